What follows belongs to an exercise in optimizing a design on an open flow for a short achievable clock period and few clock cycles; a production flow would make more cautious choices. Function was checked by simulation only, so behaviour that the tests miss may differ from the original. Runs are listed by start time; runs that overlapped did not see each other's results, and the first one shown may already differ from the original design. Some runs may be left out. An edit can pass the tests and still lose a function that they never use.

**flow/run.sh**
```bash
#!/bin/bash
# synth_recipe.tcl (not shown) runs the flow's synth.tcl, then flattens the netlist and writes it again
# the make line also repeats each setting of config.mk as NAME=value (left out here)
make -C /OpenROAD-flow-scripts/flow DESIGN_CONFIG=/design/flow/config.mk WORK_HOME=/design/flow/orfs CLKGATE_MAP_FILE= SYNTH_SCRIPT=/design/flow/synth_recipe.tcl finish
```
**flow/config.mk**
```make
export PLATFORM = sky130hd
export DESIGN_NAME = tiny_core
export DESIGN_NICKNAME = tiny_core
export VERILOG_FILES = /design/flow/design.v
export SDC_FILE = /design/flow/constraint.sdc
export NUM_CORES = 4
export LEC_CHECK = 0
export CAP_MARGIN = 20
export CELL_PAD_IN_SITES_DETAIL_PLACEMENT = 1
export CELL_PAD_IN_SITES_GLOBAL_PLACEMENT = 2
export CORE_MARGIN = 2
export CORE_UTILIZATION = 30
export PLACE_DENSITY = 0.45
export SLEW_MARGIN = 20
```
**flow/constraint.sdc**
```tcl
create_clock -name core_clock -period 10.5 [get_ports {clk}]
set_input_delay 2.1000 -clock core_clock [delete_from_list [all_inputs] [get_ports {clk}]]
set_output_delay 2.1000 -clock core_clock [all_outputs]
set_load 0.01 [all_outputs]
```
**flow/design.v**
```verilog
`timescale 1ns/1ns
module ram_array #(
    parameter int WIDTH = 8,
    parameter int DEPTH = 16,
    localparam int AW = (DEPTH > 1) ? $clog2(DEPTH) : 1
) (
    input  logic             clk,
    input  logic             we,     
    input  logic [AW-1:0]    waddr,
    input  logic [WIDTH-1:0] wdata,
    input  logic [AW-1:0]    raddr,
    output logic [WIDTH-1:0] rdata   
);
    logic [WIDTH-1:0] mem [DEPTH];  
    always_ff @(posedge clk) begin
        if (we) begin
            mem[waddr] <= wdata;  
        end
    end
    assign rdata = mem[raddr];  
endmodule
`timescale 1ns/1ns
module fetch_unit #(
    parameter int PROG_DEPTH = 128,
    localparam int PW = (PROG_DEPTH > 1) ? $clog2(PROG_DEPTH) : 1
) (
    input  logic          clk,
    input  logic          rst,
    input  logic          prog_we,     
    input  logic [PW-1:0] prog_addr,
    input  logic [8:0]    prog_data,
    input  logic          start,       
    input  logic          done,        
    input  logic          redirect,    
    input  logic [PW-1:0] target,
    output logic          launch,      
    output logic          busy,
    output logic          done_pulse,  
    output logic [PW-1:0] pc,
    output logic [8:0]    instr
);
    logic [PW-1:0] pc_next;  
    assign launch  = start && !busy;  
    assign pc_next = (pc == PW'(PROG_DEPTH - 1)) ? '0 : pc + PW'(1);
    ram_array #(
        .WIDTH (9),
        .DEPTH (PROG_DEPTH)
    ) i_prog_mem (
        .clk   (clk),
        .we    (prog_we && !busy),  
        .waddr (prog_addr),
        .wdata (prog_data),
        .raddr (pc),
        .rdata (instr)
    );
    always_ff @(posedge clk) begin
        if (rst) begin
            busy       <= 1'b0;
            done_pulse <= 1'b0;
            pc         <= '0;
        end else begin
            done_pulse <= 1'b0;  
            if (launch) begin
                busy <= 1'b1;
                pc   <= '0;  
            end else if (busy) begin
                if (done) begin
                    busy       <= 1'b0;  
                    done_pulse <= 1'b1;
                end else if (redirect) begin
                    pc <= target;
                end else begin
                    pc <= pc_next;
                end
            end
        end
    end
endmodule
`timescale 1ns/1ns
module control_decoder (
    input  logic [8:0] instr,
    input  logic       valid,          
    output logic       done,           
    output logic       branch_en,      
    output logic       write_en,       
    output logic       mem_read,       
    output logic       mem_write,      
    output logic       use_immediate,  
    output logic [2:0] alu_op,
    output logic [1:0] rd,             
    output logic [1:0] rs,             
    output logic [1:0] addr_reg,       
    output logic [6:0] imm             
);
    localparam logic [1:0] ITYPE_ALU    = 2'b00;  
    localparam logic [1:0] ITYPE_BRANCH = 2'b01;  
    localparam logic [1:0] ITYPE_IMM    = 2'b10;  
    localparam logic [8:0] INSTR_DONE   = 9'b010000000;  
    logic [1:0] i_type;  
    logic       r_w;     
    assign i_type = instr[8:7];
    assign r_w    = instr[6];
    always_comb begin
        done          = 1'b0;
        branch_en     = 1'b0;
        write_en      = 1'b0;
        mem_read      = 1'b0;
        mem_write     = 1'b0;
        use_immediate = 1'b0;
        alu_op   = instr[6:4];
        rd       = instr[3:2];
        rs       = instr[1:0];
        addr_reg = instr[3:2];  
        imm      = instr[6:0];
        if (valid) begin
            if (instr == INSTR_DONE) begin
                done = 1'b1;  
            end else begin
                case (i_type)
                    ITYPE_ALU: begin
                        write_en = 1'b1;  
                    end
                    ITYPE_BRANCH: begin
                        branch_en = 1'b1;  
                    end
                    ITYPE_IMM: begin
                        write_en      = 1'b1;
                        use_immediate = 1'b1;
                        rd            = 2'd1;  
                        rs            = 2'd0;  
                    end
                    default: begin  
                        rd = instr[5:4];  
                        if (r_w) begin
                            mem_write = 1'b1;
                        end else begin
                            mem_read = 1'b1;
                            write_en = 1'b1;  
                        end
                    end
                endcase
            end
        end
    end
endmodule
`timescale 1ns/1ns
module execute_unit #(
    parameter int PROG_DEPTH = 128,
    localparam int PW = (PROG_DEPTH > 1) ? $clog2(PROG_DEPTH) : 1
) (
    input  logic          clk,
    input  logic          rst,
    input  logic          launch,    
    input  logic [PW-1:0] pc,
    input  logic          branch_en,
    input  logic          write_en,
    input  logic          mem_read,
    input  logic          mem_write,
    input  logic          use_immediate,
    input  logic [2:0]    alu_op,
    input  logic [1:0]    rd,
    input  logic [1:0]    rs,
    input  logic [1:0]    addr_reg,
    input  logic [6:0]    imm,
    output logic          mem_we,    
    output logic [7:0]    mem_addr,
    output logic [7:0]    mem_wdata,
    input  logic [7:0]    mem_rdata,  
    output logic          redirect,  
    output logic [PW-1:0] target,
    output logic          wb_valid,
    output logic [1:0]    wb_dest,
    output logic [7:0]    wb_data,
    output logic          st_valid,
    output logic [7:0]    st_addr,
    output logic [7:0]    st_data
);
    localparam logic [2:0] ALU_AND = 3'd0;
    localparam logic [2:0] ALU_ADD = 3'd1;
    localparam logic [2:0] ALU_SUB = 3'd2;
    localparam logic [2:0] ALU_OR  = 3'd3;
    localparam logic [2:0] ALU_XOR = 3'd4;
    localparam logic [2:0] ALU_SHL = 3'd5;  
    localparam logic [2:0] ALU_SHR = 3'd6;  
    logic [7:0] regs [4];  
    logic [7:0] op_a;      
    logic [7:0] op_b;      
    logic [7:0] imm_ext;   
    logic [7:0] alu_res;
    logic [7:0] result;    
    int         br_sum;    
    assign op_a    = regs[rd];
    assign op_b    = regs[rs];
    assign imm_ext = {imm[6], imm};
    always_comb begin
        case (alu_op)
            ALU_AND: alu_res = op_a & op_b;
            ALU_ADD: alu_res = op_a + op_b;
            ALU_SUB: alu_res = op_a - op_b;
            ALU_OR:  alu_res = op_a | op_b;
            ALU_XOR: alu_res = op_a ^ op_b;
            ALU_SHL: alu_res = op_a << op_b[2:0];  
            ALU_SHR: alu_res = op_a >> op_b[2:0];
            default: alu_res = op_b;  
        endcase
    end
    always_comb begin
        if (mem_read) begin
            result = mem_rdata;  
        end else if (use_immediate) begin
            result = op_b + imm_ext;  
        end else begin
            result = alu_res;
        end
    end
    always_comb begin
        br_sum = int'(pc) + int'($signed(imm));
        if (br_sum < 0) begin
            br_sum = br_sum + PROG_DEPTH;
        end else if (br_sum >= PROG_DEPTH) begin
            br_sum = br_sum - PROG_DEPTH;
        end
        target = PW'(br_sum);
    end
    assign redirect = branch_en && (regs[0] != '0);
    assign mem_we    = mem_write;
    assign mem_addr  = regs[addr_reg];
    assign mem_wdata = op_a;
    always_ff @(posedge clk) begin
        if (rst || launch) begin
            regs[0] <= '0;  
            regs[1] <= '0;
            regs[2] <= '0;
            regs[3] <= '0;
        end else if (write_en) begin
            regs[rd] <= result;
        end
    end
    always_ff @(posedge clk) begin
        if (rst) begin
            wb_valid <= 1'b0;
            st_valid <= 1'b0;
        end else begin
            wb_valid <= write_en;  
            st_valid <= mem_write;
        end
    end
    always_ff @(posedge clk) begin
        wb_dest <= rd;  
        wb_data <= result;
        st_addr <= mem_addr;
        st_data <= mem_wdata;
    end
endmodule
`timescale 1ns/1ns
module data_memory #(
    parameter int DATA_DEPTH = 256,
    localparam int DW = (DATA_DEPTH > 1) ? $clog2(DATA_DEPTH) : 1
) (
    input  logic       clk,
    input  logic       busy,        
    input  logic       host_we,
    input  logic [7:0] host_addr,
    input  logic [7:0] host_wdata,
    output logic [7:0] host_data,
    input  logic       mem_we,
    input  logic [7:0] mem_addr,
    input  logic [7:0] mem_wdata,
    output logic [7:0] mem_rdata
);
    logic          wr_en;   
    logic [DW-1:0] wr_addr;
    logic [7:0]    wr_data;
    logic [DW-1:0] rd_addr;
    logic [7:0]    rd_data;
    assign wr_en   = busy ? mem_we : host_we;
    assign wr_addr = busy ? mem_addr[DW-1:0] : host_addr[DW-1:0];  
    assign wr_data = busy ? mem_wdata : host_wdata;
    assign rd_addr = busy ? mem_addr[DW-1:0] : host_addr[DW-1:0];
    ram_array #(
        .WIDTH (8),
        .DEPTH (DATA_DEPTH)
    ) i_data_mem (
        .clk   (clk),
        .we    (wr_en),
        .waddr (wr_addr),
        .wdata (wr_data),
        .raddr (rd_addr),
        .rdata (rd_data)
    );
    assign mem_rdata = rd_data;  
    assign host_data = rd_data;  
endmodule
`timescale 1ns/1ns
module tiny_core #(
    parameter int PROG_DEPTH = 128,
    parameter int DATA_DEPTH = 256,
    localparam int PW = (PROG_DEPTH > 1) ? $clog2(PROG_DEPTH) : 1
) (
    input  logic          clk,
    input  logic          rst,
    input  logic          prog_we,     
    input  logic [PW-1:0] prog_addr,
    input  logic [8:0]    prog_data,
    input  logic          start,
    output logic          busy,
    output logic          done_pulse,
    input  logic          host_we,     
    input  logic [7:0]    host_addr,
    input  logic [7:0]    host_wdata,
    output logic [7:0]    host_data,
    output logic          wb_valid,    
    output logic [1:0]    wb_reg,
    output logic [7:0]    wb_data,
    output logic          st_valid,    
    output logic [7:0]    st_addr,
    output logic [7:0]    st_data
);
    logic          launch;
    logic          done;
    logic          redirect;
    logic [PW-1:0] target;
    logic [PW-1:0] pc;
    logic [8:0]    instr;
    logic       branch_en, write_en, mem_read, mem_write, use_immediate;
    logic [2:0] alu_op;
    logic [1:0] rd, rs, addr_reg;
    logic [6:0] imm;
    logic       mem_we;
    logic [7:0] mem_addr, mem_wdata, mem_rdata;
    fetch_unit #(.PROG_DEPTH(PROG_DEPTH)) i_fetch_unit (
        .clk(clk), .rst(rst), .prog_we(prog_we), .prog_addr(prog_addr),
        .prog_data(prog_data), .start(start), .done(done), .redirect(redirect),
        .target(target), .launch(launch), .busy(busy), .done_pulse(done_pulse),
        .pc(pc), .instr(instr)
    );
    control_decoder i_control_decoder (
        .instr(instr), .valid(busy), .done(done),
        .branch_en(branch_en), .write_en(write_en), .mem_read(mem_read),
        .mem_write(mem_write), .use_immediate(use_immediate), .alu_op(alu_op),
        .rd(rd), .rs(rs), .addr_reg(addr_reg), .imm(imm)
    );
    execute_unit #(.PROG_DEPTH(PROG_DEPTH)) i_execute_unit (
        .clk(clk), .rst(rst), .launch(launch), .pc(pc),
        .branch_en(branch_en), .write_en(write_en), .mem_read(mem_read),
        .mem_write(mem_write), .use_immediate(use_immediate), .alu_op(alu_op),
        .rd(rd), .rs(rs), .addr_reg(addr_reg), .imm(imm),
        .mem_we(mem_we), .mem_addr(mem_addr), .mem_wdata(mem_wdata), .mem_rdata(mem_rdata),
        .redirect(redirect), .target(target),
        .wb_valid(wb_valid), .wb_dest(wb_reg), .wb_data(wb_data),
        .st_valid(st_valid), .st_addr(st_addr), .st_data(st_data)
    );
    data_memory #(.DATA_DEPTH(DATA_DEPTH)) i_data_memory (
        .clk(clk), .busy(busy), .host_we(host_we), .host_addr(host_addr),
        .host_wdata(host_wdata), .host_data(host_data),
        .mem_we(mem_we), .mem_addr(mem_addr), .mem_wdata(mem_wdata), .mem_rdata(mem_rdata)
    );
endmodule
```
==> results of run 1 <==
==> how the worst min path moves through the flow <==
stage                       start   endpoint  slack, ns  cells after the start
5_1_grt        i_fetch_unit.pc[6]  flip-flop       0.63                      2
2_1_floorplan  i_fetch_unit.pc[6]  flip-flop       0.49                      2
3_5_place_dp   i_fetch_unit.pc[6]  flip-flop       0.53                      2
6_report       i_fetch_unit.pc[6]  flip-flop       0.54                      2
4_1_cts        i_fetch_unit.pc[6]  flip-flop       0.55                      2
3_3_place_gp   i_fetch_unit.pc[6]  flip-flop       0.53                      2
==> area by class of cell <==
cell class / count / area share, %
antenna: 18 / 0.0273
inverter: 105 / 0.248
clock buffer: 479 / 6.24
multi-input combinational: 4627 / 23.9
sequential: 3276 / 59.4
timing repair buffer: 702 / 4.16
clock inverter: 241 / 1.33
tap: 6174 / 4.69
==> worst max-delay path, delay by kind of cell (launching register included) <==
family                 cells  cell delay (ns)
and+or+nand+nor            4             1.07
muxes                      4             1.56
AOI/OAI and AO/OA          5             2.10
DFF                        1             0.35
buffers and inverters     10             2.00
==> through the flow <==
stage	hold slack, ns	area, sq um	cells	util (%)	worst slack, ns
finish	0.542	165000	15600	35.5	0.177
floorplan	0.486	140000	8706	-	-0.867
CTS	0.547	165000	15600	35.5	0.00823
global route	0.629	165000	15600	35.5	0.00558
detailed placement	0.530	152000	14900	32.7	-0.226
global placement	0.531	152000	14800	32.6	-0.363
==> cell families after synthesis <==
logic type                 synth area share (%)
AOI/OAI and AO/OA                          13.4
xor gates and xnor gates                  0.185
adders and majority gates                 0.383
buffers and inverters                      2.53
DFF                                        70.0
muxes                                      9.67
and+or+nand+nor                            3.82
==> cells in the mapped netlist, types with 21 or more instances <==
cell type / count / share of area (%)
a22oi_1: 597 / 3.2
and2_1: 49 / 0.22
nor4b_1: 26 / 0.16
nor2_1: 569 / 1.5
o22ai_1: 38 / 0.17
a31oi_1: 74 / 0.33
buf_1: 58 / 0.16
ha_1: 38 / 0.34
o41ai_1: 91 / 0.57
o32ai_1: 28 / 0.18
mux4_2: 298 / 4.8
buf_4: 21 / 0.11
mux2i_1: 160 / 1.1
o21ai_0: 111 / 0.40
inv_1: 98 / 0.26
clkbuf_1: 426 / 1.1
nor4_1: 70 / 0.31
buf_2: 166 / 0.59
a222oi_1: 397 / 2.8
nand2b_1: 23 / 0.10
edfxtp_1: 3232 / 69
nand3_1: 38 / 0.14
dfxtp_1: 44 / 0.63
mux2_2: 455 / 3.7
a221oi_1: 73 / 0.46
nor2b_1: 27 / 0.12
nand4_1: 22 / 0.098
nand2_1: 234 / 0.63
a22o_1: 362 / 2.3
a21oi_1: 548 / 2.0
nor3_1: 21 / 0.075
==> per-layer routing <==
layer / track usage (%) / vias to the layer above / wire length, microns / part of all wire [%]
met1: 37.0 / 49600 / 283000 / 48
met4: 4.83 / 4 / 12000 / 2.0
met3: 3.21 / 567 / 33000 / 5.6
li1: - / 37200 / - / -
met5: 0 / - / 27 / 0.0046
met2: 37.3 / 3034 / 263000 / 44
==> repair_timing <==
item,4_1_cts,5_1_grt
pin swaps,4,3
setup endpoints to repair,8,7
cloned,0,0
gates resized for setup,31,7
setup buffers,12,5
==> results.yml, run 1 <==
status:
  status: "finished clean"
setup_path:
  reg2reg_depth: 29
  critical_path.cell_chain: "buf_12, mux4_1, mux4_2, o22ai_1, nor2_1, a41o_1, nor3_4, buf_4, inv_4, mux2i_1, buf_4, mux2_2, inv_1, a32o_2, o21ai_0, o41ai_1, buf_4, nor4_1, buf_4, nor4_4, buf_4, inv_1, clkdlybuf4s50_1"
  critical-path-slowest-cell: "a32o_2"
  cp_max_fo: 12
  arrival_ns: 8.22
  critPathCaptureType: "primary output"
  slowest_delay_ns: 0.93
  r2r_end: "i_execute_unit.regs[3][4]"
  start_kind: "flip-flop"
  rrSetupSlack_ns: 1.28
  endpoint: "host_data[2]"
  critPathKind: "flip-flop to primary output"
  worst_ep_required_time_ns: 8.40
  crit_top_cell: "buf_4"
clock_tree:
  cts_hold_buf: 0
  cts-root-buf: "clkbuf_16"
  clkSinkCount: 3276
  clk_latency_ns: 1.02
  clockBufferDepth: 4
  cts_buffers: 393
  htreeDepth: 5
  clk_pin_slew_ns: 0.06
  cts_tree: "built"
job:
  drv_cap: 0
logic_synthesis:
  synthesis.area_sq_um: 140000
  synth.avg_cell_area_sq_um: 16.1
  yosysSeqAreaShare_pct: 70.0
  yosysUniqueCellTypes: 101
  ys_warn_count: 5
  synth-main-ff-cell: "edfxtp_1"
  netlist_instances: 8706
  ys_ff_latch: 3276
  ys_async_sr_fraction_pct: 0
  synth_edf_count: 3232
timing:
  fin_crit_ns: 10.32
  clock_skew_ns: 0.0881
  setup_tns_ns: 0
  slew_violations: 0
  finalHoldViolations: 0
  timing_worst_slew_pin_value_ns: 1.19
  fmax_mhz: 96.9
  layout_worst_path_cycle_share_pct: 98.3
  setup_viol: 0
  grt_setup_unrepaired: "no"
  maxSlewHeadroom_pct: 20.3
detailed_routing:
  dr.pass1.iters: 9
  totalWireLength_mm: 591
  first_iter_violations: 10500
  via_per_inst: 5.79
  num_vias: 90500
  drtAntennaViolNets: 0
  drcViolationCount: 0
  routedWlPerCell_microns: 37.8
grt:
  grt_pass1_vias: 92600
  grt_pass1_wl_mm: 809
  overflow: 0
  grt_max_degree: 145
  grt_use_total_pct: 24.4
  antenna_found_initial: 45
placed_design:
  gp_routability_congestion: 0.808
  port_buffers: 74
  hpwl_mm: 376
floorplan:
  dieHeight_microns: 687
  die_w_microns: 687
  dieArea_sq_um: 472000
  design.core.area_sq_um: 464000
  num_rows: 250
  start_util_pct: 30.1
  io_pins: 75
min_path:
  min_path_type: "flip-flop to flip-flop"
final_layout:
  top_regs: "i_data_memory.i_data_mem.mem (2048), i_fetch_unit.i_prog_mem.mem (1152), i_execute_unit.regs (32)"
  layout_common_cells: "edfxtp_1, a22oi_1, a21oi_1, nor2_1, buf_4"
  largest_register_ff_count: 2048
  area_growth_pct: 17.8
  drive_gt1_share_pct: 22.8
  regArea_sq_um: 98000
  layout_commonest_cell: "edfxtp_1"
  regMostFlops: "i_data_memory.i_data_mem.mem"
  multiInputGateArea_sq_um: 39400
  n_fill_cell: 46500
  nNetsFinal: 9183
Testbench counts, summed over its fixed seeds: cycles 56,777.
Power of run 1 is not shown: the default activity estimate is doubtful for this run.
==> run 2: changes to the inputs <==
==> flow/design.v (replaced) <==
`timescale 1ns/1ns
module ram_array #(
    parameter int DEPTH = 128,
    localparam int AW = (DEPTH > 1) ? $clog2(DEPTH) : 1
) (
    input  logic          clk,
    input  logic          we,
    input  logic [AW-1:0] waddr,
    input  logic [8:0]    wdata,
    input  logic [AW-1:0] ra0, ra1, ra2, ra3, ra4, ra5,
    output logic [33:0]   rd0, rd1, rd2, rd3, rd4, rd5,
    output logic [33:0]   l0, l1, l2   
);
    localparam logic [8:0] DONE_W = 9'b010000000;
    logic [33:0] mem [DEPTH];
    logic [AW-1:0] tgt;
    logic isdone, isbr, isst, iswr;
    assign tgt    = waddr + wdata[6:0];
    assign isdone = wdata == DONE_W;
    assign isbr   = wdata[8:7] == 2'b01 && !isdone;
    assign isst   = wdata[8:7] == 2'b11 && wdata[6];
    assign iswr   = !isdone && !isbr && !isst;
    logic [33:0] went;
    assign went = {iswr, isst, isdone, isbr, tgt + AW'(2), tgt + AW'(1), tgt, wdata};
    always_ff @(posedge clk) begin
        if (we) begin
            mem[waddr] <= went;
        end
    end
    assign rd0 = mem[ra0];
    assign rd1 = mem[ra1];
    assign rd2 = mem[ra2];
    assign rd3 = mem[ra3];
    assign rd4 = mem[ra4];
    assign rd5 = mem[ra5];
    assign l0 = (we && waddr == AW'(0)) ? went : mem[0];
    assign l1 = (we && waddr == AW'(1)) ? went : mem[1];
    assign l2 = (we && waddr == AW'(2)) ? went : mem[2];
endmodule
`timescale 1ns/1ns
module fetch_unit (
    input  logic       clk,
    input  logic       load,
    input  logic       bubble,    
    input  logic       d_cond, d_wv, d_sv, d_sfirst,
    input  logic [8:0] d_ww, d_sw,
    input  logic [6:0] d_t, d_t1, d_t2, d_n, d_n1, d_n2,
    output logic       q_cond, q_wv, q_sv, q_sfirst,
    output logic [8:0] q_ww, q_sw,
    output logic [6:0] q_t, q_t1, q_t2, q_n, q_n1, q_n2
);
    always_ff @(posedge clk) begin
        if (bubble) begin
            q_cond <= 1'b0;
            q_wv   <= 1'b0;
            q_sv   <= 1'b0;
            q_n    <= 7'd0;
            q_n1   <= 7'd1;
            q_n2   <= 7'd2;
        end else if (load) begin
            q_cond   <= d_cond;
            q_wv     <= d_wv;
            q_sv     <= d_sv;
            q_sfirst <= d_sfirst;
            q_ww     <= d_ww;
            q_sw     <= d_sw;
            q_t      <= d_t;
            q_t1     <= d_t1;
            q_t2     <= d_t2;
            q_n      <= d_n;
            q_n1     <= d_n1;
            q_n2     <= d_n2;
        end
    end
endmodule
`timescale 1ns/1ns
module control_decoder (
    input  logic [6:0]  y1,       
    input  logic [6:0]  y2,       
    input  logic [33:0] e0,       
    input  logic [33:0] e1,       
    input  logic [33:0] e2,       
    output logic        isdone,
    output logic        isbr,     
    output logic        cond,     
    output logic        wv,       
    output logic [8:0]  ww,
    output logic        sv,       
    output logic [8:0]  sw,
    output logic        sfirst,   
    output logic [6:0]  t, t1, t2,
    output logic [6:0]  n, n1, n2
);
    localparam int BR = 30, DN = 31, ST = 32, WR = 33;
    logic pair, fold;
    logic [33:0] eb;  
    assign isdone = e0[DN];
    assign isbr   = e0[BR];
    assign pair   = (e0[WR] && e1[ST]) || (e0[ST] && e1[WR]);
    assign fold   = !e0[BR] && (pair ? e2[BR] : e1[BR]);
    assign eb     = e0[BR] ? e0 : pair ? e2 : e1;
    assign cond   = e0[BR] || fold;
    assign wv     = e0[WR] || (pair && e1[WR]);
    assign ww     = e0[WR] ? e0[8:0] : e1[8:0];
    assign sv     = e0[ST] || (pair && e1[ST]);
    assign sw     = e0[ST] ? e0[8:0] : e1[8:0];
    assign sfirst = e0[ST];
    assign t      = eb[15:9];
    assign t1     = eb[22:16];
    assign t2     = eb[29:23];
    always_comb begin
        if (e0[BR]) begin
            n = y1; n1 = y2; n2 = y2 + 7'd1;
        end else if (pair && fold) begin
            n = y2 + 7'd1; n1 = y2 + 7'd2; n2 = y2 + 7'd3;
        end else if (pair || fold) begin
            n = y2; n1 = y2 + 7'd1; n2 = y2 + 7'd2;
        end else begin
            n = y1; n1 = y2; n2 = y2 + 7'd1;
        end
    end
endmodule
`timescale 1ns/1ns
module execute_unit (
    input  logic [2:0] op,
    input  logic [7:0] a,
    input  logic [7:0] b,
    output logic [7:0] y
);
    always_comb begin
        case (op)
            3'd0: y = a & b;
            3'd1: y = a + b;
            3'd2: y = a - b;
            3'd3: y = a | b;
            3'd4: y = a ^ b;
            3'd5: y = a << b[2:0];
            3'd6: y = a >> b[2:0];
            default: y = b;
        endcase
    end
endmodule
`timescale 1ns/1ns
module data_memory (
    input  logic       clk,
    input  logic       we,
    input  logic [7:0] waddr,
    input  logic [7:0] wdata,
    input  logic [7:0] core_addr,
    output logic [7:0] core_rdata,
    input  logic [7:0] host_addr,
    output logic [7:0] host_rdata
);
    logic [7:0] mem [256];
    always_ff @(posedge clk) begin
        if (we) begin
            mem[waddr] <= wdata;
        end
    end
    assign core_rdata = mem[core_addr];
    assign host_rdata = mem[host_addr];
endmodule
`timescale 1ns/1ns
module tiny_core #(
    parameter int PROG_DEPTH = 128,
    parameter int DATA_DEPTH = 256,
    localparam int PW = (PROG_DEPTH > 1) ? $clog2(PROG_DEPTH) : 1
) (
    input  logic          clk,
    input  logic          rst,
    input  logic          prog_we,     
    input  logic [PW-1:0] prog_addr,
    input  logic [8:0]    prog_data,
    input  logic          start,
    output logic          busy,
    output logic          done_pulse,
    input  logic          host_we,     
    input  logic [7:0]    host_addr,
    input  logic [7:0]    host_wdata,
    output logic [7:0]    host_data,
    output logic          wb_valid,    
    output logic [1:0]    wb_reg,
    output logic [7:0]    wb_data,
    output logic          st_valid,    
    output logic [7:0]    st_addr,
    output logic [7:0]    st_data
);
    logic launch;
    assign launch = start && !busy;
    logic       g_cond, g_wv, g_sv, g_sfirst;
    logic [8:0] g_ww, g_sw;
    logic [6:0] g_t, g_t1, g_t2, g_n, g_n1, g_n2;
    logic [33:0] pn0, pn1, pn2, pt0, pt1, pt2, pl0, pl1, pl2;
    ram_array #(.DEPTH(PROG_DEPTH)) i_prog_mem (
        .clk(clk), .we(prog_we && !busy), .waddr(prog_addr), .wdata(prog_data),
        .ra0(g_n), .ra1(g_n1), .ra2(g_n2), .ra3(g_t), .ra4(g_t1), .ra5(g_t2),
        .rd0(pn0), .rd1(pn1), .rd2(pn2), .rd3(pt0), .rd4(pt1), .rd5(pt2),
        .l0(pl0), .l1(pl1), .l2(pl2)
    );
    logic       cn_done, cn_isbr, cn_cond, cn_wv, cn_sv, cn_sfirst;
    logic       ct_done, ct_isbr, ct_cond, ct_wv, ct_sv, ct_sfirst;
    logic [8:0] cn_ww, cn_sw, ct_ww, ct_sw;
    logic [6:0] cn_t, cn_t1, cn_t2, cn_n, cn_n1, cn_n2;
    logic [6:0] ct_t, ct_t1, ct_t2, ct_n, ct_n1, ct_n2;
    control_decoder i_cand_n (
        .y1(g_n1), .y2(g_n2), .e0(pn0), .e1(pn1), .e2(pn2),
        .isdone(cn_done), .isbr(cn_isbr), .cond(cn_cond),
        .wv(cn_wv), .ww(cn_ww), .sv(cn_sv), .sw(cn_sw), .sfirst(cn_sfirst),
        .t(cn_t), .t1(cn_t1), .t2(cn_t2), .n(cn_n), .n1(cn_n1), .n2(cn_n2)
    );
    control_decoder i_cand_t (
        .y1(g_t1), .y2(g_t2), .e0(pt0), .e1(pt1), .e2(pt2),
        .isdone(ct_done), .isbr(ct_isbr), .cond(ct_cond),
        .wv(ct_wv), .ww(ct_ww), .sv(ct_sv), .sw(ct_sw), .sfirst(ct_sfirst),
        .t(ct_t), .t1(ct_t1), .t2(ct_t2), .n(ct_n), .n1(ct_n1), .n2(ct_n2)
    );
    logic       cl_done, cl_isbr, cl_cond, cl_wv, cl_sv, cl_sfirst;
    logic [8:0] cl_ww, cl_sw;
    logic [6:0] cl_t, cl_t1, cl_t2, cl_n, cl_n1, cl_n2;
    control_decoder i_cand_l (
        .y1(7'd1), .y2(7'd2), .e0(pl0), .e1(pl1), .e2(pl2),
        .isdone(cl_done), .isbr(cl_isbr), .cond(cl_cond),
        .wv(cl_wv), .ww(cl_ww), .sv(cl_sv), .sw(cl_sw), .sfirst(cl_sfirst),
        .t(cl_t), .t1(cl_t1), .t2(cl_t2), .n(cl_n), .n1(cl_n1), .n2(cl_n2)
    );
    logic [7:0] regs [4];
    logic [1:0] wtyp;
    logic       wr_en, st_en, is_ld, is_imm;
    logic [1:0] dest;
    logic [7:0] op_a, op_b, alu_res, result, ld_mem, ld_data, r0_new;
    assign wtyp   = g_ww[8:7];
    assign wr_en  = busy && g_wv;
    assign is_ld  = wtyp == 2'b11;
    assign is_imm = wtyp == 2'b10;
    assign dest   = (wtyp == 2'b00) ? g_ww[3:2] : (wtyp == 2'b10) ? 2'd1 : g_ww[5:4];
    assign op_a   = regs[g_ww[3:2]];
    assign op_b   = regs[g_ww[1:0]];
    execute_unit i_alu (.op(g_ww[6:4]), .a(op_a), .b(op_b), .y(alu_res));
    logic [7:0] s_addr, s_val;
    logic       fwd_a, fwd_v, s_hit;
    assign fwd_a  = g_wv && !g_sfirst && dest == g_sw[3:2];
    assign fwd_v  = g_wv && !g_sfirst && dest == g_sw[5:4];
    assign s_addr = fwd_a ? result : regs[g_sw[3:2]];
    assign s_val  = fwd_v ? result : regs[g_sw[5:4]];
    assign st_en  = busy && g_sv;
    assign s_hit   = g_sv && g_sfirst && regs[g_sw[3:2]] == op_a;
    assign ld_data = s_hit ? regs[g_sw[5:4]] : ld_mem;
    assign result = is_ld ? ld_data : is_imm ? regs[0] + {g_ww[6], g_ww[6:0]} : alu_res;
    data_memory i_data_mem (
        .clk(clk),
        .we(busy ? st_en : host_we),
        .waddr(busy ? s_addr : host_addr),
        .wdata(busy ? s_val : host_wdata),
        .core_addr(op_a), .core_rdata(ld_mem),
        .host_addr(host_addr), .host_rdata(host_data)
    );
    logic take;
    assign r0_new = (wr_en && dest == 2'd0) ? result : regs[0];
    assign take   = g_cond && (r0_new != 8'd0);
    logic       nx_done, nx_cond, nx_wv, nx_sv, nx_sfirst;
    logic [8:0] nx_ww, nx_sw;
    logic [6:0] nx_t, nx_t1, nx_t2, nx_n, nx_n1, nx_n2;
    always_comb begin
        if (!busy) begin
            nx_done = cl_done; nx_cond = cl_cond; nx_wv = cl_wv; nx_sv = cl_sv;
            nx_sfirst = cl_sfirst; nx_ww = cl_ww; nx_sw = cl_sw;
            nx_t = cl_t; nx_t1 = cl_t1; nx_t2 = cl_t2;
            nx_n = cl_n; nx_n1 = cl_n1; nx_n2 = cl_n2;
        end else if (take) begin
            nx_done = ct_done; nx_cond = ct_cond; nx_wv = ct_wv; nx_sv = ct_sv;
            nx_sfirst = ct_sfirst; nx_ww = ct_ww; nx_sw = ct_sw;
            nx_t = ct_t; nx_t1 = ct_t1; nx_t2 = ct_t2;
            nx_n = ct_n; nx_n1 = ct_n1; nx_n2 = ct_n2;
        end else begin
            nx_done = cn_done; nx_cond = cn_cond; nx_wv = cn_wv; nx_sv = cn_sv;
            nx_sfirst = cn_sfirst; nx_ww = cn_ww; nx_sw = cn_sw;
            nx_t = cn_t; nx_t1 = cn_t1; nx_t2 = cn_t2;
            nx_n = cn_n; nx_n1 = cn_n1; nx_n2 = cn_n2;
        end
    end
    fetch_unit i_group (
        .clk(clk), .load(busy || launch), .bubble(rst || ((busy || launch) && nx_done)),
        .d_cond(nx_cond), .d_wv(nx_wv), .d_sv(nx_sv), .d_sfirst(nx_sfirst),
        .d_ww(nx_ww), .d_sw(nx_sw),
        .d_t(nx_t), .d_t1(nx_t1), .d_t2(nx_t2), .d_n(nx_n), .d_n1(nx_n1), .d_n2(nx_n2),
        .q_cond(g_cond), .q_wv(g_wv), .q_sv(g_sv), .q_sfirst(g_sfirst),
        .q_ww(g_ww), .q_sw(g_sw),
        .q_t(g_t), .q_t1(g_t1), .q_t2(g_t2), .q_n(g_n), .q_n1(g_n1), .q_n2(g_n2)
    );
    always_ff @(posedge clk) begin
        if (rst) begin
            busy       <= 1'b0;
            done_pulse <= 1'b0;
        end else begin
            done_pulse <= busy && nx_done;
            if (launch) begin
                busy <= 1'b1;
            end else if (busy && nx_done) begin
                busy <= 1'b0;
            end
        end
    end
    always_ff @(posedge clk) begin
        if (rst || launch) begin
            regs[0] <= '0;  
            regs[1] <= '0;
            regs[2] <= '0;
            regs[3] <= '0;
        end else if (wr_en) begin
            regs[dest] <= result;
        end
    end
    always_ff @(posedge clk) begin
        if (rst) begin
            wb_valid <= 1'b0;
            st_valid <= 1'b0;
        end else begin
            wb_valid <= wr_en;
            st_valid <= st_en;
        end
    end
    always_ff @(posedge clk) begin
        wb_reg  <= dest;
        wb_data <= result;
        st_addr <= s_addr;
        st_data <= s_val;
    end
endmodule
--- a/flow/config.mk
+++ b/flow/config.mk
@@ -5,10 +5,13 @@
 export SDC_FILE = /design/flow/constraint.sdc
 export NUM_CORES = 4
 export LEC_CHECK = 0
+export ABC_CLOCK_PERIOD_IN_PS = 5500
 export CAP_MARGIN = 20
 export CELL_PAD_IN_SITES_DETAIL_PLACEMENT = 1
 export CELL_PAD_IN_SITES_GLOBAL_PLACEMENT = 2
 export CORE_MARGIN = 2
 export CORE_UTILIZATION = 30
 export PLACE_DENSITY = 0.45
+export SETUP_SLACK_MARGIN = 4.5
 export SLEW_MARGIN = 20
+export TNS_END_PERCENT = 100
==> run 2 against run 1 <==
  * The run now fails in 1_2_yosys
==> results.yml, run 2 <==
status:
  status: "stopped before the end"
  failed_stage: "1_2_yosys"
  tool.error: "ERROR: TCL interpreter returned an error: Source files actually used in the design:"
logic_synthesis:
  ys_warn_count: 6
Testbench counts for the RTL of run 2, summed over its fixed seeds: cycles 43,715.
==> run 3: changes to the inputs <==
--- a/flow/config.mk
+++ b/flow/config.mk
@@ -14,4 +14,5 @@
 export PLACE_DENSITY = 0.45
 export SETUP_SLACK_MARGIN = 4.5
 export SLEW_MARGIN = 20
+export SYNTH_MEMORY_MAX_BITS = 65536
 export TNS_END_PERCENT = 100
==> run 3 against run 2 <==
  * The run now finishes clean
==> results.yml, run 3 <==
logic_synthesis:
  ys_ff_latch: 6441
  synth_comb_area_leader: "multiplexers"
  synth-main-ff-cell: "edfxtp_1"
  synth_edf_count: 6338
  synthesis.area_sq_um: 411000
  ys_async_sr_fraction_pct: 0
  yosysSeqAreaShare_pct: 46.9
  synth-xor-area-share_pct: 0.130
  yosysTopAreaCellShare_pct: 46.4
  yosysMostFrequentCell: "mux4_2"
  synth_fa_ha_area_share_pct: 0.167
  yosysUniqueCellTypes: 101
  synth.area.top_cells: "edfxtp_1, mux4_2, mux2i_1"
  yosys.area.top_type: "edfxtp_1"
  netlist_instances: 21100
  ys_warn_count: 6
  synth.area.mux_share_pct: 46.2
  synth-simple-area-share_pct: 2.12
  ys_top_cells_by_count: "mux4_2, edfxtp_1, clkbuf_1"
  synth.avg_cell_area_sq_um: 19.5
  synth_compound_area_share_pct: 2.08
timing:
  setup_viol: 0
  fin_crit_ns: 7.70
  grt_setup_unrepaired: "yes"
  maxSlewHeadroom_pct: 3.37
  timing_worst_slew_pin_value_ns: 1.44
  finalHoldViolations: 0
  setup_tns_ns: 0
  clock_skew_ns: 0.103
  fmax_mhz: 130
  slew_violations: 0
  layout_worst_path_cycle_share_pct: 73.3
detailed_routing:
  first_iter_violations: 40500
  via_per_inst: 6.83
  routedWlPerCell_microns: 57.1
  drtAntennaViolNets: 0
  dr.pass1.iters: 6
  num_vias: 280000
  drcViolationCount: 0
  totalWireLength_mm: 2340
min_path:
  min_from: "i_group.q_n[2]"
  min_path_cells: 2
  min_path_type: "flip-flop to flip-flop"
setup_path:
  path_delay_family: "multiplexers"
  reg2reg_depth: 35
  cp_max_fo: 10
  critPathCaptureType: "primary output"
  worst_ep_required_time_ns: 8.40
  crit_top_cell: "mux4_2"
  r2r_end: "i_data_mem.mem[235][2]"
  crit_buf_inv: 5
  slowest_delay_ns: 0.77
  start_kind: "input pin"
  rrSetupSlack_ns: 3.78
  arrival_ns: 5.60
  critical_path.cell_chain: "buf_16, buf_16, buf_12, buf_16, mux4_2, mux4_2, mux4_2, mux4_2, buf_6"
  critPathKind: "input pin to primary output"
  critical-path-slowest-cell: "mux4_2"
clock_tree:
  clkSinkCount: 6441
  clockBufferDepth: 5
  clk_latency_ns: 1.25
  cts_hold_buf: 0
  cts-root-buf: "clkbuf_16"
  htreeDepth: 6
  cts_buffers: 834
  clk_pin_slew_ns: 0.06
  cts_tree: "built"
placed_design:
  gp_routability_congestion: 0.867
  port_buffers: 74
  hpwl_mm: 1470
final_layout:
  n_fill_cell: 132000
  multiInputGateArea_sq_um: 216000
  regArea_sq_um: 193000
  top_regs: "i_prog_mem.mem (4224), i_data_mem.mem (2048), regs (32)"
  nNetsFinal: 22100
  layout_commonest_cell: "mux4_2"
  area_growth_pct: 18.8
  drive_gt1_share_pct: 55.3
  regMostFlops: "i_prog_mem.mem"
  largest_register_ff_count: 4224
  layout_common_cells: "mux4_2, edfxtp_1, buf_4, clkbuf_16, mux2i_1"
floorplan:
  dieHeight_mm: 1.17
  num_rows: 429
  design.core.area_sq_um: 1360000
  die_w_mm: 1.17
  dieArea_sq_um: 1380000
  start_util_pct: 30.1
  io_pins: 75
grt:
  grt_pass1_vias: 276000
  grt_max_degree: 131
  overflow: 0
  antenna_found_initial: 237
  grt_use_total_pct: 33.1
  grt_pass1_wl_mm: 3020
status:
  status: "finished clean"
job:
  drv_cap: 0
## run 3: worst max path at each step
stage                  from  depth (start not counted)                     end
2_1_floorplan  prog_addr[0]                          8   i_prog_mem.mem[0][22]
3_3_place_gp      flip-flop                         17   i_data_mem.mem[65][1]
3_5_place_dp      flip-flop                         19  i_data_mem.mem[211][7]
4_1_cts        host_addr[0]                         10            host_data[0]
5_1_grt        host_addr[0]                          9            host_data[2]
6_report       host_addr[0]                          9            host_data[2]
## run 3: worst min-delay path: cells and delay by family, from the launching register on
| family | cells | cell delay, ns |
|---|---|---|
| compound gates | 1 | 0.06 |
| simple gates | 1 | 0.07 |
| flops | 1 | 0.29 |
## run 3: cell type report
| type | instances | share of cell area [%] |
|---|---|---|
| Inverter | 100 | 0.120 |
| Antenna cell | 142 | 0.0728 |
| Timing Repair Buffer | 2264 | 5.80 |
| Timing Repair inverter | 15 | 0.0549 |
| Sequential cell | 6441 | 39.5 |
| Clock inverter | 484 | 1.06 |
| Multi-Input combinational cell | 12300 | 44.3 |
| Tap cell | 18100 | 4.64 |
| Clock buffer | 1044 | 4.52 |
## run 3: per-stage QoR
stage | hold WS [ns] | cells | setup WS (ns) | instance area, sq um | utilization, %
after global placement | 0.442 | 38400 | 1.11 | 439000 | 32.2
final | 0.462 | 40900 | 2.80 | 488000 | 35.7
after floorplan | 0.433 | 21100 | 1.16 | 411000 | -
after CTS | 0.454 | 40600 | 2.83 | 484000 | 35.4
after detailed placement | 0.446 | 38400 | 1.13 | 440000 | 32.2
after global routing | 0.480 | 40800 | 2.85 | 488000 | 35.7
## run 3: logic make-up after synthesis
logic type | after synthesis
AO/OA/AOI/OAI | 1252
XOR/XNOR | 61
adder cells (fa/ha/maj) | 53
buffers and inverters | 2323
flip-flops | 6441
multiplexers | 8996
AND/OR/NAND/NOR | 1929
## run 3: timing repair
action	4_1_cts	5_1_grt
gates resized for setup	1929	521
setup endpoints to repair	4302	2842
endpoints found under the hold margin	0	0
setup buffers	599	137
cloned	106	15
pin swaps	221	186
## run 3: per-layer routing
metal	global-route usage (%)	share of wire, %
met2	51.0	46
met3	6.90	8.4
met1	44.8	40
met5	0	0.014
met4	16.0	5.7
Power of run 3 is not shown: the default activity estimate is doubtful for this run.
==> run 4: changes to the inputs <==
==> flow/design.v (replaced) <==
`timescale 1ns/1ns
module ram_array #(
    parameter int DEPTH = 128,
    localparam int AW = (DEPTH > 1) ? $clog2(DEPTH) : 1
) (
    input  logic          clk,
    input  logic          we,
    input  logic [AW-1:0] waddr,
    input  logic [8:0]    wdata,
    input  logic [AW-1:0] ra0, ra1, ra2, ra3,
    output logic [19:0]   rd0, rd1, rd2, rd3,
    output logic [19:0]   l0, l1   
);
    localparam logic [8:0] DONE_W = 9'b010000000;
    logic [19:0] mem [DEPTH];
    logic [AW-1:0] tgt;
    logic isdone, isbr, isst, iswr;
    assign tgt    = waddr + wdata[6:0];
    assign isdone = wdata == DONE_W;
    assign isbr   = wdata[8:7] == 2'b01 && !isdone;
    assign isst   = wdata[8:7] == 2'b11 && wdata[6];
    assign iswr   = !isdone && !isbr && !isst;
    logic [19:0] went;
    assign went = {iswr, isst, isdone, isbr, tgt, wdata};
    always_ff @(posedge clk) begin
        if (we) begin
            mem[waddr] <= went;
        end
    end
    assign rd0 = mem[ra0];
    assign rd1 = mem[ra1];
    assign rd2 = mem[ra2];
    assign rd3 = mem[ra3];
    assign l0 = (we && waddr == AW'(0)) ? went : mem[0];
    assign l1 = (we && waddr == AW'(1)) ? went : mem[1];
endmodule
`timescale 1ns/1ns
module fetch_unit (
    input  logic       clk,
    input  logic       load,
    input  logic       bubble,    
    input  logic       d_cond, d_wv, d_sv, d_sfirst,
    input  logic [8:0] d_ww, d_sw,
    input  logic [6:0] d_t, d_t1, d_n, d_n1,
    output logic       q_cond, q_wv, q_sv, q_sfirst,
    output logic [8:0] q_ww, q_sw,
    output logic [6:0] q_t, q_t1, q_n, q_n1
);
    always_ff @(posedge clk) begin
        if (bubble) begin
            q_cond <= 1'b0;
            q_wv   <= 1'b0;
            q_sv   <= 1'b0;
            q_n    <= 7'd0;
            q_n1   <= 7'd1;
        end else if (load) begin
            q_cond   <= d_cond;
            q_wv     <= d_wv;
            q_sv     <= d_sv;
            q_sfirst <= d_sfirst;
            q_ww     <= d_ww;
            q_sw     <= d_sw;
            q_t      <= d_t;
            q_t1     <= d_t1;
            q_n      <= d_n;
            q_n1     <= d_n1;
        end
    end
endmodule
`timescale 1ns/1ns
module control_decoder (
    input  logic [6:0]  y1,       
    input  logic [19:0] e0,       
    input  logic [19:0] e1,       
    output logic        isdone,
    output logic        cond,     
    output logic        wv,       
    output logic [8:0]  ww,
    output logic        sv,       
    output logic [8:0]  sw,
    output logic        sfirst,   
    output logic [6:0]  t, t1,    
    output logic [6:0]  n, n1     
);
    localparam int BR = 16, DN = 17, ST = 18, WR = 19;
    logic pair, fold, ld0, ld1, ldr0;
    logic [19:0] eb;  
    assign isdone = e0[DN];
    assign ld0    = e0[8:6] == 3'b110;
    assign ld1    = e1[8:6] == 3'b110;
    assign pair   = (e0[WR] && e1[ST] && !(ld0 && e1[3:2] == e0[5:4])) || (e0[ST] && e1[WR]);
    assign ldr0   = ld0 && e0[5:4] == 2'd0;
    assign fold   = !e0[BR] && !pair && !ldr0 && e1[BR];
    assign eb     = e0[BR] ? e0 : e1;
    assign cond   = e0[BR] || fold;
    assign wv     = e0[WR] || (pair && e1[WR]);
    assign ww     = e0[WR] ? e0[8:0] : e1[8:0];
    assign sv     = e0[ST] || (pair && e1[ST]);
    assign sw     = e0[ST] ? e0[8:0] : e1[8:0];
    assign sfirst = e0[ST];
    assign t      = eb[15:9];
    assign t1     = eb[15:9] + 7'd1;
    assign n      = (pair || fold) ? y1 + 7'd1 : y1;
    assign n1     = (pair || fold) ? y1 + 7'd2 : y1 + 7'd1;
endmodule
`timescale 1ns/1ns
module execute_unit (
    input  logic [2:0] op,
    input  logic [7:0] a,
    input  logic [7:0] b,
    output logic [7:0] y
);
    always_comb begin
        case (op)
            3'd0: y = a & b;
            3'd1: y = a + b;
            3'd2: y = a - b;
            3'd3: y = a | b;
            3'd4: y = a ^ b;
            3'd5: y = a << b[2:0];
            3'd6: y = a >> b[2:0];
            default: y = b;
        endcase
    end
endmodule
module mux2i_w #(
    parameter int W = 8
) (
    input  logic         s,
    input  logic [W-1:0] a,
    input  logic [W-1:0] b,
    output logic [W-1:0] y
);
    assign y = ~(s ? b : a);
endmodule
module rd_tree #(
    parameter int W = 8,
    parameter int L = 8
) (
    input  logic [L-1:0]        sel,
    input  logic [(W << L)-1:0] d,
    output logic [W-1:0]        y
);
    wire [(W << L)-1:0] lv [L+1];
    assign lv[0] = d;
    for (genvar k = 0; k < L; k++) begin : g_lv
        for (genvar i = 0; i < (1 << (L - k - 1)); i++) begin : g_n
            mux2i_w #(.W(W)) u_mux (
                .s(sel[k]),
                .a(lv[k][(2 * i) * W +: W]),
                .b(lv[k][(2 * i + 1) * W +: W]),
                .y(lv[k + 1][i * W +: W])
            );
        end
        assign lv[k + 1][(W << L)-1 : (W << (L - k - 1))] = '0;
    end
    assign y = lv[L][W-1:0];
endmodule
`timescale 1ns/1ns
module data_memory (
    input  logic       clk,
    input  logic       we,
    input  logic [7:0] waddr,
    input  logic [7:0] wdata,
    input  logic [7:0] core_addr,
    output logic [7:0] core_rdata,
    input  logic [7:0] host_addr,
    output logic [7:0] host_rdata
);
    logic [7:0] mem [256];
    always_ff @(posedge clk) begin
        if (we) begin
            mem[waddr] <= wdata;
        end
    end
    logic [2047:0] flat;
    for (genvar i = 0; i < 256; i++) begin : g_flat
        assign flat[i * 8 +: 8] = mem[i];
    end
    rd_tree #(.W(8), .L(8)) i_core_rd (.sel(core_addr), .d(flat), .y(core_rdata));
    rd_tree #(.W(8), .L(8)) i_host_rd (.sel(host_addr), .d(flat), .y(host_rdata));
endmodule
`timescale 1ns/1ns
module tiny_core #(
    parameter int PROG_DEPTH = 128,
    parameter int DATA_DEPTH = 256,
    localparam int PW = (PROG_DEPTH > 1) ? $clog2(PROG_DEPTH) : 1
) (
    input  logic          clk,
    input  logic          rst,
    input  logic          prog_we,     
    input  logic [PW-1:0] prog_addr,
    input  logic [8:0]    prog_data,
    input  logic          start,
    output logic          busy,
    output logic          done_pulse,
    input  logic          host_we,     
    input  logic [7:0]    host_addr,
    input  logic [7:0]    host_wdata,
    output logic [7:0]    host_data,
    output logic          wb_valid,    
    output logic [1:0]    wb_reg,
    output logic [7:0]    wb_data,
    output logic          st_valid,    
    output logic [7:0]    st_addr,
    output logic [7:0]    st_data
);
    logic launch;
    assign launch = start && !busy;
    logic       g_cond, g_wv, g_sv, g_sfirst;
    logic [8:0] g_ww, g_sw;
    logic [6:0] g_t, g_t1, g_n, g_n1;
    logic [19:0] pn0, pn1, pt0, pt1, pl0, pl1;
    ram_array #(.DEPTH(PROG_DEPTH)) i_prog_mem (
        .clk(clk), .we(prog_we && !busy), .waddr(prog_addr), .wdata(prog_data),
        .ra0(g_n), .ra1(g_n1), .ra2(g_t), .ra3(g_t1),
        .rd0(pn0), .rd1(pn1), .rd2(pt0), .rd3(pt1),
        .l0(pl0), .l1(pl1)
    );
    logic       cn_done, cn_cond, cn_wv, cn_sv, cn_sfirst;
    logic       ct_done, ct_cond, ct_wv, ct_sv, ct_sfirst;
    logic [8:0] cn_ww, cn_sw, ct_ww, ct_sw;
    logic [6:0] cn_t, cn_t1, cn_n, cn_n1;
    logic [6:0] ct_t, ct_t1, ct_n, ct_n1;
    control_decoder i_cand_n (
        .y1(g_n1), .e0(pn0), .e1(pn1), .isdone(cn_done), .cond(cn_cond),
        .wv(cn_wv), .ww(cn_ww), .sv(cn_sv), .sw(cn_sw), .sfirst(cn_sfirst),
        .t(cn_t), .t1(cn_t1), .n(cn_n), .n1(cn_n1)
    );
    control_decoder i_cand_t (
        .y1(g_t1), .e0(pt0), .e1(pt1), .isdone(ct_done), .cond(ct_cond),
        .wv(ct_wv), .ww(ct_ww), .sv(ct_sv), .sw(ct_sw), .sfirst(ct_sfirst),
        .t(ct_t), .t1(ct_t1), .n(ct_n), .n1(ct_n1)
    );
    logic       cl_done, cl_cond, cl_wv, cl_sv, cl_sfirst;
    logic [8:0] cl_ww, cl_sw;
    logic [6:0] cl_t, cl_t1, cl_n, cl_n1;
    control_decoder i_cand_l (
        .y1(7'd1), .e0(pl0), .e1(pl1), .isdone(cl_done), .cond(cl_cond),
        .wv(cl_wv), .ww(cl_ww), .sv(cl_sv), .sw(cl_sw), .sfirst(cl_sfirst),
        .t(cl_t), .t1(cl_t1), .n(cl_n), .n1(cl_n1)
    );
    logic [7:0] regs [4];
    logic [1:0] wtyp;
    logic       wr_en, st_en, is_ld, is_imm;
    logic [1:0] dest;
    logic [7:0] op_a, op_b, alu_res, calc, result, ld_mem, ld_data, r0_new;
    assign wtyp   = g_ww[8:7];
    assign wr_en  = busy && g_wv;
    assign is_ld  = wtyp == 2'b11;
    assign is_imm = wtyp == 2'b10;
    assign dest   = (wtyp == 2'b00) ? g_ww[3:2] : (wtyp == 2'b10) ? 2'd1 : g_ww[5:4];
    assign op_a   = regs[g_ww[3:2]];
    assign op_b   = regs[g_ww[1:0]];
    execute_unit i_alu (.op(g_ww[6:4]), .a(op_a), .b(op_b), .y(alu_res));
    logic [7:0] s_addr, s_val;
    logic       fwd_a, fwd_v, s_hit;
    assign fwd_a  = g_wv && !g_sfirst && dest == g_sw[3:2];
    assign fwd_v  = g_wv && !g_sfirst && dest == g_sw[5:4];
    assign s_addr = fwd_a ? calc : regs[g_sw[3:2]];
    assign s_val  = fwd_v ? result : regs[g_sw[5:4]];
    assign st_en  = busy && g_sv;
    assign s_hit   = g_sv && g_sfirst && regs[g_sw[3:2]] == op_a;
    assign ld_data = s_hit ? regs[g_sw[5:4]] : ld_mem;
    assign calc   = is_imm ? regs[0] + {g_ww[6], g_ww[6:0]} : alu_res;
    assign result = is_ld ? ld_data : calc;
    data_memory i_data_mem (
        .clk(clk),
        .we(busy ? st_en : host_we),
        .waddr(busy ? s_addr : host_addr),
        .wdata(busy ? s_val : host_wdata),
        .core_addr(op_a), .core_rdata(ld_mem),
        .host_addr(host_addr), .host_rdata(host_data)
    );
    logic take;
    assign r0_new = (wr_en && dest == 2'd0) ? calc : regs[0];
    assign take   = g_cond && (r0_new != 8'd0);
    logic       nx_done, nx_cond, nx_wv, nx_sv, nx_sfirst;
    logic [8:0] nx_ww, nx_sw;
    logic [6:0] nx_t, nx_t1, nx_n, nx_n1;
    always_comb begin
        if (!busy) begin
            nx_done = cl_done; nx_cond = cl_cond; nx_wv = cl_wv; nx_sv = cl_sv;
            nx_sfirst = cl_sfirst; nx_ww = cl_ww; nx_sw = cl_sw;
            nx_t = cl_t; nx_t1 = cl_t1;
            nx_n = cl_n; nx_n1 = cl_n1;
        end else if (take) begin
            nx_done = ct_done; nx_cond = ct_cond; nx_wv = ct_wv; nx_sv = ct_sv;
            nx_sfirst = ct_sfirst; nx_ww = ct_ww; nx_sw = ct_sw;
            nx_t = ct_t; nx_t1 = ct_t1;
            nx_n = ct_n; nx_n1 = ct_n1;
        end else begin
            nx_done = cn_done; nx_cond = cn_cond; nx_wv = cn_wv; nx_sv = cn_sv;
            nx_sfirst = cn_sfirst; nx_ww = cn_ww; nx_sw = cn_sw;
            nx_t = cn_t; nx_t1 = cn_t1;
            nx_n = cn_n; nx_n1 = cn_n1;
        end
    end
    fetch_unit i_group (
        .clk(clk), .load(busy || launch), .bubble(rst || ((busy || launch) && nx_done)),
        .d_cond(nx_cond), .d_wv(nx_wv), .d_sv(nx_sv), .d_sfirst(nx_sfirst),
        .d_ww(nx_ww), .d_sw(nx_sw),
        .d_t(nx_t), .d_t1(nx_t1), .d_n(nx_n), .d_n1(nx_n1),
        .q_cond(g_cond), .q_wv(g_wv), .q_sv(g_sv), .q_sfirst(g_sfirst),
        .q_ww(g_ww), .q_sw(g_sw),
        .q_t(g_t), .q_t1(g_t1), .q_n(g_n), .q_n1(g_n1)
    );
    always_ff @(posedge clk) begin
        if (rst) begin
            busy       <= 1'b0;
            done_pulse <= 1'b0;
        end else begin
            done_pulse <= busy && nx_done;
            if (launch) begin
                busy <= 1'b1;
            end else if (busy && nx_done) begin
                busy <= 1'b0;
            end
        end
    end
    always_ff @(posedge clk) begin
        if (rst || launch) begin
            regs[0] <= '0;  
            regs[1] <= '0;
            regs[2] <= '0;
            regs[3] <= '0;
        end else if (wr_en) begin
            regs[dest] <= result;
        end
    end
    always_ff @(posedge clk) begin
        if (rst) begin
            wb_valid <= 1'b0;
            st_valid <= 1'b0;
        end else begin
            wb_valid <= wr_en;
            st_valid <= st_en;
        end
    end
    always_ff @(posedge clk) begin
        wb_reg  <= dest;
        wb_data <= result;
        st_addr <= s_addr;
        st_data <= s_val;
    end
endmodule
--- a/flow/config.mk
+++ b/flow/config.mk
@@ -8,11 +8,13 @@
 export ABC_CLOCK_PERIOD_IN_PS = 5500
 export CAP_MARGIN = 20
 export CELL_PAD_IN_SITES_DETAIL_PLACEMENT = 1
-export CELL_PAD_IN_SITES_GLOBAL_PLACEMENT = 2
+export CELL_PAD_IN_SITES_GLOBAL_PLACEMENT = 1
 export CORE_MARGIN = 2
-export CORE_UTILIZATION = 30
-export PLACE_DENSITY = 0.45
+export CORE_UTILIZATION = 60
+export PLACE_DENSITY = 0.68
 export SETUP_SLACK_MARGIN = 4.5
 export SLEW_MARGIN = 20
+export SYNTH_HIERARCHICAL = 1
 export SYNTH_MEMORY_MAX_BITS = 65536
-export TNS_END_PERCENT = 100
+export SYNTH_MINIMUM_KEEP_SIZE = 0
+export TNS_END_PERCENT = 5
==> run 4 against run 3 <==
  * Die area is 66% lower
  * Core utilization is 31 points higher
  * First-iteration DRC count is 41% lower
  * Critical path type unchanged
  * Highest routed layer unchanged
==> results.yml, run 4 <==
setup_path:
  crit_top_cell: "mux2i_4"
  start_kind: "input pin"
  worst_ep_required_time_ns: 8.40
  rr_startpoint: "i_group.q_ww[2]"
  cp_max_fo: 11
  critical_path.cell_chain: "buf_16, buf_16, buf_4, buf_12, buf_16, mux2i_1, mux2i_1, mux2i_1, mux2i_2, mux2i_4, mux2i_4, mux2i_4, mux2i_4, buf_2"
  critPathKind: "input pin to primary output"
  arrival_ns: 4.97
  rrSetupSlack_ns: 3.55
  critical-path-slowest-cell: "mux2i_4"
  r2r_end: "i_data_mem.mem[78][0]"
  slowest_delay_ns: 0.37
  critPathCaptureType: "primary output"
  reg2reg_depth: 13
timing:
  maxSlewHeadroom_pct: 15.9
  setup_tns_ns: 0
  slew_violations: 0
  grt_setup_unrepaired: "yes"
  layout_worst_path_cycle_share_pct: 67.3
  setup_viol: 0
  timing_worst_slew_pin_value_ns: 1.25
  fmax_mhz: 141
  finalHoldViolations: 0
  clock_skew_ns: 0.0547
  fin_crit_ns: 7.07
final_layout:
  nNetsFinal: 15300
  layout_common_cells: "edfxtp_1, mux2i_1, mux4_2, buf_4, clkbuf_16"
  area_growth_pct: 10.9
  drive_gt1_share_pct: 36.4
  top_regs: "i_prog_mem.mem (2560), i_data_mem.mem (2048), regs (32)"
  regMostFlops: "i_prog_mem.mem"
  largest_register_ff_count: 2560
  layout_commonest_cell: "edfxtp_1"
clock_tree:
  cts_buffers: 535
  cts_hold_buf: 0
  clk_pin_slew_ns: 0.05
  htreeDepth: 6
  cts_tree: "built"
  cts-root-buf: "clkbuf_16"
  clkSinkCount: 4715
  clockBufferDepth: 4
  clk_latency_ns: 1.14
grt:
  grt_pass1_vias: 179000
  grt_use_total_pct: 43.1
  overflow: 0
  grt_pass1_wl_mm: 1410
  grt_max_degree: 225
  antenna_found_initial: 75
detailed_routing:
  drcViolationCount: 0
  dr.pass1.iters: 8
  num_vias: 172000
  routedWlPerCell_microns: 46.3
  drtAntennaViolNets: 0
  via_per_inst: 7.89
  first_iter_violations: 23700
  totalWireLength_mm: 1010
placed_design:
  hpwl_mm: 586
  gp_routability_congestion: 0.933
  port_buffers: 74
floorplan:
  dieArea_sq_um: 467000
  io_pins: 75
  die_w_microns: 683
  num_rows: 249
  dieHeight_microns: 683
  start_util_pct: 60.2
  design.core.area_sq_um: 460000
logic_synthesis:
  ys_warn_count: 12
  synth.avg_cell_area_sq_um: 18.3
  netlist_instances: 15100
  synthesis.area_sq_um: 277000
min_path:
  min_path_type: "flip-flop to flip-flop"
  min_path_cells: 2
  min_from: "i_group.q_cond"
  holdPathEnd: "i_group.q_cond"
job:
  drv_cap: 0
status:
  status: "finished clean"
## run 4: worst max-delay path by stage
stage,start,endpoint,slack [ns]
2_1_floorplan,i_group.q_ww[2],i_data_mem.mem[0][7],2.40
3_3_place_gp,host_addr[1],host_data[6],1.88
3_5_place_dp,host_addr[0],host_data[2],1.70
4_1_cts,host_addr[0],host_data[4],3.65
5_1_grt,host_addr[0],host_data[7],3.49
6_report,host_addr[0],host_data[2],3.43
## run 4: repair_timing
| item | in CTS | in global routing |
|---|---|---|
| setup buffers | 209 | 15 |
| pin swaps | 83 | 0 |
| endpoints found under the setup margin | 4220 | 4176 |
| resized for setup | 528 | 52 |
| cloned | 65 | 4 |
## run 4: layout make-up
cell class / count / area, sq um
Antenna cell: 60 / 150
Clock buffer: 664 / 14300
Clock inverter: 302 / 2910
Fill cell: 36900 / 153000
Inverter: 108 / 419
Multi-Input combinational cell: 8903 / 130000
Sequential cell: 4715 / 141000
Tap cell: 6149 / 7690
Timing Repair Buffer: 932 / 10900
## run 4: stage by stage
| step | hold WS (ns) | instance area [sq um] | util [%] | cells | setup slack, ns |
|---|---|---|---|---|---|
| 3_3_place_gp | 0.526 | 283000 | 61.5 | 20500 | 1.88 |
| 5_1_grt | 0.553 | 307000 | 66.8 | 21800 | 3.49 |
| 4_1_cts | 0.544 | 307000 | 66.7 | 21700 | 3.65 |
| 6_report | 0.547 | 307000 | 66.8 | 21800 | 3.43 |
| 2_1_floorplan | 0.455 | 277000 | - | 15200 | 2.40 |
| 3_5_place_dp | 0.529 | 283000 | 61.5 | 20500 | 1.70 |
## run 4: per-layer routing
| layer | up-vias | global-route usage [%] | share of wire [%] |
|---|---|---|---|
| met5 | - | 0.571 | 0.080 |
| met4 | 74 | 31.4 | 8.9 |
| met3 | 3346 | 11.7 | 12 |
| met2 | 12800 | 65.5 | 46 |
| met1 | 91000 | 53.6 | 33 |
| li1 | 65000 | - | - |
## run 4: worst max-delay path, delay by kind of cell
kind                   cells  cell delay, ns
buffers and inverters      6            0.94
multiplexers               8            1.82
Testbench counts for the RTL of run 4, summed over its fixed seeds: cycles 43,873.
Power of run 4 is not shown: the default activity estimate is doubtful for this run.
==> run 5: changes to the inputs <==
--- a/flow/design.v
+++ b/flow/design.v
@@ -7,9 +7,9 @@
     input  logic          we,
     input  logic [AW-1:0] waddr,
     input  logic [8:0]    wdata,
-    input  logic [AW-1:0] ra0, ra1, ra2, ra3,
-    output logic [19:0]   rd0, rd1, rd2, rd3,
-    output logic [19:0]   l0, l1   
+    input  logic [AW-1:0] ra0, ra1, ra2, ra3, ra4, ra5,
+    output logic [19:0]   rd0, rd1, rd2, rd3, rd4, rd5,
+    output logic [19:0]   l0, l1, l2, l3, l4   
 );
     localparam logic [8:0] DONE_W = 9'b010000000;
     logic [19:0] mem [DEPTH];
@@ -31,8 +31,13 @@
     assign rd1 = mem[ra1];
     assign rd2 = mem[ra2];
     assign rd3 = mem[ra3];
+    assign rd4 = mem[ra4];
+    assign rd5 = mem[ra5];
     assign l0 = (we && waddr == AW'(0)) ? went : mem[0];
     assign l1 = (we && waddr == AW'(1)) ? went : mem[1];
+    assign l2 = (we && waddr == AW'(2)) ? went : mem[2];
+    assign l3 = (we && waddr == AW'(3)) ? went : mem[3];
+    assign l4 = (we && waddr == AW'(4)) ? went : mem[4];
 endmodule
 `timescale 1ns/1ns
 module fetch_unit (
@@ -41,10 +46,10 @@
     input  logic       bubble,    
     input  logic       d_cond, d_wv, d_sv, d_sfirst,
     input  logic [8:0] d_ww, d_sw,
-    input  logic [6:0] d_t, d_t1, d_n, d_n1,
+    input  logic [6:0] d_t, d_t1, d_t2, d_n, d_n1, d_n2,
     output logic       q_cond, q_wv, q_sv, q_sfirst,
     output logic [8:0] q_ww, q_sw,
-    output logic [6:0] q_t, q_t1, q_n, q_n1
+    output logic [6:0] q_t, q_t1, q_t2, q_n, q_n1, q_n2
 );
     always_ff @(posedge clk) begin
         if (bubble) begin
@@ -53,6 +58,7 @@
             q_sv   <= 1'b0;
             q_n    <= 7'd0;
             q_n1   <= 7'd1;
+            q_n2   <= 7'd2;
         end else if (load) begin
             q_cond   <= d_cond;
             q_wv     <= d_wv;
@@ -62,16 +68,20 @@
             q_sw     <= d_sw;
             q_t      <= d_t;
             q_t1     <= d_t1;
+            q_t2     <= d_t2;
             q_n      <= d_n;
             q_n1     <= d_n1;
+            q_n2     <= d_n2;
         end
     end
 endmodule
 `timescale 1ns/1ns
 module control_decoder (
     input  logic [6:0]  y1,       
+    input  logic [6:0]  y2,       
     input  logic [19:0] e0,       
     input  logic [19:0] e1,       
+    input  logic [19:0] e2,       
     output logic        isdone,
     output logic        cond,     
     output logic        wv,       
@@ -79,8 +89,8 @@
     output logic        sv,       
     output logic [8:0]  sw,
     output logic        sfirst,   
-    output logic [6:0]  t, t1,    
-    output logic [6:0]  n, n1     
+    output logic [6:0]  t, t1, t2,   
+    output logic [6:0]  n, n1, n2    
 );
     localparam int BR = 16, DN = 17, ST = 18, WR = 19;
     logic pair, fold, ld0, ld1, ldr0;
@@ -89,9 +99,9 @@
     assign ld0    = e0[8:6] == 3'b110;
     assign ld1    = e1[8:6] == 3'b110;
     assign pair   = (e0[WR] && e1[ST] && !(ld0 && e1[3:2] == e0[5:4])) || (e0[ST] && e1[WR]);
-    assign ldr0   = ld0 && e0[5:4] == 2'd0;
-    assign fold   = !e0[BR] && !pair && !ldr0 && e1[BR];
-    assign eb     = e0[BR] ? e0 : e1;
+    assign ldr0   = (ld0 && e0[5:4] == 2'd0) || (pair && ld1 && e1[5:4] == 2'd0);
+    assign fold   = !e0[BR] && !ldr0 && (pair ? e2[BR] : e1[BR]);
+    assign eb     = e0[BR] ? e0 : pair ? e2 : e1;
     assign cond   = e0[BR] || fold;
     assign wv     = e0[WR] || (pair && e1[WR]);
     assign ww     = e0[WR] ? e0[8:0] : e1[8:0];
@@ -100,8 +110,16 @@
     assign sfirst = e0[ST];
     assign t      = eb[15:9];
     assign t1     = eb[15:9] + 7'd1;
-    assign n      = (pair || fold) ? y1 + 7'd1 : y1;
-    assign n1     = (pair || fold) ? y1 + 7'd2 : y1 + 7'd1;
+    assign t2     = eb[15:9] + 7'd2;
+    always_comb begin
+        if (pair && fold) begin
+            n = y2 + 7'd1; n1 = y2 + 7'd2; n2 = y2 + 7'd3;
+        end else if (pair || fold) begin
+            n = y2; n1 = y2 + 7'd1; n2 = y2 + 7'd2;
+        end else begin
+            n = y1; n1 = y2; n2 = y2 + 7'd1;
+        end
+    end
 endmodule
 `timescale 1ns/1ns
 module execute_unit (
@@ -165,7 +183,8 @@
     input  logic [7:0] core_addr,
     output logic [7:0] core_rdata,
     input  logic [7:0] host_addr,
-    output logic [7:0] host_rdata
+    output logic [7:0] host_rdata,
+    output logic [7:0] byte0        
 );
     logic [7:0] mem [256];
     always_ff @(posedge clk) begin
@@ -173,6 +192,7 @@
             mem[waddr] <= wdata;
         end
     end
+    assign byte0 = mem[0];
     logic [2047:0] flat;
     for (genvar i = 0; i < 256; i++) begin : g_flat
         assign flat[i * 8 +: 8] = mem[i];
@@ -209,42 +229,60 @@
     assign launch = start && !busy;
     logic       g_cond, g_wv, g_sv, g_sfirst;
     logic [8:0] g_ww, g_sw;
-    logic [6:0] g_t, g_t1, g_n, g_n1;
-    logic [19:0] pn0, pn1, pt0, pt1, pl0, pl1;
+    logic [6:0] g_t, g_t1, g_t2, g_n, g_n1, g_n2;
+    logic [19:0] pn0, pn1, pn2, pt0, pt1, pt2, pl0, pl1, pl2, pl3, pl4;
     ram_array #(.DEPTH(PROG_DEPTH)) i_prog_mem (
         .clk(clk), .we(prog_we && !busy), .waddr(prog_addr), .wdata(prog_data),
-        .ra0(g_n), .ra1(g_n1), .ra2(g_t), .ra3(g_t1),
-        .rd0(pn0), .rd1(pn1), .rd2(pt0), .rd3(pt1),
-        .l0(pl0), .l1(pl1)
+        .ra0(g_n), .ra1(g_n1), .ra2(g_n2), .ra3(g_t), .ra4(g_t1), .ra5(g_t2),
+        .rd0(pn0), .rd1(pn1), .rd2(pn2), .rd3(pt0), .rd4(pt1), .rd5(pt2),
+        .l0(pl0), .l1(pl1), .l2(pl2), .l3(pl3), .l4(pl4)
     );
     logic       cn_done, cn_cond, cn_wv, cn_sv, cn_sfirst;
     logic       ct_done, ct_cond, ct_wv, ct_sv, ct_sfirst;
     logic [8:0] cn_ww, cn_sw, ct_ww, ct_sw;
-    logic [6:0] cn_t, cn_t1, cn_n, cn_n1;
-    logic [6:0] ct_t, ct_t1, ct_n, ct_n1;
+    logic [6:0] cn_t, cn_t1, cn_t2, cn_n, cn_n1, cn_n2;
+    logic [6:0] ct_t, ct_t1, ct_t2, ct_n, ct_n1, ct_n2;
     control_decoder i_cand_n (
-        .y1(g_n1), .e0(pn0), .e1(pn1), .isdone(cn_done), .cond(cn_cond),
+        .y1(g_n1), .y2(g_n2), .e0(pn0), .e1(pn1), .e2(pn2), .isdone(cn_done), .cond(cn_cond),
         .wv(cn_wv), .ww(cn_ww), .sv(cn_sv), .sw(cn_sw), .sfirst(cn_sfirst),
-        .t(cn_t), .t1(cn_t1), .n(cn_n), .n1(cn_n1)
+        .t(cn_t), .t1(cn_t1), .t2(cn_t2), .n(cn_n), .n1(cn_n1), .n2(cn_n2)
     );
     control_decoder i_cand_t (
-        .y1(g_t1), .e0(pt0), .e1(pt1), .isdone(ct_done), .cond(ct_cond),
+        .y1(g_t1), .y2(g_t2), .e0(pt0), .e1(pt1), .e2(pt2), .isdone(ct_done), .cond(ct_cond),
         .wv(ct_wv), .ww(ct_ww), .sv(ct_sv), .sw(ct_sw), .sfirst(ct_sfirst),
-        .t(ct_t), .t1(ct_t1), .n(ct_n), .n1(ct_n1)
+        .t(ct_t), .t1(ct_t1), .t2(ct_t2), .n(ct_n), .n1(ct_n1), .n2(ct_n2)
     );
     logic       cl_done, cl_cond, cl_wv, cl_sv, cl_sfirst;
     logic [8:0] cl_ww, cl_sw;
-    logic [6:0] cl_t, cl_t1, cl_n, cl_n1;
+    logic [6:0] cl_t, cl_t1, cl_t2, cl_n, cl_n1, cl_n2;
     control_decoder i_cand_l (
-        .y1(7'd1), .e0(pl0), .e1(pl1), .isdone(cl_done), .cond(cl_cond),
+        .y1(7'd1), .y2(7'd2), .e0(pl0), .e1(pl1), .e2(pl2), .isdone(cl_done), .cond(cl_cond),
         .wv(cl_wv), .ww(cl_ww), .sv(cl_sv), .sw(cl_sw), .sfirst(cl_sfirst),
-        .t(cl_t), .t1(cl_t1), .n(cl_n), .n1(cl_n1)
+        .t(cl_t), .t1(cl_t1), .t2(cl_t2), .n(cl_n), .n1(cl_n1), .n2(cl_n2)
+    );
+    logic       first_ok;
+    logic       cf_done, cf_cond, cf_wv, cf_sv, cf_sfirst;
+    logic [8:0] cf_ww, cf_sw;
+    logic [6:0] cf_t, cf_t1, cf_t2, cf_n, cf_n1, cf_n2;
+    assign first_ok = !cl_done && !cl_sv;
+    control_decoder i_cand_f (
+        .y1(cl_n + 7'd1), .y2(cl_n + 7'd2),
+        .e0(cl_n == 7'd1 ? pl1 : pl2), .e1(cl_n == 7'd1 ? pl2 : pl3), .e2(cl_n == 7'd1 ? pl3 : pl4),
+        .isdone(cf_done), .cond(cf_cond),
+        .wv(cf_wv), .ww(cf_ww), .sv(cf_sv), .sw(cf_sw), .sfirst(cf_sfirst),
+        .t(cf_t), .t1(cf_t1), .t2(cf_t2), .n(cf_n), .n1(cf_n1), .n2(cf_n2)
     );
+    logic [1:0] dest0;
+    logic [7:0] result0;
+    assign dest0   = (cl_ww[8:7] == 2'b00) ? cl_ww[3:2] : (cl_ww[8:7] == 2'b10) ? 2'd1 : cl_ww[5:4];
+    assign result0 = (cl_ww[8:7] == 2'b00) ? 8'd0 :                        
+                     (cl_ww[8:7] == 2'b10) ? {cl_ww[6], cl_ww[6:0]} :       
+                     (host_we && host_addr == 8'd0) ? host_wdata : mem_byte0;  
     logic [7:0] regs [4];
     logic [1:0] wtyp;
     logic       wr_en, st_en, is_ld, is_imm;
     logic [1:0] dest;
-    logic [7:0] op_a, op_b, alu_res, calc, result, ld_mem, ld_data, r0_new;
+    logic [7:0] op_a, op_b, alu_res, calc, result, ld_mem, ld_data, r0_new, mem_byte0;
     assign wtyp   = g_ww[8:7];
     assign wr_en  = busy && g_wv;
     assign is_ld  = wtyp == 2'b11;
@@ -270,40 +308,50 @@
         .waddr(busy ? s_addr : host_addr),
         .wdata(busy ? s_val : host_wdata),
         .core_addr(op_a), .core_rdata(ld_mem),
-        .host_addr(host_addr), .host_rdata(host_data)
+        .host_addr(host_addr), .host_rdata(host_data), .byte0(mem_byte0)
     );
     logic take;
     assign r0_new = (wr_en && dest == 2'd0) ? calc : regs[0];
     assign take   = g_cond && (r0_new != 8'd0);
     logic       nx_done, nx_cond, nx_wv, nx_sv, nx_sfirst;
     logic [8:0] nx_ww, nx_sw;
-    logic [6:0] nx_t, nx_t1, nx_n, nx_n1;
+    logic [6:0] nx_t, nx_t1, nx_t2, nx_n, nx_n1, nx_n2;
     always_comb begin
-        if (!busy) begin
+        if (launch && first_ok && cf_done) begin
+            nx_done = 1'b0; nx_cond = 1'b0; nx_wv = 1'b0; nx_sv = 1'b0;
+            nx_sfirst = cf_sfirst; nx_ww = cf_ww; nx_sw = cf_sw;
+            nx_t = cf_t; nx_t1 = cf_t1; nx_t2 = cf_t2;
+            nx_n = cl_n; nx_n1 = cl_n + 7'd1; nx_n2 = cl_n + 7'd2;
+        end else if (launch && first_ok) begin
+            nx_done = cf_done; nx_cond = cf_cond; nx_wv = cf_wv; nx_sv = cf_sv;
+            nx_sfirst = cf_sfirst; nx_ww = cf_ww; nx_sw = cf_sw;
+            nx_t = cf_t; nx_t1 = cf_t1; nx_t2 = cf_t2;
+            nx_n = cf_n; nx_n1 = cf_n1; nx_n2 = cf_n2;
+        end else if (launch) begin
             nx_done = cl_done; nx_cond = cl_cond; nx_wv = cl_wv; nx_sv = cl_sv;
             nx_sfirst = cl_sfirst; nx_ww = cl_ww; nx_sw = cl_sw;
-            nx_t = cl_t; nx_t1 = cl_t1;
-            nx_n = cl_n; nx_n1 = cl_n1;
+            nx_t = cl_t; nx_t1 = cl_t1; nx_t2 = cl_t2;
+            nx_n = cl_n; nx_n1 = cl_n1; nx_n2 = cl_n2;
         end else if (take) begin
             nx_done = ct_done; nx_cond = ct_cond; nx_wv = ct_wv; nx_sv = ct_sv;
             nx_sfirst = ct_sfirst; nx_ww = ct_ww; nx_sw = ct_sw;
-            nx_t = ct_t; nx_t1 = ct_t1;
-            nx_n = ct_n; nx_n1 = ct_n1;
+            nx_t = ct_t; nx_t1 = ct_t1; nx_t2 = ct_t2;
+            nx_n = ct_n; nx_n1 = ct_n1; nx_n2 = ct_n2;
         end else begin
             nx_done = cn_done; nx_cond = cn_cond; nx_wv = cn_wv; nx_sv = cn_sv;
             nx_sfirst = cn_sfirst; nx_ww = cn_ww; nx_sw = cn_sw;
-            nx_t = cn_t; nx_t1 = cn_t1;
-            nx_n = cn_n; nx_n1 = cn_n1;
+            nx_t = cn_t; nx_t1 = cn_t1; nx_t2 = cn_t2;
+            nx_n = cn_n; nx_n1 = cn_n1; nx_n2 = cn_n2;
         end
     end
     fetch_unit i_group (
         .clk(clk), .load(busy || launch), .bubble(rst || ((busy || launch) && nx_done)),
         .d_cond(nx_cond), .d_wv(nx_wv), .d_sv(nx_sv), .d_sfirst(nx_sfirst),
         .d_ww(nx_ww), .d_sw(nx_sw),
-        .d_t(nx_t), .d_t1(nx_t1), .d_n(nx_n), .d_n1(nx_n1),
+        .d_t(nx_t), .d_t1(nx_t1), .d_t2(nx_t2), .d_n(nx_n), .d_n1(nx_n1), .d_n2(nx_n2),
         .q_cond(g_cond), .q_wv(g_wv), .q_sv(g_sv), .q_sfirst(g_sfirst),
         .q_ww(g_ww), .q_sw(g_sw),
-        .q_t(g_t), .q_t1(g_t1), .q_n(g_n), .q_n1(g_n1)
+        .q_t(g_t), .q_t1(g_t1), .q_t2(g_t2), .q_n(g_n), .q_n1(g_n1), .q_n2(g_n2)
     );
     always_ff @(posedge clk) begin
         if (rst) begin
@@ -324,6 +372,9 @@
             regs[1] <= '0;
             regs[2] <= '0;
             regs[3] <= '0;
+            if (!rst && first_ok && cl_wv) begin
+                regs[dest0] <= result0;
+            end
         end else if (wr_en) begin
             regs[dest] <= result;
         end
@@ -333,13 +384,13 @@
             wb_valid <= 1'b0;
             st_valid <= 1'b0;
         end else begin
-            wb_valid <= wr_en;
+            wb_valid <= launch ? first_ok && cl_wv : wr_en;
             st_valid <= st_en;
         end
     end
     always_ff @(posedge clk) begin
-        wb_reg  <= dest;
-        wb_data <= result;
+        wb_reg  <= launch ? dest0 : dest;
+        wb_data <= launch ? result0 : result;
         st_addr <= s_addr;
         st_data <= s_val;
     end
--- a/flow/config.mk
+++ b/flow/config.mk
@@ -6,14 +6,14 @@
 export NUM_CORES = 4
 export LEC_CHECK = 0
 export ABC_CLOCK_PERIOD_IN_PS = 5500
-export CAP_MARGIN = 20
+export CAP_MARGIN = 50
 export CELL_PAD_IN_SITES_DETAIL_PLACEMENT = 1
 export CELL_PAD_IN_SITES_GLOBAL_PLACEMENT = 1
 export CORE_MARGIN = 2
 export CORE_UTILIZATION = 60
 export PLACE_DENSITY = 0.68
 export SETUP_SLACK_MARGIN = 4.5
-export SLEW_MARGIN = 20
+export SLEW_MARGIN = 50
 export SYNTH_HIERARCHICAL = 1
 export SYNTH_MEMORY_MAX_BITS = 65536
 export SYNTH_MINIMUM_KEEP_SIZE = 0
==> run 5 against run 4 <==
  * The flow now stops in 4_1_cts
  * Area after synthesis up 8.0%
  * Synthesized cell count is 12% higher
==> results.yml, run 5 <==
floorplan:
  start_util_pct: 60.2
  io_pins: 75
  num_rows: 259
  die_w_microns: 710
  dieHeight_microns: 710
logic_synthesis:
  netlist_instances: 16900
  synthesis.area_sq_um: 299000
  synth.avg_cell_area_sq_um: 17.7
  ys_warn_count: 13
clock_tree:
  cts_resized: 688
  clockBufferDepth: 4
  cts-root-buf: "clkbuf_16"
  cts_hold_buf: 0
  cts_setup_buffers: 243
  cts_buffers: 542
  htreeDepth: 6
status:
  failed_stage: "4_1_cts"
  tool.error: "[ERROR DPL-0033] detailed placement checks failed during check placement."
  status: "stopped before the end"
placed_design:
  hpwl_mm: 761
  port_buffers: 74
  gp_routability_congestion: 1.03
[run 5: worst max path at each step]
stage / from / cells past startpoint / end
3_5_place_dp: prog_we / 27 / i_group.q_n[6]
3_3_place_gp: prog_addr[6] / 28 / i_group.q_n2[6]
2_1_floorplan: prog_we / 28 / i_group.q_t2[6]
[run 5: through the flow]
step / instance area [sq um] / setup slack [ns] / instances / hold slack (ns)
after floorplan: 299000 / 2.54 / 16900 / 0.426
after global placement: 305000 / 0.259 / 22600 / 0.670
after detailed placement: 310000 / 0.423 / 22800 / 0.625
Testbench counts for the RTL of run 5, summed over its fixed seeds: cycles 43,625.
==> run 6: changes to the inputs <==
--- a/flow/design.v
+++ b/flow/design.v
@@ -108,9 +108,16 @@
     assign sv     = e0[ST] || (pair && e1[ST]);
     assign sw     = e0[ST] ? e0[8:0] : e1[8:0];
     assign sfirst = e0[ST];
+    logic [6:0] t1_0, t1_1, t1_2, t2_0, t2_1, t2_2;
+    assign t1_0   = e0[15:9] + 7'd1;
+    assign t1_1   = e1[15:9] + 7'd1;
+    assign t1_2   = e2[15:9] + 7'd1;
+    assign t2_0   = e0[15:9] + 7'd2;
+    assign t2_1   = e1[15:9] + 7'd2;
+    assign t2_2   = e2[15:9] + 7'd2;
     assign t      = eb[15:9];
-    assign t1     = eb[15:9] + 7'd1;
-    assign t2     = eb[15:9] + 7'd2;
+    assign t1     = e0[BR] ? t1_0 : pair ? t1_2 : t1_1;
+    assign t2     = e0[BR] ? t2_0 : pair ? t2_2 : t2_1;
     always_comb begin
         if (pair && fold) begin
             n = y2 + 7'd1; n1 = y2 + 7'd2; n2 = y2 + 7'd3;
@@ -186,19 +193,79 @@
     output logic [7:0] host_rdata,
     output logic [7:0] byte0        
 );
-    logic [7:0] mem [256];
+    logic [7:0] mem_n [256];  
     always_ff @(posedge clk) begin
         if (we) begin
-            mem[waddr] <= wdata;
+            mem_n[waddr] <= ~wdata;
         end
     end
-    assign byte0 = mem[0];
-    logic [2047:0] flat;
+    assign byte0 = ~mem_n[0];
+    logic [2047:0] flat_n;
     for (genvar i = 0; i < 256; i++) begin : g_flat
-        assign flat[i * 8 +: 8] = mem[i];
+        assign flat_n[i * 8 +: 8] = mem_n[i];
     end
-    rd_tree #(.W(8), .L(8)) i_core_rd (.sel(core_addr), .d(flat), .y(core_rdata));
-    rd_tree #(.W(8), .L(8)) i_host_rd (.sel(host_addr), .d(flat), .y(host_rdata));
+    logic [7:0] core_n;
+    rd_tree #(.W(8), .L(8)) i_core_rd (.sel(core_addr), .d(flat_n), .y(core_n));
+    assign core_rdata = ~core_n;
+    host_read i_host_rd (.addr(host_addr), .d_n(flat_n), .y(host_rdata));
+endmodule
+module host_read (
+    input  logic [7:0]    addr,
+    input  logic [2047:0] d_n,    
+    output logic [7:0]    y
+);
+    logic [7:0] grp_n [16];  
+    logic [15:0] hot;
+    logic [7:0] p [8];
+    logic [7:0] q [2];
+    for (genvar g = 0; g < 16; g++) begin : g_grp
+        rd_tree #(.W(8), .L(4)) i_tree (.sel(addr[3:0]), .d(d_n[g * 128 +: 128]), .y(grp_n[g]));
+    end
+    dec4 i_dec (.a(addr[7:4]), .y(hot));
+    for (genvar k = 0; k < 8; k++) begin : g_pair
+        aoi22_w #(.W(8)) i_aoi (.s0(hot[2 * k]), .a0(grp_n[2 * k]),
+                                .s1(hot[2 * k + 1]), .a1(grp_n[2 * k + 1]), .y(p[k]));
+    end
+    nand4_w #(.W(8)) i_nand_lo (.a(p[0]), .b(p[1]), .c(p[2]), .d(p[3]), .y(q[0]));
+    nand4_w #(.W(8)) i_nand_hi (.a(p[4]), .b(p[5]), .c(p[6]), .d(p[7]), .y(q[1]));
+    nor2_w  #(.W(8)) i_nor     (.a(q[0]), .b(q[1]), .y(y));
+endmodule
+module dec4 (
+    input  logic [3:0]  a,
+    output logic [15:0] y
+);
+    always_comb begin
+        for (int j = 0; j < 16; j++) begin
+            y[j] = a == 4'(j);
+        end
+    end
+endmodule
+module aoi22_w #(
+    parameter int W = 8
+) (
+    input  logic         s0,
+    input  logic [W-1:0] a0,
+    input  logic         s1,
+    input  logic [W-1:0] a1,
+    output logic [W-1:0] y
+);
+    assign y = ~(({W{s0}} & a0) | ({W{s1}} & a1));
+endmodule
+module nand4_w #(
+    parameter int W = 8
+) (
+    input  logic [W-1:0] a, b, c, d,
+    output logic [W-1:0] y
+);
+    assign y = ~(a & b & c & d);
+endmodule
+module nor2_w #(
+    parameter int W = 8
+) (
+    input  logic [W-1:0] a, b,
+    output logic [W-1:0] y
+);
+    assign y = ~(a | b);
 endmodule
 `timescale 1ns/1ns
 module tiny_core #(
@@ -265,13 +332,38 @@
     logic [8:0] cf_ww, cf_sw;
     logic [6:0] cf_t, cf_t1, cf_t2, cf_n, cf_n1, cf_n2;
     assign first_ok = !cl_done && !cl_sv;
-    control_decoder i_cand_f (
-        .y1(cl_n + 7'd1), .y2(cl_n + 7'd2),
-        .e0(cl_n == 7'd1 ? pl1 : pl2), .e1(cl_n == 7'd1 ? pl2 : pl3), .e2(cl_n == 7'd1 ? pl3 : pl4),
-        .isdone(cf_done), .cond(cf_cond),
-        .wv(cf_wv), .ww(cf_ww), .sv(cf_sv), .sw(cf_sw), .sfirst(cf_sfirst),
-        .t(cf_t), .t1(cf_t1), .t2(cf_t2), .n(cf_n), .n1(cf_n1), .n2(cf_n2)
+    logic       cf1_done, cf1_cond, cf1_wv, cf1_sv, cf1_sfirst;
+    logic       cf2_done, cf2_cond, cf2_wv, cf2_sv, cf2_sfirst;
+    logic [8:0] cf1_ww, cf1_sw, cf2_ww, cf2_sw;
+    logic [6:0] cf1_t, cf1_t1, cf1_t2, cf1_n, cf1_n1, cf1_n2;
+    logic [6:0] cf2_t, cf2_t1, cf2_t2, cf2_n, cf2_n1, cf2_n2;
+    control_decoder i_cand_f1 (
+        .y1(7'd2), .y2(7'd3), .e0(pl1), .e1(pl2), .e2(pl3),
+        .isdone(cf1_done), .cond(cf1_cond),
+        .wv(cf1_wv), .ww(cf1_ww), .sv(cf1_sv), .sw(cf1_sw), .sfirst(cf1_sfirst),
+        .t(cf1_t), .t1(cf1_t1), .t2(cf1_t2), .n(cf1_n), .n1(cf1_n1), .n2(cf1_n2)
+    );
+    control_decoder i_cand_f2 (
+        .y1(7'd3), .y2(7'd4), .e0(pl2), .e1(pl3), .e2(pl4),
+        .isdone(cf2_done), .cond(cf2_cond),
+        .wv(cf2_wv), .ww(cf2_ww), .sv(cf2_sv), .sw(cf2_sw), .sfirst(cf2_sfirst),
+        .t(cf2_t), .t1(cf2_t1), .t2(cf2_t2), .n(cf2_n), .n1(cf2_n1), .n2(cf2_n2)
     );
+    logic one0;
+    assign one0 = cl_n == 7'd1;
+    assign cf_done   = one0 ? cf1_done   : cf2_done;
+    assign cf_cond   = one0 ? cf1_cond   : cf2_cond;
+    assign cf_wv     = one0 ? cf1_wv     : cf2_wv;
+    assign cf_sv     = one0 ? cf1_sv     : cf2_sv;
+    assign cf_sfirst = one0 ? cf1_sfirst : cf2_sfirst;
+    assign cf_ww     = one0 ? cf1_ww     : cf2_ww;
+    assign cf_sw     = one0 ? cf1_sw     : cf2_sw;
+    assign cf_t      = one0 ? cf1_t      : cf2_t;
+    assign cf_t1     = one0 ? cf1_t1     : cf2_t1;
+    assign cf_t2     = one0 ? cf1_t2     : cf2_t2;
+    assign cf_n      = one0 ? cf1_n      : cf2_n;
+    assign cf_n1     = one0 ? cf1_n1     : cf2_n1;
+    assign cf_n2     = one0 ? cf1_n2     : cf2_n2;
     logic [1:0] dest0;
     logic [7:0] result0;
     assign dest0   = (cl_ww[8:7] == 2'b00) ? cl_ww[3:2] : (cl_ww[8:7] == 2'b10) ? 2'd1 : cl_ww[5:4];
--- a/flow/config.mk
+++ b/flow/config.mk
@@ -8,10 +8,10 @@
 export ABC_CLOCK_PERIOD_IN_PS = 5500
 export CAP_MARGIN = 50
 export CELL_PAD_IN_SITES_DETAIL_PLACEMENT = 1
-export CELL_PAD_IN_SITES_GLOBAL_PLACEMENT = 1
+export CELL_PAD_IN_SITES_GLOBAL_PLACEMENT = 2
 export CORE_MARGIN = 2
-export CORE_UTILIZATION = 60
-export PLACE_DENSITY = 0.68
+export CORE_UTILIZATION = 45
+export PLACE_DENSITY = 0.56
 export SETUP_SLACK_MARGIN = 4.5
 export SLEW_MARGIN = 50
 export SYNTH_HIERARCHICAL = 1
==> run 6 against run 5 <==
  * The run now finishes clean
  * Synthesized cell count up 1.7%
  * Area after synthesis up 0.46%
==> results.yml, run 6 <==
timing:
  maxSlewHeadroom_pct: 38.8
  layout_worst_path_cycle_share_pct: 68.4
  finalHoldViolations: 0
  fmax_mhz: 139
  fin_crit_ns: 7.18
  grt_setup_unrepaired: "yes"
  clock_skew_ns: 0.0699
  timing_worst_slew_pin_value_ns: 0.918
  slew_violations: 0
  setup_tns_ns: 0
  setup_viol: 0
logic_synthesis:
  ys_warn_count: 19
  synth.avg_cell_area_sq_um: 17.5
  synthesis.area_sq_um: 301000
  netlist_instances: 17200
setup_path:
  critical_path.cell_chain: "buf_16, buf_16, buf_12, bufbuf_16, mux2i_1, mux2i_1, mux2i_2, a22oi_2, nand4_1, buf_6, nor2_4, buf_6"
  r2r_end: "i_data_mem.mem_n[77][2]"
  critPathCaptureType: "primary output"
  critPathKind: "input pin to primary output"
  critical-path-slowest-cell: "a22oi_2"
  rrSetupSlack_ns: 3.48
  arrival_ns: 5.08
  cp_max_fo: 12
  start_kind: "input pin"
  slowest_delay_ns: 0.40
  reg2reg_depth: 22
  worst_ep_required_time_ns: 8.40
  rr_startpoint: "i_group.q_ww[2]"
final_layout:
  drive_gt1_share_pct: 40.2
  layout_common_cells: "edfxtp_1, mux4_2, mux2i_1, buf_4, clkbuf_16"
  largest_register_ff_count: 2560
  nNetsFinal: 17700
  top_regs: "i_prog_mem.mem (2560), i_data_mem.mem_n (2048), regs (32)"
  n_fill_cell: 59700
  layout_commonest_cell: "edfxtp_1"
  regMostFlops: "i_prog_mem.mem"
  area_growth_pct: 14.4
placed_design:
  hpwl_mm: 850
  port_buffers: 74
  gp_routability_congestion: 0.942
detailed_routing:
  drcViolationCount: 0
  routedWlPerCell_microns: 49.4
  drtAntennaViolNets: 0
  dr.pass1.iters: 8
  first_iter_violations: 30100
  totalWireLength_mm: 1340
  num_vias: 201000
  via_per_inst: 7.44
grt:
  grt_use_total_pct: 38.5
  grt_pass1_wl_mm: 1790
  grt_pass1_vias: 200000
  antenna_found_initial: 122
  overflow: 0
  grt_max_degree: 131
floorplan:
  dieArea_sq_um: 675000
  dieHeight_microns: 821
  num_rows: 300
  die_w_microns: 821
  start_util_pct: 45.1
  io_pins: 75
  design.core.area_sq_um: 667000
job:
  drv_cap: 0
clock_tree:
  cts-root-buf: "clkbuf_16"
  clk_pin_slew_ns: 0.05
  htreeDepth: 6
  clkSinkCount: 4729
  clk_latency_ns: 1.17
  cts_hold_buf: 0
  clockBufferDepth: 4
  cts_tree: "built"
  cts_buffers: 582
min_path:
  holdPathEnd: "i_group.q_cond"
  min_path_cells: 2
  min_path_type: "flip-flop to flip-flop"
  min_from: "i_group.q_cond"
status:
  status: "finished clean"
## run 6: worst max-delay path by stage
stage	slack (ns)	end	cells past startpoint	from
floorplan	3.54	i_data_mem.mem_n[0][6]	15	i_group.q_ww[2]
global route	3.40	host_data[1]	14	host_addr[0]
CTS	3.29	host_data[5]	11	host_addr[0]
detailed placement	1.56	i_group.q_n2[6]	19	prog_addr[5]
global placement	1.29	i_group.q_n[2]	20	prog_addr[3]
finish	3.32	host_data[3]	12	host_addr[1]
## run 6: timing repair
action	4_1_cts	5_1_grt
endpoints found under the setup margin	4246	3913
cloned	80	43
pin swaps	82	37
resized for setup	421	177
setup buffers	176	81
## run 6: worst max-delay path, delay by kind of cell
family	cells	cell delay [ns]
compound gates	1	0.40
buf+inv	6	1.24
simple gates	2	0.60
mux	3	0.57
## run 6: per-stage QoR
| step | instance area [sq um] | std cells | hold slack [ns] | setup slack [ns] | util, % |
|---|---|---|---|---|---|
| finish | 344000 | 27000 | 0.569 | 3.32 | 51.6 |
| global placement | 311000 | 25300 | 0.545 | 1.29 | 46.7 |
| detailed placement | 316000 | 25500 | 0.555 | 1.56 | 47.3 |
| floorplan | 301000 | 17300 | 0.431 | 3.54 | - |
| global route | 344000 | 27000 | 0.602 | 3.40 | 51.5 |
| CTS | 340000 | 26800 | 0.567 | 3.29 | 51.0 |
## run 6: area by class of cell
cell class                      count  area [sq um]  share of cell area [%]
Multi-Input combinational cell  10700        152000                    44.3
Sequential cell                  4729        142000                    41.2
Timing Repair Buffer             1480         19400                    5.66
Clock buffer                      718         15500                    4.51
Tap cell                         8909         11100                    3.24
Clock inverter                    328          3280                   0.954
Inverter                          117           510                   0.148
Antenna cell                       84           210                  0.0611
## run 6: routing by layer
metal / share of wire (%) / track usage, % / routed length, microns
met3: 14 / 15.0 / 184000
met1: 38 / 52.7 / 511000
met5: 0.072 / 0.763 / 967
met2: 43 / 54.7 / 570000
met4: 5.2 / 16.6 / 69500
Testbench counts for the RTL of run 6, summed over its fixed seeds: cycles 43,625.
Power of run 6 is not shown: the default activity estimate is doubtful for this run.
==> run 7: changes to the inputs <==
--- a/flow/design.v
+++ b/flow/design.v
@@ -193,79 +193,19 @@
     output logic [7:0] host_rdata,
     output logic [7:0] byte0        
 );
-    logic [7:0] mem_n [256];  
+    logic [7:0] mem [256];
     always_ff @(posedge clk) begin
         if (we) begin
-            mem_n[waddr] <= ~wdata;
+            mem[waddr] <= wdata;
         end
     end
-    assign byte0 = ~mem_n[0];
-    logic [2047:0] flat_n;
+    assign byte0 = mem[0];
+    logic [2047:0] flat;
     for (genvar i = 0; i < 256; i++) begin : g_flat
-        assign flat_n[i * 8 +: 8] = mem_n[i];
+        assign flat[i * 8 +: 8] = mem[i];
     end
-    logic [7:0] core_n;
-    rd_tree #(.W(8), .L(8)) i_core_rd (.sel(core_addr), .d(flat_n), .y(core_n));
-    assign core_rdata = ~core_n;
-    host_read i_host_rd (.addr(host_addr), .d_n(flat_n), .y(host_rdata));
-endmodule
-module host_read (
-    input  logic [7:0]    addr,
-    input  logic [2047:0] d_n,    
-    output logic [7:0]    y
-);
-    logic [7:0] grp_n [16];  
-    logic [15:0] hot;
-    logic [7:0] p [8];
-    logic [7:0] q [2];
-    for (genvar g = 0; g < 16; g++) begin : g_grp
-        rd_tree #(.W(8), .L(4)) i_tree (.sel(addr[3:0]), .d(d_n[g * 128 +: 128]), .y(grp_n[g]));
-    end
-    dec4 i_dec (.a(addr[7:4]), .y(hot));
-    for (genvar k = 0; k < 8; k++) begin : g_pair
-        aoi22_w #(.W(8)) i_aoi (.s0(hot[2 * k]), .a0(grp_n[2 * k]),
-                                .s1(hot[2 * k + 1]), .a1(grp_n[2 * k + 1]), .y(p[k]));
-    end
-    nand4_w #(.W(8)) i_nand_lo (.a(p[0]), .b(p[1]), .c(p[2]), .d(p[3]), .y(q[0]));
-    nand4_w #(.W(8)) i_nand_hi (.a(p[4]), .b(p[5]), .c(p[6]), .d(p[7]), .y(q[1]));
-    nor2_w  #(.W(8)) i_nor     (.a(q[0]), .b(q[1]), .y(y));
-endmodule
-module dec4 (
-    input  logic [3:0]  a,
-    output logic [15:0] y
-);
-    always_comb begin
-        for (int j = 0; j < 16; j++) begin
-            y[j] = a == 4'(j);
-        end
-    end
-endmodule
-module aoi22_w #(
-    parameter int W = 8
-) (
-    input  logic         s0,
-    input  logic [W-1:0] a0,
-    input  logic         s1,
-    input  logic [W-1:0] a1,
-    output logic [W-1:0] y
-);
-    assign y = ~(({W{s0}} & a0) | ({W{s1}} & a1));
-endmodule
-module nand4_w #(
-    parameter int W = 8
-) (
-    input  logic [W-1:0] a, b, c, d,
-    output logic [W-1:0] y
-);
-    assign y = ~(a & b & c & d);
-endmodule
-module nor2_w #(
-    parameter int W = 8
-) (
-    input  logic [W-1:0] a, b,
-    output logic [W-1:0] y
-);
-    assign y = ~(a | b);
+    rd_tree #(.W(8), .L(8)) i_core_rd (.sel(core_addr), .d(flat), .y(core_rdata));
+    rd_tree #(.W(8), .L(8)) i_host_rd (.sel(host_addr), .d(flat), .y(host_rdata));
 endmodule
 `timescale 1ns/1ns
 module tiny_core #(
--- a/flow/config.mk
+++ b/flow/config.mk
@@ -10,8 +10,8 @@
 export CELL_PAD_IN_SITES_DETAIL_PLACEMENT = 1
 export CELL_PAD_IN_SITES_GLOBAL_PLACEMENT = 2
 export CORE_MARGIN = 2
-export CORE_UTILIZATION = 45
-export PLACE_DENSITY = 0.56
+export CORE_UTILIZATION = 50
+export PLACE_DENSITY = 0.62
 export SETUP_SLACK_MARGIN = 4.5
 export SLEW_MARGIN = 50
 export SYNTH_HIERARCHICAL = 1
==> run 7 against run 6 <==
  * Non-clock buffer count down 216
  * Critical path depth did not move
  * Hold slack lost 0.043 ns
  * Register-to-register slack better by 0.16 ns
  * Core utilization is 5.4 points higher
  * Critical endpoint is now host_data[7]
  * Sequential share of layout area rose by 0.34 points
  * Design area decreased by 0.83%
==> results.yml, run 7 <==
detailed_routing:
  totalWireLength_mm: 1250
  dr.pass1.iters: 6
  routedWlPerCell_microns: 48.4
  num_vias: 196000
  drtAntennaViolNets: 0
  drcViolationCount: 0
  first_iter_violations: 25900
  via_per_inst: 7.57
job:
  drv_cap: 0
timing:
  fin_crit_ns: 7.08
  clock_skew_ns: 0.106
  timing_worst_slew_pin_value_ns: 0.876
  setup_viol: 0
  fmax_mhz: 141
  finalHoldViolations: 0
  setup_tns_ns: 0
  setup_slack_ns: 3.42
  grt_setup_unrepaired: "yes"
  holdWs_ns: 0.527
  slew_violations: 0
  maxSlewHeadroom_pct: 41.6
  layout_worst_path_cycle_share_pct: 67.4
floorplan:
  die_w_microns: 779
  dieHeight_microns: 779
  num_rows: 284
  dieArea_sq_um: 607000
  io_pins: 75
  start_util_pct: 50.2
  design.core.area_sq_um: 598000
grt:
  grt_pass1_vias: 199000
  antenna_found_initial: 124
  grt_use_total_pct: 40.8
  grt_max_degree: 141
  grt_pass1_wl_mm: 1700
  overflow: 0
setup_path:
  worst_ep_required_time_ns: 8.40
  endpoint: "host_data[7]"
  r2r_end: "i_data_mem.mem[191][4]"
  rr_startpoint: "i_group.q_ww[2]"
  cp_max_fo: 41
  rrSetupSlack_ns: 3.64
  reg2reg_depth: 22
  critPathKind: "input pin to primary output"
  arrival_ns: 4.98
  start_kind: "input pin"
  crit_path_start: "host_addr[0]"
  critPathCaptureType: "primary output"
min_path:
  min_path_type: "flip-flop to flip-flop"
placed_design:
  gp_routability_congestion: 0.988
  pre_cts_ws_ns: 1.33
  hpwl_mm: 786
  port_buffers: 74
  dpl_cell_area_sq_um: 313000
final_layout:
  drive_gt1_share_pct: 39.5
  design_area_sq_um: 341000
  largest_register_ff_count: 2560
  top_regs: "i_prog_mem.mem (2560), i_data_mem.mem (2048), regs (32)"
  nNetsFinal: 17500
  regMostFlops: "i_prog_mem.mem"
  layout_commonest_cell: "edfxtp_1"
  n_fill_cell: 52000
  area_growth_pct: 13.4
  layout_common_cells: "edfxtp_1, mux4_2, mux2i_1, clkbuf_16, buf_4"
logic_synthesis:
  netlist_instances: 17200
  synth.avg_cell_area_sq_um: 17.5
  ys_warn_count: 13
  synthesis.area_sq_um: 301000
clock_tree:
  clockBufferDepth: 4
  htreeDepth: 6
  cts_tree: "built"
  cts_hold_buf: 0
  clkSinkCount: 4729
  cts_buffers: 564
  clk_pin_slew_ns: 0.06
  clk_latency_ns: 1.18
  cts-root-buf: "clkbuf_16"
status:
  status: "finished clean"
run 7: timing repair:
item,in CTS,in global routing
resized for setup,654,126
gates cloned,78,26
setup buffers,154,7
pin swaps,37,4
endpoints found under the setup margin,4240,4046
run 7: worst min path at each step:
| stage | start | to | slack [ns] | cells past startpoint |
|---|---|---|---|---|
| floorplan | i_group.q_sv | st_valid | 0.43 | 2 |
| global placement | i_group.q_n[5] | i_group.q_n[5] | 0.54 | 2 |
| detailed placement | i_group.q_n1[2] | i_group.q_n1[2] | 0.52 | 2 |
| CTS | i_group.q_n1[2] | i_group.q_n1[2] | 0.53 | 2 |
| global route | i_group.q_n1[2] | i_group.q_n1[2] | 0.55 | 2 |
| finish | i_group.q_n1[2] | i_group.q_n1[2] | 0.53 | 2 |
run 7: final cells by class:
class,instances,area (sq um),area share (%)
multi-input cells,10700,153000,44.9
flip-flops and latches,4729,142000,41.5
repair buffers,1264,17000,4.97
clock buffers,684,14800,4.34
well taps,8008,10000,2.94
clock inverters,342,3890,1.14
inverters,94,407,0.119
diodes,119,298,0.0873
run 7: routing by layer:
layer | part of all wire (%) | routed length (microns) | track usage (%) | up-vias
li1 | - | - | - | 74100
met4 | 8.3 | 104000 | 27.5 | 58
met5 | 0.036 | 451 | 0.0157 | -
met2 | 46 | 575000 | 62.2 | 13700
met1 | 35 | 437000 | 51.0 | 105000
met3 | 11 | 138000 | 11.5 | 3414
run 7: critical path, cell delays in order:
cell and delay [ns]:
buf_16 0.16, buf_16 0.29, buf_16 0.34, mux2i_1 0.24, mux2i_1 0.09, mux2i_1 0.26
mux2i_2 0.17, mux2i_1 0.25, mux2i_1 0.16, mux2i_4 0.44, mux2i_4 0.21, buf_6 0.17
run 7: per-stage QoR:
step	utilization, %	std cells
4_1_cts	56.6	25800
3_3_place_gp	51.7	24400
5_1_grt	57.0	25900
2_1_floorplan	-	17300
6_report	57.0	25900
3_5_place_dp	52.4	24500
Testbench counts for the RTL of run 7, summed over its fixed seeds: cycles 43,625.
Power of run 7 is not shown: the default activity estimate is doubtful for this run.

-- static timing again, ports no longer ideal --
In the flow no input, the clock included, has a driving cell. The finished layouts below were timed again as built, in two steps. Step 1 assumes that a clkbuf_16 drives the clock port and a buf_2 every other input. Step 2 also shifts input and output timing later by t, the mid clock arrival at the registers, as if the neighbouring blocks saw the same clock. a / b / c = ideal ports / drivers / drivers and shift; a / b = the first two.
run | shift t [ns] | setup WS [ns] | latest minus earliest clock arrival (ns) | slew at the worst register clock pin (ns) | pins driven straight from the clock port
run 1 | 1.087 | 0.177 / 0.062 / 1.150 | 0.089 / 0.089 | 0.07 / 0.07 | 1
run 3 | 1.403 | 2.804 / 2.393 / 2.393 | 0.133 / 0.132 | 0.07 / 0.07 | 1
run 4 | 1.256 | 3.430 / 2.993 / 2.488 | 0.057 / 0.057 | 0.07 / 0.07 | 1
run 6 | 1.269 | 3.321 / 2.839 / 2.637 | 0.096 / 0.096 | 0.07 / 0.07 | 1
run 7 | 1.278 | 3.423 / 3.062 / 2.950 | 0.109 / 0.109 | 0.07 / 0.07 | 1
After both steps every run listed still meets setup and hold. The setup slack of run 4, which loses most, moves by -0.437 ns with the drivers and by -0.942 ns with both steps.
